Background: an optimization exercise with open tools, aiming at a short achievable clock period and few clock cycles. Do not read the settings as production practice.
Function was checked by simulation only, so behaviour that the tests miss may differ from the original.
The runs stand in the order in which they began. Some may have run side by side, so a run need not build on the results above it, and the first need not be the original design.
The series may have gaps, and a smaller design here may also do less where the tests do not look.
Power is estimated from default activity; no workload was simulated.

==> design.v <==
package mipsPkg;
    localparam int DataWidth    = 32;
    localparam int RegAddrWidth = 5;
    localparam int MemAddrWidth = 7;
    localparam int NumRegs      = 2 ** RegAddrWidth;
    localparam logic [RegAddrWidth-1:0] LinkReg = 5'd31;
    localparam logic [5:0] opRType = 6'h00;
    localparam logic [5:0] opJ     = 6'h02;
    localparam logic [5:0] opJal   = 6'h03;
    localparam logic [5:0] opBeq   = 6'h04;
    localparam logic [5:0] opBne   = 6'h05;
    localparam logic [5:0] opAddi  = 6'h08;
    localparam logic [5:0] opLw    = 6'h23;
    localparam logic [5:0] opSw    = 6'h2b;
    localparam logic [5:0] fnSll = 6'h00;
    localparam logic [5:0] fnSrl = 6'h02;
    localparam logic [5:0] fnJr  = 6'h08;
    localparam logic [5:0] fnAdd = 6'h20;
    localparam logic [5:0] fnSub = 6'h22;
    localparam logic [5:0] fnAnd = 6'h24;
    localparam logic [5:0] fnOr  = 6'h25;
    localparam logic [5:0] fnSlt = 6'h2a;
    localparam int AluAdd = 0;
    localparam int AluSub = 1;
    localparam int AluAnd = 2;
    localparam int AluOr  = 3;
    localparam int AluSlt = 4;
    localparam int AluSll = 5;
    localparam int AluSrl = 6;
    localparam int NumAluOps = 7;
endpackage
`timescale 1ns/1ns
import mipsPkg::*;
module mipsControl (
    input  logic [31:0]             instr,
    output logic [NumAluOps-1:0]    aluOp,      
    output logic                    useImm,     
    output logic [RegAddrWidth-1:0] dest,       
    output logic                    memRead,
    output logic                    memWrite,
    output logic                    branchEq,
    output logic                    branchNe,
    output logic                    jump,       
    output logic                    link,       
    output logic                    jumpReg     
);
    logic [5:0] opcode;
    logic [5:0] funct;
    assign opcode = instr[31:26];
    assign funct  = instr[5:0];
    always_comb begin
        aluOp    = '0;
        useImm   = 1'b0;
        dest     = '0;
        memRead  = 1'b0;
        memWrite = 1'b0;
        branchEq = 1'b0;
        branchNe = 1'b0;
        jump     = 1'b0;
        link     = 1'b0;
        jumpReg  = 1'b0;
        case (opcode)
            opRType: begin
                case (funct)
                    fnAdd: begin aluOp = NumAluOps'(1) << AluAdd; dest = instr[15:11]; end
                    fnSub: begin aluOp = NumAluOps'(1) << AluSub; dest = instr[15:11]; end
                    fnAnd: begin aluOp = NumAluOps'(1) << AluAnd; dest = instr[15:11]; end
                    fnOr:  begin aluOp = NumAluOps'(1) << AluOr; dest = instr[15:11]; end
                    fnSlt: begin aluOp = NumAluOps'(1) << AluSlt; dest = instr[15:11]; end
                    fnSll: begin aluOp = NumAluOps'(1) << AluSll; dest = instr[15:11]; end
                    fnSrl: begin aluOp = NumAluOps'(1) << AluSrl; dest = instr[15:11]; end
                    fnJr:  jumpReg = 1'b1;
                    default: ;
                endcase
            end
            opAddi: begin
                aluOp = NumAluOps'(1) << AluAdd;
                useImm        = 1'b1;
                dest          = instr[20:16];
            end
            opLw: begin
                aluOp = NumAluOps'(1) << AluAdd;
                useImm        = 1'b1;
                dest          = instr[20:16];
                memRead       = 1'b1;
            end
            opSw: begin
                aluOp = NumAluOps'(1) << AluAdd;
                useImm        = 1'b1;
                memWrite      = 1'b1;
            end
            opBeq: branchEq = 1'b1;
            opBne: branchNe = 1'b1;
            opJ:   jump     = 1'b1;
            opJal: begin
                jump          = 1'b1;
                link          = 1'b1;
                aluOp = NumAluOps'(1) << AluAdd;
                dest          = LinkReg;
            end
            default: ;
        endcase
    end
endmodule
`timescale 1ns/1ns
import mipsPkg::*;
module regFile (
    input  logic                          clk,
    input  logic                          rst_n,
    input  logic [RegAddrWidth-1:0]       rdIdx1,
    input  logic [RegAddrWidth-1:0]       rdIdx2,
    input  logic [RegAddrWidth-1:0]       wrIdx,
    input  logic [mipsPkg::DataWidth-1:0] wrData,
    output logic [mipsPkg::DataWidth-1:0] rdData1,
    output logic [mipsPkg::DataWidth-1:0] rdData2
);
    logic [DataWidth-1:0] regs [1:NumRegs-1];
    assign rdData1 = (rdIdx1 == '0) ? '0 : regs[rdIdx1];
    assign rdData2 = (rdIdx2 == '0) ? '0 : regs[rdIdx2];
    always_ff @(posedge clk) begin
        if (rst_n) begin
            for (int i = 1; i < NumRegs; i++) begin
                regs[i] <= '0;
            end
        end else if (wrIdx != '0) begin
            regs[wrIdx] <= wrData;
        end
    end
endmodule
`timescale 1ns/1ns
import mipsPkg::*;
module alu (
    input  logic [NumAluOps-1:0]          aluOp,
    input  logic [mipsPkg::DataWidth-1:0] opA,
    input  logic [mipsPkg::DataWidth-1:0] opB,
    input  logic [4:0]                    shamt,
    output logic [mipsPkg::DataWidth-1:0] aluResult
);
    logic [DataWidth-1:0] sum;
    logic [DataWidth-1:0] diff;
    logic                 less;
    assign sum  = opA + opB;
    assign diff = opA - opB;
    assign less = (opA[DataWidth-1] ^ opB[DataWidth-1]) ? opA[DataWidth-1] : diff[DataWidth-1];
    always_comb begin
        aluResult = ({DataWidth{aluOp[AluAdd]}} & sum)
                  | ({DataWidth{aluOp[AluSub]}} & diff)
                  | ({DataWidth{aluOp[AluAnd]}} & (opA & opB))
                  | ({DataWidth{aluOp[AluOr]}}  & (opA | opB))
                  | ({DataWidth{aluOp[AluSlt]}} & DataWidth'(less))
                  | ({DataWidth{aluOp[AluSll]}} & (opB << shamt))
                  | ({DataWidth{aluOp[AluSrl]}} & (opB >> shamt));
    end
endmodule
`timescale 1ns/1ns
import mipsPkg::*;
module pcUnit (
    input  logic                          clk,
    input  logic                          rst_n,
    input  logic [31:0]                   instr,
    input  logic                          jump,
    input  logic                          jumpReg,
    input  logic                          branchEq,
    input  logic                          branchNe,
    input  logic                          opsEqual,
    input  logic [mipsPkg::DataWidth-1:0] rsVal,
    output logic [mipsPkg::DataWidth-1:0] pc,
    output logic [mipsPkg::DataWidth-1:0] pcPlus4
);
    logic [DataWidth-1:0] pcSeq;
    logic [DataWidth-1:0] pcTgt;
    logic                 useTgt;
    logic [DataWidth-1:0] branchAddr;
    logic [DataWidth-1:0] jumpAddr;
    logic [DataWidth-1:0] tgtNext;
    logic                 redirect;
    assign pc      = useTgt ? pcTgt : pcSeq;
    assign pcPlus4 = pc + DataWidth'(4);
    assign branchAddr = pcPlus4 + {{14{instr[15]}}, instr[15:0], 2'b00};
    assign jumpAddr   = {pc[DataWidth-1:DataWidth-4], instr[25:0], 2'b00};
    always_comb begin
        if (jump) begin
            tgtNext = jumpAddr;
        end else if (jumpReg) begin
            tgtNext = rsVal;
        end else begin
            tgtNext = branchAddr;
        end
    end
    assign redirect = jump | jumpReg
                    | (branchEq & opsEqual) | (branchNe & ~opsEqual);
    always_ff @(posedge clk) begin
        if (rst_n) begin
            pcSeq  <= '0;
            pcTgt  <= '0;
            useTgt <= 1'b0;
        end else begin
            pcSeq  <= pcPlus4;
            pcTgt  <= tgtNext;
            useTgt <= redirect;
        end
    end
endmodule
`timescale 1ns/1ns
import mipsPkg::*;
module mipsCore (
    input  logic                                clk,
    input  logic                                rst_n,
    input  logic [31:0]                         instr,
    input  logic [mipsPkg::DataWidth-1:0]       memRdata,
    output logic [mipsPkg::DataWidth-1:0]       instrAddr,
    output logic [mipsPkg::MemAddrWidth-1:0]    memAddr,
    output logic [mipsPkg::DataWidth-1:0]       memWdata,
    output logic                                memCen,
    output logic                                memWen,
    output logic                                memOen
);
    logic [NumAluOps-1:0]    aluOp;
    logic                    useImm;
    logic [RegAddrWidth-1:0] dest;
    logic                    memRead;
    logic                    memWrite;
    logic                    branchEq;
    logic                    branchNe;
    logic                    jump;
    logic                    link;
    logic                    jumpReg;
    logic [DataWidth-1:0] pc;
    logic [DataWidth-1:0] pcPlus4;
    logic [DataWidth-1:0] rfData1;
    logic [DataWidth-1:0] rfData2;
    logic [DataWidth-1:0] rsVal;
    logic [DataWidth-1:0] rtVal;
    logic [DataWidth-1:0] immExt;
    logic                 opsEqual;
    logic [NumAluOps-1:0]    exAluOp;
    logic [DataWidth-1:0]    exOpA;
    logic [DataWidth-1:0]    exOpB;
    logic [DataWidth-1:0]    exImm;
    logic [DataWidth-1:0]    exStData;
    logic [4:0]              exShamt;
    logic [RegAddrWidth-1:0] exDest;
    logic                    exMemRead;
    logic                    exMemWrite;
    logic [DataWidth-1:0]    exAluResult;
    logic [DataWidth-1:0]    exResult;
    logic [8:0]              exByteAddr;
    mipsControl uControl (
        .instr    (instr),
        .aluOp    (aluOp),
        .useImm   (useImm),
        .dest     (dest),
        .memRead  (memRead),
        .memWrite (memWrite),
        .branchEq (branchEq),
        .branchNe (branchNe),
        .jump     (jump),
        .link     (link),
        .jumpReg  (jumpReg)
    );
    regFile uRegFile (
        .clk     (clk),
        .rst_n   (rst_n),
        .rdIdx1  (instr[25:21]),
        .rdIdx2  (instr[20:16]),
        .wrIdx   (exDest),
        .wrData  (exResult),
        .rdData1 (rfData1),
        .rdData2 (rfData2)
    );
    assign rsVal = (instr[25:21] == exDest && exDest != '0) ? exResult : rfData1;
    assign rtVal = (instr[20:16] == exDest && exDest != '0) ? exResult : rfData2;
    assign opsEqual = (rsVal == rtVal);
    assign immExt   = {{16{instr[15]}}, instr[15:0]};
    pcUnit uPcUnit (
        .clk      (clk),
        .rst_n    (rst_n),
        .instr    (instr),
        .jump     (jump),
        .jumpReg  (jumpReg),
        .branchEq (branchEq),
        .branchNe (branchNe),
        .opsEqual (opsEqual),
        .rsVal    (rsVal),
        .pc       (pc),
        .pcPlus4  (pcPlus4)
    );
    assign instrAddr = pc;
    always_ff @(posedge clk) begin
        if (rst_n) begin
            exDest     <= '0;
            exMemRead  <= 1'b0;
            exMemWrite <= 1'b0;
        end else begin
            exDest     <= dest;
            exMemRead  <= memRead;
            exMemWrite <= memWrite;
        end
        exAluOp  <= aluOp;
        exOpA    <= link ? pcPlus4 : rsVal;
        exOpB    <= link ? '0 : (useImm ? immExt : rtVal);
        exImm    <= immExt;
        exStData <= rtVal;
        exShamt  <= instr[10:6];
    end
    alu uAlu (
        .aluOp     (exAluOp),
        .opA       (exOpA),
        .opB       (exOpB),
        .shamt     (exShamt),
        .aluResult (exAluResult)
    );
    assign exResult = exMemRead ? memRdata : exAluResult;
    assign exByteAddr = exOpA[8:0] + exImm[8:0];
    assign memAddr    = exByteAddr[MemAddrWidth+1:2];
    assign memWdata   = exStData;
    assign memCen = ~(exMemRead | exMemWrite) | rst_n;
    assign memWen = ~exMemWrite | rst_n;
    assign memOen = ~exMemRead | rst_n;
endmodule
==> run.sh <==
#!/bin/bash
# synth_recipe.tcl (not shown) runs the flow's synth.tcl, then flattens the netlist and writes it again
# the make line also repeats each setting of config.mk as NAME=value (left out here)
make -C /OpenROAD-flow-scripts/flow DESIGN_CONFIG=/design/flow/config.mk WORK_HOME=/design/flow/orfs CLKGATE_MAP_FILE= SYNTH_SCRIPT=/design/flow/synth_recipe.tcl finish
==> config.mk <==
export PLATFORM = sky130hd
export DESIGN_NAME = mipsCore
export DESIGN_NICKNAME = mipsCore
export VERILOG_FILES = /design/flow/design.v
export SDC_FILE = /design/flow/constraint.sdc
export NUM_CORES = 4
export LEC_CHECK = 0
export ABC_CLOCK_PERIOD_IN_PS = 4000
export CAP_MARGIN = 20
export CORE_MARGIN = 2
export CORE_UTILIZATION = 35
export PLACE_DENSITY = 0.45
export SETUP_SLACK_MARGIN = 5
export SLEW_MARGIN = 20
==> constraint.sdc <==
create_clock -name core_clock -period 12.0 [get_ports {clk}]
set_input_delay 2.4000 -clock core_clock [delete_from_list [all_inputs] [get_ports {clk}]]
set_output_delay 2.4000 -clock core_clock [all_outputs]
set_load 0.01 [all_outputs]
==> run notes, run 1 <==
* Effective utilization at floorplan at 35.2%
* Overall overflow remaining after global route at 0
* Area growth from synthesis to final layout at 12.8%
* Warnings, synthesis at 5
* Net count, final at 6466
* Post-Route Skew at 47.7 ps
* Total die area at 212000 µm²
* Most frequent cells after synthesis: sky130_fd_sc_hd__nor2_1, sky130_fd_sc_hd__edfxtp_1, sky130_fd_sc_hd__mux4_2
* Summed instance area of the synthesized netlist at 72800 µm²
* Cell accounting for the most synthesized area: sky130_fd_sc_hd__edfxtp_1
* Worst Setup Slack post-DPL at 3750 ps
* Endpoint kind of the worst setup timing path: register
* CTS sink cnt at 1210
* Final-report max-slew violation count at 0
* Synthesized instance count at 6308
* Number of global-route vias before repair at 55.9k
* Area fraction of the dominant cell type after synthesis at 42.3%
* Clock-pin transition on the worst setup and hold timing paths at 60 ps
* Post-route DRC violation count at 0
* Most frequent cell after synthesis: sky130_fd_sc_hd__nor2_1
* Number of placement rows at 167
* Largest net degree at the start of global routing at 103
* Total GRT Usage at 31.0%
* Detailed-route wire length at 334000 µm
* Number of synthesized flops with an enable pin at 1024
* Average instance area after synthesis at 11.5 µm²
* Total count of hold-check failures in the final report at 0
* Cell area after layout at 82000 µm²
* Routability-driven placement congestion ratio at 1.02
* #FFs+latches synth at 1210
* Setup TNS at 0 ps
* Max-capacitance violation count at 0
* Placed standard-cell area at 77100 µm²
* Most area-consuming cells after synthesis: sky130_fd_sc_hd__edfxtp_1, sky130_fd_sc_hd__mux4_2, sky130_fd_sc_hd__nor2_1
* FF-to-FF path depth at 17
* Clock latency on the worst-skew pair at 840 ps
* Placed wire-length estimate at 217000 µm
* Nature of the critical path startpoint: primary input
* Fraction of final layout cells sized beyond drive strength 1 at 18.5%
* Inserted Clock Buffers at 145
* Number of setup violations in the final report at 0
* Crit Path Max Fanout at 38
* Number of ports placed on the die boundary at 140
* Share of synthesized registers carrying an async set or reset at 0%
* VDD IR-drop max at 0.157 mV
* Horizontal extent of the die at 460 µm
* Worst hold path cell count at 2
* Number of routed nets with antenna violations at 0
* Final hold slack at 558 ps
* Final worst-path cycle share at 59.2%
* Number of detailed-route iterations in the first pass at 7
* Clock period minus worst slack at 7100 ps
* Number of input and output port buffers inserted at 139
* Share of the yosys chip area belonging to registers at 47.4%
* Power Dens Cells at 143 nW/µm²
* Data arrival time of the critical path at 7790 ps
* Static leakage at 29.0 nW
* Number of different library cells in the post-synthesis netlist at 114
* Outcome: complete, no violations
* RSZ-0062 raised after global routing: yes
* Wire length of the first global-routing pass at 459000 µm
* Via count at 57.3k
* Normalized max-slew margin at 14.4%
* Maximum clock insertion buffer count at 3
* Drt wl/cell at 36.7 µm
* Worst hold path class: reg2reg
* Primary FF master, synth: sky130_fd_sc_hd__edfxtp_1
* Worst-Margin Slew at 1280 ps
* Initial antenna violation count at 17
* Average vias per placed instance at 6.30
* Required arrival time at the worst endpoint at 12690 ps
* Deepest level of the CTS H-tree at 4
* Clk Tree Root Cell: sky130_fd_sc_hd__clkbuf_16
* Die boundary height at 460 µm
* Worst path setup slack after routing at 4900 ps
* TritonCTS clock tree: built
* Start-to-end type of the worst setup path: in2reg
* Number of design-rule violations left by the first detailed-router iteration at 7352
* Core region area at 207000 µm²
* Maximum clock frequency at 141 MHz
-- through the flow --
step	utilization (%)	instances	total power [mW]
4_1_cts	39.6	9065	11.8
3_5_place_dp	37.3	8807	7.35
2_1_floorplan	-	6339	6.34
5_1_grt	39.7	9095	12.1
3_3_place_gp	37.3	8805	7.36
6_report	39.7	9098	11.8
-- worst paths after layout --
kind / start / to / slack (ps)
min: uPcUnit.pcSeq[0] / uPcUnit.pcSeq[0] / 560
max: instr[23] / uPcUnit.useTgt / 4900
min reg2reg: uPcUnit.pcSeq[0] / uPcUnit.pcSeq[0] / 560
max reg2reg: exShamt[2] / uPcUnit.useTgt / 5260
-- cells in the final DEF (no fill, tap or decap), types with 43 or more instances in the layout --
master                            count
sky130_fd_sc_hd__o21ai_0            142
sky130_fd_sc_hd__ha_1               133
sky130_fd_sc_hd__xnor2_1             56
sky130_fd_sc_hd__a221oi_1           102
sky130_fd_sc_hd__nand3_1             67
sky130_fd_sc_hd__buf_4              205
sky130_fd_sc_hd__dfxtp_1            168
sky130_fd_sc_hd__edfxtp_1          1024
sky130_fd_sc_hd__nor3_1              77
sky130_fd_sc_hd__a22oi_1            133
sky130_fd_sc_hd__nand2_1            267
sky130_fd_sc_hd__clkbuf_16          150
sky130_fd_sc_hd__inv_1              196
sky130_fd_sc_hd__nor2b_1             60
sky130_fd_sc_hd__clkdlybuf4s50_1    128
sky130_fd_sc_hd__o211ai_1            43
sky130_fd_sc_hd__nor2_1            1303
sky130_fd_sc_hd__a21oi_1            235
sky130_fd_sc_hd__mux2i_1            306
sky130_fd_sc_hd__mux4_2             519
-- repair_timing --
item / in CTS / in global routing
hold buffers: 0 / 0
setup endpoints to repair: 1 / 2
resized for setup: 33 / 18
gates cloned: 0 / 2
pin swaps: 3 / 4
setup buffers: 1 / 2
-- power by group --
part	internal (mW)	switching (mW)	leakage (nW)
clock	2.52	1.87	2.23
combinational	0.839	1.63	14.7
sequential	4.73	0.157	12.1
-- per-layer routing --
layer | vias up | share of wire, % | track usage (%) | routed length, µm
met5 | - | 0.014 | 0 | 47
met4 | 8 | 5.7 | 15.3 | 19000
met3 | 691 | 8.6 | 6.03 | 28700
met2 | 3217 | 46 | 49.5 | 155000
met1 | 29800 | 39 | 40.3 | 131000
li1 | 23600 | - | - | -
-- layout make-up --
type                    count  area [µm²]
fillers                 19700      125000
well taps                2704        3380
flip-flops and latches   1210       34500
inverters                 210         793
multi-input cells        4337       35600
clock buffers             192        3940
repair buffers            351        3100
clock inverters            65         644
diodes                     29        72.6
-- logic make-up (layout without fill, tap and decap cells) --
kind of cell	count (synthesis)	in the layout	share of synthesized area, %
other	1	61	0.00515
DFF	1210	1210	47.4
and+or+nand+nor	2101	2102	12.5
buffers and inverters	793	818	4.75
adders and majority gates	145	145	2.53
xor gates and xnor gates	92	92	1.12
AOI/OAI and AO/OA	1092	1092	10.7
muxes	874	874	21.1
-- critical path, stage by stage --
cell                        delay, ps
sky130_fd_sc_hd__buf_4            250
sky130_fd_sc_hd__buf_4            430
sky130_fd_sc_hd__nor2_4           310
sky130_fd_sc_hd__buf_4            480
sky130_fd_sc_hd__buf_6            470
sky130_fd_sc_hd__a221oi_1         290
sky130_fd_sc_hd__a22oi_1          220
sky130_fd_sc_hd__o21ai_0          380
sky130_fd_sc_hd__a22o_1           380
sky130_fd_sc_hd__a31o_2           220
sky130_fd_sc_hd__a21oi_2          560
sky130_fd_sc_hd__xnor2_1          200
sky130_fd_sc_hd__o2111ai_1        340
sky130_fd_sc_hd__nor4_4           410
sky130_fd_sc_hd__xnor2_1          180
sky130_fd_sc_hd__o22ai_2           80
-- flip-flops by register name, summed over array words and instances (netlist names) --
signal and cells:
uPcUnit.useTgt 1, uRegFile.regs 1024, exImm 6, exStData 32, exOpA 32, uPcUnit.pcTgt 32, exMemRead 1, exDest 5
exAluOp 7, exOpB 32, exShamt 5, uPcUnit.pcSeq 32, exMemWrite 1
Testbench counts, summed over its fixed seeds: cycles 37,966.
==> run 2: changes to the inputs <==
==> flow/run.sh (new file) <==
#!/bin/bash
set -euo pipefail
cd "$(dirname "$0")/.."
MARGIN=$(cat flow/margin.txt)
sed -e "s|\"\${@:-finish}\"|SETUP_SLACK_MARGIN=${MARGIN} \"\${@:-finish}\"|" standard.sh > flow_margin.sh
grep -q "SETUP_SLACK_MARGIN=${MARGIN} " flow_margin.sh
bash flow_margin.sh finish > flow_make.log 2>&1
==> flow/margin.txt (new file) <==
7.5
==> standard.sh (new file) <==
#!/bin/bash
# synth_recipe.tcl (not shown) runs the flow's synth.tcl, then flattens the netlist and writes it again
# the make line also repeats each setting of config.mk as NAME=value (left out here)
make -C /OpenROAD-flow-scripts/flow DESIGN_CONFIG=/design/flow/config.mk WORK_HOME=/design/flow/orfs CLKGATE_MAP_FILE= SYNTH_SCRIPT=/design/flow/synth_recipe.tcl "${@:-finish}"
--- a/config.mk
+++ b/config.mk
@@ -5,7 +5,7 @@
 export SDC_FILE = /design/flow/constraint.sdc
 export NUM_CORES = 4
 export LEC_CHECK = 0
-export ABC_CLOCK_PERIOD_IN_PS = 4000
+export ABC_CLOCK_PERIOD_IN_PS = 3000
 export CAP_MARGIN = 20
 export CORE_MARGIN = 2
 export CORE_UTILIZATION = 35
removed: run.sh
==> run 2 against run 1 <==
  * Combinational power increased by 15%
  * Critical path type is now reg2reg
  * Die area unchanged
  * Critical endpoint unchanged
  * Largest cell class unchanged
  * Sequential share of layout area fell by 3.2 points
==> run notes, run 2 <==
* Outcome: complete, no violations
* Inserted Clock Buffers at 147
* Synthesized instance count at 6308
* Primary FF master, synth: sky130_fd_sc_hd__edfxtp_1
* Placed standard-cell area at 77200 µm²
* Number of flip-flops in the largest register at 1024
* Endpoint of the worst hold path: uPcUnit.pcSeq[0]
* FF+latch area at 34600 µm²
* Core region area at 207000 µm²
* Largest net degree at the start of global routing at 70
* Worst reg-to-reg setup slack at 5680 ps
* Post-route DRC violation count at 0
* Net count, final at 6752
* Fraction of final layout cells sized beyond drive strength 1 at 29.0%
* Hold_buf cts at 0
* Standard cell with the maximum stage delay on the critical path: sky130_fd_sc_hd__nor4_4
* Share of synthesized registers carrying an async set or reset at 0%
* Final standard cell utilization of the core at 43.1%
* Number of placement rows at 167
* Normalized max-slew margin at 18.9%
* Maximum clock insertion buffer count at 3
* Data arrival time of the critical path at 7010 ps
* Most used cells in the layout excluding fill and tap cells: sky130_fd_sc_hd__nor2_1, sky130_fd_sc_hd__edfxtp_1, sky130_fd_sc_hd__mux4_2, sky130_fd_sc_hd__buf_4, sky130_fd_sc_hd__mux2i_1
* Summed instance area of the synthesized netlist at 72800 µm²
* Most frequent standard cell in the layout excluding fill and tap cells: sky130_fd_sc_hd__nor2_1
* Footprint of the multi-input gates at 38300 µm²
* Total die area at 212000 µm²
* CTS sink cnt at 1210
* Static leakage at 32.0 nW
* Cell total after placement at 8775
* Most area-consuming cells after synthesis: sky130_fd_sc_hd__edfxtp_1, sky130_fd_sc_hd__mux4_2, sky130_fd_sc_hd__nor2_1
* RSZ-0062 raised after global routing: yes
* Final hold slack at 672 ps
* Cell area after layout at 89200 µm²
* Number of global-route vias before repair at 57.1k
* Routability-driven placement congestion ratio at 0.996
* Final worst-path cycle share at 52.7%
* Placed wire-length estimate at 216000 µm
* Average vias per placed instance at 6.41
* Crit Path Max Fanout at 2
* Share of the yosys chip area belonging to registers at 47.4%
* Cell accounting for the most synthesized area: sky130_fd_sc_hd__edfxtp_1
* Die boundary height at 460 µm
* Number of design-rule violations left by the first detailed-router iteration at 8322
* Start-to-end type of the worst setup path: reg2reg
* Stage delay of the slowest cell on the critical path at 510 ps
* Overall power of the completed layout at 12.4 mW
* Total count of hold-check failures in the final report at 0
* Setup TNS at 0 ps
* Worst hold path class: reg2reg
* VDD IR-drop max at 0.152 mV
* Overall overflow remaining after global route at 0
* FF-to-FF path depth at 31
* Clock latency on the worst-skew pair at 840 ps
* Reg2Reg Capture Point: uPcUnit.useTgt
* Final non-filler cell total at 9373
* Largest register by flop count: uRegFile.regs
* WP buf/inv at 2
* Worst path setup slack after routing at 5680 ps
* Post-Route Skew at 66.4 ps
* Nature of the critical path startpoint: register
* Maximum clock frequency at 158 MHz
* Number of ports placed on the die boundary at 140
* Launch point of the worst hold path: uPcUnit.pcSeq[0]
* Clk Tree Root Cell: sky130_fd_sc_hd__clkbuf_16
* Drt wl/cell at 37.9 µm
* Launching element of the worst setup path: exOpA[1]
* Via count at 60.1k
* FF-to-FF Start: exOpA[1]
* TritonCTS clock tree: built
* Clock period minus worst slack at 6320 ps
* Most frequent cell after synthesis: sky130_fd_sc_hd__nor2_1
* Most frequent cells after synthesis: sky130_fd_sc_hd__nor2_1, sky130_fd_sc_hd__edfxtp_1, sky130_fd_sc_hd__mux4_2
* Power Dens Cells at 139 nW/µm²
* Initial antenna violation count at 17
* Number of input and output port buffers inserted at 139
* Deepest level of the CTS H-tree at 4
* Number of synthesized flops with an enable pin at 1024
* Area growth from synthesis to final layout at 22.6%
* CP delay by family, top: compound AO/OA/AOI/OAI gates
* Number of detailed-route iterations in the first pass at 7
* Area fraction of the dominant cell type after synthesis at 42.3%
* Layout fillers at 19.3k
* Max-capacitance violation count at 0
* Total GRT Usage at 32.3%
* #FFs+latches synth at 1210
* Effective utilization at floorplan at 35.2%
* Final-report max-slew violation count at 0
* Detailed-route wire length at 355000 µm
* Most repeated library cell on the critical path: sky130_fd_sc_hd__nor2_1
* Worst hold path cell count at 3
* Number of routed nets with antenna violations at 0
* Warnings, synthesis at 5
* Endpoint kind of the worst setup timing path: register
* Worst Setup Slack post-DPL at 3190 ps
* Wire length of the first global-routing pass at 476000 µm
* Clock-pin transition on the worst setup and hold timing paths at 60 ps
* Number of different library cells in the post-synthesis netlist at 114
* Number of setup violations in the final report at 0
* Average instance area after synthesis at 11.5 µm²
* Worst-Margin Slew at 1210 ps
* Required arrival time at the worst endpoint at 12690 ps
* Horizontal extent of the die at 460 µm
run 2: where the power goes:
part | internal, mW | switching [mW] | total [mW]
sequential | 4.74 | 0.180 | 4.92
clock | 2.66 | 1.98 | 4.63
combinational | 1.08 | 1.77 | 2.85
total | 8.48 | 3.92 | 12.4
run 2: cell families (layout without fill, tap and decap cells):
kind of cell | count (synthesis) | after routing | synth area share [%]
and+or+nand+nor | 2101 | 2105 | 12.5
DFF | 1210 | 1210 | 47.4
AOI/OAI and AO/OA | 1092 | 1092 | 10.7
muxes | 874 | 874 | 21.1
buffers and inverters | 793 | 1115 | 4.75
adders and majority gates | 145 | 145 | 2.53
xor gates and xnor gates | 92 | 92 | 1.12
other | 1 | 36 | 0.00515
run 2: worst max path at each step:
stage,to,slack (ps),cells after the start
2_1_floorplan,uPcUnit.useTgt,6560,15
3_3_place_gp,uPcUnit.useTgt,3270,15
3_5_place_dp,uPcUnit.useTgt,3190,15
4_1_cts,uPcUnit.useTgt,5590,31
5_1_grt,uPcUnit.useTgt,5590,31
6_report,uPcUnit.useTgt,5680,31
run 2: metal layers:
metal	wire length, µm	track usage [%]	up-vias
met1	138000	42.2	31400
li1	-	-	24300
met5	63	0	-
met4	20100	14.4	8
met2	162000	51.6	3696
met3	34800	6.78	773
run 2: layout make-up:
cell class,instances,area share (%)
multi-input cells,4340,43.0
inverters,210,0.912
repair buffers,632,8.03
clock buffers,185,4.48
flip-flops and latches,1210,38.8
clock inverters,88,1.02
diodes,4,0.0112
well taps,2704,3.79
run 2: worst reg2reg max path, delay by kind of cell, from the launching register on:
family                   cells  cell delay, ps
AND/OR/NAND/NOR             13            2360
XOR/XNOR                     1             210
AO/OA/AOI/OAI               13            2390
adder cells (fa/ha/maj)      2             650
flip-flops                   1             390
buffers and inverters        2             220
run 2: repair_timing:
item,4_1_cts,5_1_grt
pin swaps,112,89
setup endpoints to repair,738,316
resized for setup,798,300
cloned,33,15
setup buffers,142,131
hold endpoints to repair,0,0
==> run 3: changes to the inputs <==
--- a/design.v
+++ b/design.v
@@ -104,6 +104,15 @@
 endmodule
 `timescale 1ns/1ns
 import mipsPkg::*;
+module regRead (
+    input  logic [NumRegs-1:1][DataWidth-1:0] regs,
+    input  logic [RegAddrWidth-1:0]           idx,
+    output logic [DataWidth-1:0]              data
+);
+    logic [NumRegs-1:0][DataWidth-1:0] all;
+    assign all  = {regs, {DataWidth{1'b0}}};
+    assign data = all[idx];
+endmodule
 module regFile (
     input  logic                          clk,
     input  logic                          rst_n,
@@ -114,21 +123,57 @@
     output logic [mipsPkg::DataWidth-1:0] rdData1,
     output logic [mipsPkg::DataWidth-1:0] rdData2
 );
-    logic [DataWidth-1:0] regs [1:NumRegs-1];
-    assign rdData1 = (rdIdx1 == '0) ? '0 : regs[rdIdx1];
-    assign rdData2 = (rdIdx2 == '0) ? '0 : regs[rdIdx2];
+    logic [NumRegs-1:1][DataWidth-1:0] regs;
+    regRead uRead1 (
+        .regs (regs),
+        .idx  (rdIdx1),
+        .data (rdData1)
+    );
+    regRead uRead2 (
+        .regs (regs),
+        .idx  (rdIdx2),
+        .data (rdData2)
+    );
     always_ff @(posedge clk) begin
         if (rst_n) begin
+            regs <= '0;
+        end else begin
             for (int i = 1; i < NumRegs; i++) begin
-                regs[i] <= '0;
+                if (wrIdx == RegAddrWidth'(i)) begin
+                    regs[i] <= wrData;
+                end
             end
-        end else if (wrIdx != '0) begin
-            regs[wrIdx] <= wrData;
         end
     end
 endmodule
 `timescale 1ns/1ns
 import mipsPkg::*;
+module prefixAdder #(
+    parameter int W = 32
+) (
+    input  logic [W-1:0] a,
+    input  logic [W-1:0] b,
+    input  logic         cin,
+    output logic [W-1:0] sum
+);
+    localparam int Levels = (W > 32) ? 6 : (W > 16) ? 5 : (W > 8) ? 4 : (W > 4) ? 3 : (W > 2) ? 2 : 1;
+    logic [W-1:0] g [Levels+1];
+    logic [W-1:0] p [Levels+1];
+    assign g[0] = {a[W-1:1] & b[W-1:1], (a[0] & b[0]) | (cin & (a[0] ^ b[0]))};
+    assign p[0] = a ^ b;
+    for (genvar l = 0; l < Levels; l++) begin : gLevel
+        for (genvar i = 0; i < W; i++) begin : gBit
+            if (i >= (1 << l)) begin : gMerge
+                assign g[l+1][i] = g[l][i] | (p[l][i] & g[l][i-(1<<l)]);
+                assign p[l+1][i] = p[l][i] & p[l][i-(1<<l)];
+            end else begin : gPass
+                assign g[l+1][i] = g[l][i];
+                assign p[l+1][i] = p[l][i];
+            end
+        end
+    end
+    assign sum = p[0] ^ {g[Levels][W-2:0], cin};
+endmodule
 module alu (
     input  logic [NumAluOps-1:0]          aluOp,
     input  logic [mipsPkg::DataWidth-1:0] opA,
@@ -139,8 +184,18 @@
     logic [DataWidth-1:0] sum;
     logic [DataWidth-1:0] diff;
     logic                 less;
-    assign sum  = opA + opB;
-    assign diff = opA - opB;
+    prefixAdder #(.W(DataWidth)) uAdd (
+        .a   (opA),
+        .b   (opB),
+        .cin (1'b0),
+        .sum (sum)
+    );
+    prefixAdder #(.W(DataWidth)) uSub (
+        .a   (opA),
+        .b   (~opB),
+        .cin (1'b1),
+        .sum (diff)
+    );
     assign less = (opA[DataWidth-1] ^ opB[DataWidth-1]) ? opA[DataWidth-1] : diff[DataWidth-1];
     always_comb begin
         aluResult = ({DataWidth{aluOp[AluAdd]}} & sum)
@@ -154,6 +209,34 @@
 endmodule
 `timescale 1ns/1ns
 import mipsPkg::*;
+module branchUnit (
+    input  logic                          jumpAny,
+    input  logic                          branchEq,
+    input  logic                          branchNe,
+    input  logic                          fwdRs,
+    input  logic                          fwdRt,
+    input  logic [mipsPkg::DataWidth-1:0] rfData1,
+    input  logic [mipsPkg::DataWidth-1:0] rfData2,
+    input  logic [mipsPkg::DataWidth-1:0] exResult,
+    output logic                          redirect
+);
+    logic eqRegs;
+    logic eqFwdS;
+    logic eqFwdT;
+    logic opsEqual;
+    assign eqRegs = (rfData1 == rfData2);
+    assign eqFwdS = (exResult == rfData2);
+    assign eqFwdT = (rfData1 == exResult);
+    always_comb begin
+        case ({fwdRs, fwdRt})
+            2'b11:   opsEqual = 1'b1;
+            2'b10:   opsEqual = eqFwdS;
+            2'b01:   opsEqual = eqFwdT;
+            default: opsEqual = eqRegs;
+        endcase
+    end
+    assign redirect = jumpAny | (branchEq & opsEqual) | (branchNe & ~opsEqual);
+endmodule
 module pcUnit (
     input  logic                          clk,
     input  logic                          rst_n,
@@ -162,7 +245,11 @@
     input  logic                          jumpReg,
     input  logic                          branchEq,
     input  logic                          branchNe,
-    input  logic                          opsEqual,
+    input  logic                          fwdRs,
+    input  logic                          fwdRt,
+    input  logic [mipsPkg::DataWidth-1:0] rfData1,
+    input  logic [mipsPkg::DataWidth-1:0] rfData2,
+    input  logic [mipsPkg::DataWidth-1:0] exResult,
     input  logic [mipsPkg::DataWidth-1:0] rsVal,
     output logic [mipsPkg::DataWidth-1:0] pc,
     output logic [mipsPkg::DataWidth-1:0] pcPlus4
@@ -176,7 +263,12 @@
     logic                 redirect;
     assign pc      = useTgt ? pcTgt : pcSeq;
     assign pcPlus4 = pc + DataWidth'(4);
-    assign branchAddr = pcPlus4 + {{14{instr[15]}}, instr[15:0], 2'b00};
+    prefixAdder #(.W(DataWidth)) uBranchAdd (
+        .a   (pcPlus4),
+        .b   ({{14{instr[15]}}, instr[15:0], 2'b00}),
+        .cin (1'b0),
+        .sum (branchAddr)
+    );
     assign jumpAddr   = {pc[DataWidth-1:DataWidth-4], instr[25:0], 2'b00};
     always_comb begin
         if (jump) begin
@@ -187,19 +279,29 @@
             tgtNext = branchAddr;
         end
     end
-    assign redirect = jump | jumpReg
-                    | (branchEq & opsEqual) | (branchNe & ~opsEqual);
+    branchUnit uBranch (
+        .jumpAny  (jump | jumpReg),
+        .branchEq (branchEq),
+        .branchNe (branchNe),
+        .fwdRs    (fwdRs),
+        .fwdRt    (fwdRt),
+        .rfData1  (rfData1),
+        .rfData2  (rfData2),
+        .exResult (exResult),
+        .redirect (redirect)
+    );
     always_ff @(posedge clk) begin
         if (rst_n) begin
             pcSeq  <= '0;
             pcTgt  <= '0;
-            useTgt <= 1'b0;
         end else begin
             pcSeq  <= pcPlus4;
             pcTgt  <= tgtNext;
-            useTgt <= redirect;
         end
     end
+    always_ff @(posedge clk) begin
+        useTgt <= redirect;
+    end
 endmodule
 `timescale 1ns/1ns
 import mipsPkg::*;
@@ -232,11 +334,12 @@
     logic [DataWidth-1:0] rsVal;
     logic [DataWidth-1:0] rtVal;
     logic [DataWidth-1:0] immExt;
-    logic                 opsEqual;
+    logic                 fwdRs;
+    logic                 fwdRt;
+    logic [8:0]           byteAddr;
     logic [NumAluOps-1:0]    exAluOp;
     logic [DataWidth-1:0]    exOpA;
     logic [DataWidth-1:0]    exOpB;
-    logic [DataWidth-1:0]    exImm;
     logic [DataWidth-1:0]    exStData;
     logic [4:0]              exShamt;
     logic [RegAddrWidth-1:0] exDest;
@@ -244,7 +347,10 @@
     logic                    exMemWrite;
     logic [DataWidth-1:0]    exAluResult;
     logic [DataWidth-1:0]    exResult;
-    logic [8:0]              exByteAddr;
+    logic [MemAddrWidth-1:0] exMemAddr;
+    logic                    exCenN;
+    logic                    exWenN;
+    logic                    exOenN;
     mipsControl uControl (
         .instr    (instr),
         .aluOp    (aluOp),
@@ -268,9 +374,10 @@
         .rdData1 (rfData1),
         .rdData2 (rfData2)
     );
-    assign rsVal = (instr[25:21] == exDest && exDest != '0) ? exResult : rfData1;
-    assign rtVal = (instr[20:16] == exDest && exDest != '0) ? exResult : rfData2;
-    assign opsEqual = (rsVal == rtVal);
+    assign fwdRs = (instr[25:21] == exDest) && (exDest != '0);
+    assign fwdRt = (instr[20:16] == exDest) && (exDest != '0);
+    assign rsVal = fwdRs ? exResult : rfData1;
+    assign rtVal = fwdRt ? exResult : rfData2;
     assign immExt   = {{16{instr[15]}}, instr[15:0]};
     pcUnit uPcUnit (
         .clk      (clk),
@@ -280,28 +387,44 @@
         .jumpReg  (jumpReg),
         .branchEq (branchEq),
         .branchNe (branchNe),
-        .opsEqual (opsEqual),
+        .fwdRs    (fwdRs),
+        .fwdRt    (fwdRt),
+        .rfData1  (rfData1),
+        .rfData2  (rfData2),
+        .exResult (exResult),
         .rsVal    (rsVal),
         .pc       (pc),
         .pcPlus4  (pcPlus4)
     );
     assign instrAddr = pc;
+    prefixAdder #(.W(9)) uAddrAdd (
+        .a   (rsVal[8:0]),
+        .b   (instr[8:0]),
+        .cin (1'b0),
+        .sum (byteAddr)
+    );
     always_ff @(posedge clk) begin
         if (rst_n) begin
             exDest     <= '0;
             exMemRead  <= 1'b0;
             exMemWrite <= 1'b0;
+            exCenN     <= 1'b1;
+            exWenN     <= 1'b1;
+            exOenN     <= 1'b1;
         end else begin
             exDest     <= dest;
             exMemRead  <= memRead;
             exMemWrite <= memWrite;
+            exCenN     <= ~(memRead | memWrite);
+            exWenN     <= ~memWrite;
+            exOenN     <= ~memRead;
         end
-        exAluOp  <= aluOp;
-        exOpA    <= link ? pcPlus4 : rsVal;
-        exOpB    <= link ? '0 : (useImm ? immExt : rtVal);
-        exImm    <= immExt;
-        exStData <= rtVal;
-        exShamt  <= instr[10:6];
+        exAluOp   <= aluOp;
+        exOpA     <= link ? pcPlus4 : rsVal;
+        exOpB     <= link ? '0 : (useImm ? immExt : rtVal);
+        exStData  <= rtVal;
+        exShamt   <= instr[10:6];
+        exMemAddr <= byteAddr[MemAddrWidth+1:2];
     end
     alu uAlu (
         .aluOp     (exAluOp),
@@ -311,10 +434,9 @@
         .aluResult (exAluResult)
     );
     assign exResult = exMemRead ? memRdata : exAluResult;
-    assign exByteAddr = exOpA[8:0] + exImm[8:0];
-    assign memAddr    = exByteAddr[MemAddrWidth+1:2];
-    assign memWdata   = exStData;
-    assign memCen = ~(exMemRead | exMemWrite) | rst_n;
-    assign memWen = ~exMemWrite | rst_n;
-    assign memOen = ~exMemRead | rst_n;
+    assign memAddr  = exMemAddr;
+    assign memWdata = exStData;
+    assign memCen = exCenN | rst_n;
+    assign memWen = exWenN | rst_n;
+    assign memOen = exOenN | rst_n;
 endmodule
==> flow/margin.txt (replaced) <==
7.2
--- a/config.mk
+++ b/config.mk
@@ -12,3 +12,5 @@
 export PLACE_DENSITY = 0.45
 export SETUP_SLACK_MARGIN = 5
 export SLEW_MARGIN = 20
+export SYNTH_HIERARCHICAL = 1
+export SYNTH_MINIMUM_KEEP_SIZE = 0
==> run 3 against run 2 <==
  * Sequential power shrank 19%
  * Non-clock buffer count shrank 29
  * Core utilization shrank 1.4 points
  * Critical path depth shrank 28
  * Synthesized area grew 5.8%
  * Register-to-register slack gained 1200 ps
  * Routed wire length shrank 6.1%
  * Critical endpoint is now memCen
  * Power shrank 19%
==> run notes, run 3 <==
* Outcome: complete, no violations
* Largest net degree at the start of global routing at 252
* Worst path setup slack after routing at 6740 ps
* Most used cells in the layout excluding fill and tap cells: sky130_fd_sc_hd__mux2i_1, sky130_fd_sc_hd__dfxtp_1, sky130_fd_sc_hd__nand2b_1, sky130_fd_sc_hd__mux4_2, sky130_fd_sc_hd__buf_4
* Switching share of power at 27.8%
* Final worst-path cycle share at 43.8%
* FF-to-FF Start: exOpA[0]
* Via count at 63.8k
* Setup TNS at 0 ps
* Max-capacitance violation count at 0
* Average vias per placed instance at 6.01
* Detailed-route wire length at 333000 µm
* FF-to-FF path depth at 22
* Die boundary height at 473 µm
* Register share of total power at 39.9%
* Maximum clock insertion buffer count at 3
* Effective utilization at floorplan at 35.1%
* Horizontal extent of the die at 473 µm
* Area growth from synthesis to final layout at 18.8%
* Critical Path End: memCen
* Net count, final at 7801
* Fraction of final layout cells sized beyond drive strength 1 at 22.9%
* Overall overflow remaining after global route at 0
* Placed wire-length estimate at 202000 µm
* Clock period minus worst slack at 5260 ps
* Worst Setup Slack post-DPL at 4550 ps
* Relative contribution of the clock network to total power at 45.5%
* Summed instance area of the synthesized netlist at 77000 µm²
* Worst-Margin Slew at 1070 ps
* Average instance area after synthesis at 10.1 µm²
* Most frequent standard cell in the layout excluding fill and tap cells: sky130_fd_sc_hd__mux2i_1
* Total die area at 224000 µm²
* Routability-driven placement congestion ratio at 0.968
* Number of global-route vias before repair at 62.0k
* Drt wl/cell at 31.4 µm
* NetSw at 2.79 mW
* Reg2Reg Capture Point: uPcUnit.useTgt
* Portion of total power attributed to combinational logic at 14.6%
* Number of ports placed on the die boundary at 140
* Synthesized instance count at 7622
* Post-route DRC violation count at 0
* Initial antenna violation count at 11
* Wire length of the first global-routing pass at 471000 µm
* Largest register by flop count: uRegFile.regs
* Data arrival time of the critical path at 2860 ps
* Number of placement rows at 172
* Final-report max-slew violation count at 0
* Warnings, synthesis at 18
* Start-to-end type of the worst setup path: in2out
* Required arrival time at the worst endpoint at 9600 ps
* Number of design-rule violations left by the first detailed-router iteration at 6347
* VDD IR-drop max at 0.136 mV
* Number of detailed-route iterations in the first pass at 8
* Power Dens Cells at 110 nW/µm²
* Hold_buf cts at 0
* Clock-pin transition on the worst setup and hold timing paths at 50 ps
* Crit Path Max Fanout at 5
* Endpoint kind of the worst setup timing path: output pin
* Internal Power at 7.24 mW
* Launching element of the worst setup path: rst_n
* TritonCTS clock tree: built
* RSZ-0062 raised after global routing: yes
* Total GRT Usage at 28.8%
* Deepest level of the CTS H-tree at 4
* Worst reg-to-reg setup slack at 6870 ps
* Nature of the critical path startpoint: primary input
* CTS sink cnt at 1181
* Number of setup violations in the final report at 0
* Core region area at 219000 µm²
* Number of flip-flops in the largest register at 992
* Post-Route Skew at 46.0 ps
* Clock latency on the worst-skew pair at 840 ps
* Normalized max-slew margin at 27.8%
* Total count of hold-check failures in the final report at 0
* Maximum clock frequency at 190 MHz
* Number of input and output port buffers inserted at 139
* Number of routed nets with antenna violations at 0
* Clk Tree Root Cell: sky130_fd_sc_hd__clkbuf_16
* Worst hold path class: reg2reg
* Inserted Clock Buffers at 146
* Static leakage at 39.4 nW
[run 3: changes by cell type in the layout (fill, tap and decap cells not counted), sizes merged, moves of 87 or more]
| cell | before | now |
|---|---|---|
| a221oi | 103 | 16 |
| a22o | 23 | 197 |
| a22oi | 133 | 42 |
| dfxtp | 186 | 1181 |
| edfxtp | 1024 | 0 |
| mux2i | 306 | 1322 |
| nand2b | 73 | 1045 |
| nor2 | 1310 | 211 |
| o21ai | 162 | 321 |
[run 3: layout make-up]
class                   count  area (µm²)
diodes                      7        17.5
clock buffers             214        4270
clock inverters            45         587
fillers                 21200      128000
inverters                 152         602
multi-input cells        5543       51300
flip-flops and latches   1181       23700
well taps                2871        3590
repair buffers            603        7330
[run 3: worst min-delay path by stage]
stage / from / to / slack (ps) / cells after the start
floorplan: uRegFile.regs[65] / uRegFile.regs[65] / 460 / 2
global placement: uRegFile.regs[89] / uRegFile.regs[89] / 470 / 2
detailed placement: uRegFile.regs[980] / uRegFile.regs[980] / 480 / 2
CTS: uRegFile.regs[428] / uRegFile.regs[428] / 490 / 2
global route: uRegFile.regs[626] / uRegFile.regs[626] / 500 / 2
finish: uRegFile.regs[729] / uRegFile.regs[729] / 480 / 2
[run 3: power by group through the flow]
stage / registers (mW) / logic (mW) / clock network, mW
6_report: 4.00 / 1.46 / 4.56
5_1_grt: 4.00 / 1.51 / 4.81
4_1_cts: 4.00 / 1.40 / 4.66
3_5_place_dp: 4.09 / 1.18 / 0
3_3_place_gp: 4.09 / 1.18 / 0
2_1_floorplan: 4.07 / 0.779 / 0
[run 3: timing repair]
item                                     CTS  global route
gates cloned                              47             6
resized for setup                        684           134
endpoints found under the setup margin  1058           298
setup buffers                            143            44
pin swaps                                 69            39
[run 3: metrics by stage]
| step | instances | total power, mW | area, µm² | util (%) | hold WS (ps) |
|---|---|---|---|---|---|
| floorplan | 7625 | 4.84 | 77200 | - | 458 |
| CTS | 10600 | 10.1 | 90400 | 41.3 | 487 |
| global route | 10600 | 10.3 | 91400 | 41.7 | 504 |
| detailed placement | 10100 | 5.27 | 80000 | 36.5 | 476 |
| finish | 10600 | 10.0 | 91500 | 41.7 | 485 |
| global placement | 10100 | 5.27 | 80000 | 36.5 | 467 |
[run 3: worst max-delay path, stage by stage]
cell and delay, ps:
sky130_fd_sc_hd__buf_16 110, sky130_fd_sc_hd__or2_4 230, sky130_fd_sc_hd__buf_6 120
[run 3: metal layers]
| layer | track usage (%) | up-vias | share of wire (%) |
|---|---|---|---|
| met5 | 0 | - | 0 |
| met4 | 13.5 | 0 | 5.1 |
| met3 | 4.04 | 620 | 6.3 |
| met2 | 45.2 | 2604 | 45 |
| met1 | 39.0 | 32500 | 44 |
| li1 | - | 28000 | - |
Testbench counts for the RTL of run 3, summed over its fixed seeds: cycles 37,966.
==> run 4: changes to the inputs <==
--- a/design.v
+++ b/design.v
@@ -436,7 +436,29 @@
     assign exResult = exMemRead ? memRdata : exAluResult;
     assign memAddr  = exMemAddr;
     assign memWdata = exStData;
-    assign memCen = exCenN | rst_n;
-    assign memWen = exWenN | rst_n;
-    assign memOen = exOenN | rst_n;
+    resetGate uCenGate (.rst (rst_n), .en_n (exCenN), .y (memCen));
+    resetGate uWenGate (.rst (rst_n), .en_n (exWenN), .y (memWen));
+    resetGate uOenGate (.rst (rst_n), .en_n (exOenN), .y (memOen));
+endmodule
+module resetGate (
+    input  logic rst,
+    input  logic en_n,
+    output logic y
+);
+    logic y_n;
+    norGate uNor (.a (rst), .b (en_n), .y (y_n));
+    invGate uInv (.a (y_n), .y (y));
+endmodule
+module norGate (
+    input  logic a,
+    input  logic b,
+    output logic y
+);
+    assign y = ~(a | b);
+endmodule
+module invGate (
+    input  logic a,
+    output logic y
+);
+    assign y = ~a;
 endmodule
==> run 4 against run 3 <==
  * Non-clock buffer count fell by 56
  * Clock-buffer cell count up 1
  * Critical path type is now in2reg
  * Sequential share of layout area up 0.41 points
  * Final cell count fell by 0.44%
  * Critical path depth grew 11
  * Synthesized cell count barely moved
  * Die area hardly changed
  * Setup slack improved by 52 ps
  * Clock power increased by 2%
  * Sequential power hardly changed
  * Still clean on timing, DRC and antenna
  * Final area down 1.6%
  * Worst hold slack better by 2.3 ps
  * Largest power group unchanged
==> run notes, run 4 <==
* Final non-filler cell total at 10.6k
* Worst hold path class: reg2reg
* CTS sink cnt at 1181
* Most used cells in the layout excluding fill and tap cells: sky130_fd_sc_hd__mux2i_1, sky130_fd_sc_hd__dfxtp_1, sky130_fd_sc_hd__nand2b_1, sky130_fd_sc_hd__mux4_2, sky130_fd_sc_hd__buf_4
* TritonCTS clock tree: built
* Setup TNS at 0 ps
* FF+latch area at 23700 µm²
* Met1 usage at 39.4%
* NetSw at 2.81 mW
* Number of global-route vias before repair at 63.1k
* Normalized max-slew margin at 16.2%
* Global routing usage on met3 at 4.64%
* Clk Tree Root Cell: sky130_fd_sc_hd__clkbuf_16
* Hold_buf cts at 0
* Final worst-path cycle share at 43.4%
* RSZ-0062 raised after global routing: yes
* WP buf/inv at 3
* Effective utilization at floorplan at 35.1%
* Largest register by flop count: uRegFile.regs
* Average vias per placed instance at 6.04
* Number of input and output port buffers inserted at 139
* VDD IR-drop max at 0.160 mV
* Power Dens Cells at 112 nW/µm²
* Outcome: complete, no violations
* Number of detailed-route iterations in the first pass at 7
* Relative contribution of the clock network to total power at 46.4%
* Total die area at 224000 µm²
* Most frequent standard cell in the layout excluding fill and tap cells: sky130_fd_sc_hd__mux2i_1
* Maximum clock insertion buffer count at 3
* Cells along the critical path: buf_12, bufbuf_16, mux4_2, a22o_1, o21ai_1, o31ai_1, buf_4, xor2_1, nor4_1, nand4_1, nor2_1, o21ai_0, o21ai_2, mux2i_1
* Overall power of the completed layout at 10.1 mW
* Stage delay of the slowest cell on the critical path at 490 ps
* Clock latency on the worst-skew pair at 840 ps
* Cell total after placement at 10.1k
* Placed wire-length estimate at 203000 µm
* Clock-pin transition on the worst setup and hold timing paths at 70 ps
* Total count of hold-check failures in the final report at 0
* Met2 track demand over resource at 44.9%
* Drt wl/cell at 31.7 µm
* Via count at 63.8k
* Total GRT Usage at 29.1%
* Max-capacitance violation count at 0
* Cell area after layout at 90000 µm²
* Deepest level of the CTS H-tree at 4
* Worst path setup slack after routing at 6790 ps
* Initial antenna violation count at 19
* Number of design-rule violations left by the first detailed-router iteration at 6045
* Final standard cell utilization of the core at 41.1%
* Post-Route Skew at 51.2 ps
* Portion of total power attributed to combinational logic at 13.8%
* Core region area at 219000 µm²
* Most heavily used metal layer in global routing: met2
* Maximum clock frequency at 192 MHz
* Average instance area after synthesis at 10.1 µm²
* Number of setup violations in the final report at 0
* Overall overflow remaining after global route at 0
* Standard cell with the maximum stage delay on the critical path: sky130_fd_sc_hd__o21ai_1
* Die boundary height at 473 µm
* Crit Path Max Fanout at 31
* Data arrival time of the critical path at 5950 ps
* Nature of the critical path startpoint: primary input
* Routability-driven placement congestion ratio at 0.958
* Switching share of power at 27.9%
* Final-report max-slew violation count at 0
* Post-route DRC violation count at 0
* Number of routed nets with antenna violations at 0
* Placed standard-cell area at 80000 µm²
* Worst-Margin Slew at 1260 ps
* Final hold slack at 487 ps
* Summed instance area of the synthesized netlist at 77000 µm²
* Inserted Clock Buffers at 147
* Detailed-route wire length at 335000 µm
* Synthesized instance count at 7625
* Warnings, synthesis at 18
* Horizontal extent of the die at 473 µm
* Number of flip-flops in the largest register at 992
* Start-to-end type of the worst setup path: in2reg
* Required arrival time at the worst endpoint at 12740 ps
* Worst Setup Slack post-DPL at 4530 ps
* Clock period minus worst slack at 5210 ps
* CP delay by family, top: compound AO/OA/AOI/OAI gates
* Area growth from synthesis to final layout at 17.0%
* Footprint of the multi-input gates at 50900 µm²
* Wire length of the first global-routing pass at 475000 µm
* Register share of total power at 39.8%
* Number of ports placed on the die boundary at 140
* Internal Power at 7.27 mW
* Static leakage at 38.8 nW
* Fraction of final layout cells sized beyond drive strength 1 at 21.6%
* Largest net degree at the start of global routing at 277
* Number of placement rows at 172
* Layout fillers at 21.1k
* Endpoint kind of the worst setup timing path: register
* Net count, final at 7751
-- run 4: cell types whose count changed in the layout (fill, tap and decap cells not counted), moves of 8 or more --
cell / change
sky130_fd_sc_hd__clkdlybuf4s50_1: -9
sky130_fd_sc_hd__o31ai_1: +8
sky130_fd_sc_hd__ha_4: -10
sky130_fd_sc_hd__buf_4: -27
sky130_fd_sc_hd__buf_16: -13
sky130_fd_sc_hd__bufbuf_16: -10
sky130_fd_sc_hd__o21ai_2: +9
sky130_fd_sc_hd__o21ai_4: -23
sky130_fd_sc_hd__o21ai_1: +15
-- run 4: what timing repair did --
| item | in CTS | in global routing |
|---|---|---|
| setup buffers | 94 | 58 |
| cloned | 35 | 0 |
| pin swaps | 35 | 57 |
| resized for setup | 478 | 225 |
| endpoints found under the setup margin | 886 | 380 |
| endpoints found under the hold margin | 0 | 0 |
-- run 4: power groups by stage --
stage               clock network, mW  registers [mW]  logic, mW
floorplan                           0            4.07      0.779
global placement                    0            4.10       1.18
detailed placement                  0            4.10       1.18
CTS                              4.77            4.01       1.33
global route                     4.93            4.01       1.45
finish                           4.67            4.01       1.39
-- run 4: worst reg2reg max path: stages, from the launching register on --
cell,delay [ps]
sky130_fd_sc_hd__dfxtp_1,310
sky130_fd_sc_hd__buf_6,170
sky130_fd_sc_hd__ha_1,510
sky130_fd_sc_hd__nand4_1,290
sky130_fd_sc_hd__or3_1,420
sky130_fd_sc_hd__o211ai_1,350
sky130_fd_sc_hd__a21oi_1,90
sky130_fd_sc_hd__a22oi_1,190
sky130_fd_sc_hd__nand3_1,240
sky130_fd_sc_hd__a31oi_1,230
sky130_fd_sc_hd__o211ai_1,180
sky130_fd_sc_hd__mux2i_1,680
sky130_fd_sc_hd__inv_1,240
sky130_fd_sc_hd__xor2_1,200
sky130_fd_sc_hd__nor4_1,300
sky130_fd_sc_hd__nand4_1,170
sky130_fd_sc_hd__nor2_1,120
sky130_fd_sc_hd__o21ai_0,100
sky130_fd_sc_hd__o21ai_2,90
sky130_fd_sc_hd__mux2i_1,200
-- run 4: cell type report --
class	count	area share, %
multi-input combinational	5545	56.5
sequential	1181	26.3
timing repair buffer	547	6.93
clock buffer	215	4.77
tap	2871	3.99
clock inverter	48	0.766
inverter	155	0.674
antenna	7	0.0195
-- run 4: final timing paths --
kind / start / end / slack (ps) / depth (start not counted)
hold / removal: uRegFile.regs[409] / uRegFile.regs[409] / 490 / 2
setup reg to reg: exOpB[14] / uPcUnit.useTgt / 6840 / 19
setup / recovery: instr[18] / uPcUnit.useTgt / 6790 / 14
hold reg to reg: uRegFile.regs[409] / uRegFile.regs[409] / 490 / 2
-- run 4: metal layers --
metal	vias to the layer above	wire length, µm
met2	2650	147000
met5	-	78
met1	32400	145000
met4	12	18700
li1	28000	-
met3	715	23600
Testbench counts for the RTL of run 4, summed over its fixed seeds: cycles 37,966.
==> run 5: changes to the inputs <==
--- a/design.v
+++ b/design.v
@@ -149,30 +149,92 @@
 `timescale 1ns/1ns
 import mipsPkg::*;
 module prefixAdder #(
-    parameter int W = 32
+    parameter int W    = 32,
+    parameter bit InvB = 1'b0,
+    parameter bit Cin  = 1'b0
+) (
+    input  logic [W-1:0] a,
+    input  logic [W-1:0] b,
+    output logic [W-1:0] sum
+);
+    logic [W-1:0] g;
+    logic [W-1:0] p;
+    logic [W-1:0] carry;
+    adderGen #(.W(W), .InvB(InvB)) uGen (
+        .a (a),
+        .b (b),
+        .g (g)
+    );
+    adderProp #(.W(W), .InvB(InvB)) uProp (
+        .a (a),
+        .b (b),
+        .p (p)
+    );
+    prefixTree #(.W(W), .Cin(Cin)) uTree (
+        .g     (g),
+        .p     (p),
+        .carry (carry)
+    );
+    adderSum #(.W(W)) uSum (
+        .p     (p),
+        .carry (carry),
+        .sum   (sum)
+    );
+endmodule
+module adderGen #(
+    parameter int W    = 32,
+    parameter bit InvB = 1'b0
+) (
+    input  logic [W-1:0] a,
+    input  logic [W-1:0] b,
+    output logic [W-1:0] g
+);
+    assign g = a & (b ^ {W{InvB}});
+endmodule
+module adderProp #(
+    parameter int W    = 32,
+    parameter bit InvB = 1'b0
 ) (
     input  logic [W-1:0] a,
     input  logic [W-1:0] b,
-    input  logic         cin,
+    output logic [W-1:0] p
+);
+    assign p = a ^ b ^ {W{InvB}};
+endmodule
+module adderSum #(
+    parameter int W = 32
+) (
+    input  logic [W-1:0] p,
+    input  logic [W-1:0] carry,
     output logic [W-1:0] sum
 );
+    assign sum = p ^ carry;
+endmodule
+module prefixTree #(
+    parameter int W   = 32,
+    parameter bit Cin = 1'b0
+) (
+    input  logic [W-1:0] g,
+    input  logic [W-1:0] p,
+    output logic [W-1:0] carry
+);
     localparam int Levels = (W > 32) ? 6 : (W > 16) ? 5 : (W > 8) ? 4 : (W > 4) ? 3 : (W > 2) ? 2 : 1;
-    logic [W-1:0] g [Levels+1];
-    logic [W-1:0] p [Levels+1];
-    assign g[0] = {a[W-1:1] & b[W-1:1], (a[0] & b[0]) | (cin & (a[0] ^ b[0]))};
-    assign p[0] = a ^ b;
+    logic [W-1:0] gl [Levels+1];
+    logic [W-1:0] pl [Levels+1];
+    assign gl[0] = {g[W-1:1], g[0] | (Cin & p[0])};
+    assign pl[0] = p;
     for (genvar l = 0; l < Levels; l++) begin : gLevel
         for (genvar i = 0; i < W; i++) begin : gBit
             if (i >= (1 << l)) begin : gMerge
-                assign g[l+1][i] = g[l][i] | (p[l][i] & g[l][i-(1<<l)]);
-                assign p[l+1][i] = p[l][i] & p[l][i-(1<<l)];
+                assign gl[l+1][i] = gl[l][i] | (pl[l][i] & gl[l][i-(1<<l)]);
+                assign pl[l+1][i] = pl[l][i] & pl[l][i-(1<<l)];
             end else begin : gPass
-                assign g[l+1][i] = g[l][i];
-                assign p[l+1][i] = p[l][i];
+                assign gl[l+1][i] = gl[l][i];
+                assign pl[l+1][i] = pl[l][i];
             end
         end
     end
-    assign sum = p[0] ^ {g[Levels][W-2:0], cin};
+    assign carry = {gl[Levels][W-2:0], Cin};
 endmodule
 module alu (
     input  logic [NumAluOps-1:0]          aluOp,
@@ -187,13 +249,11 @@
     prefixAdder #(.W(DataWidth)) uAdd (
         .a   (opA),
         .b   (opB),
-        .cin (1'b0),
         .sum (sum)
     );
-    prefixAdder #(.W(DataWidth)) uSub (
+    prefixAdder #(.W(DataWidth), .InvB(1'b1), .Cin(1'b1)) uSub (
         .a   (opA),
-        .b   (~opB),
-        .cin (1'b1),
+        .b   (opB),
         .sum (diff)
     );
     assign less = (opA[DataWidth-1] ^ opB[DataWidth-1]) ? opA[DataWidth-1] : diff[DataWidth-1];
@@ -209,6 +269,13 @@
 endmodule
 `timescale 1ns/1ns
 import mipsPkg::*;
+module eqCmp (
+    input  logic [mipsPkg::DataWidth-1:0] a,
+    input  logic [mipsPkg::DataWidth-1:0] b,
+    output logic                          eq
+);
+    assign eq = (a == b);
+endmodule
 module branchUnit (
     input  logic                          jumpAny,
     input  logic                          branchEq,
@@ -224,9 +291,9 @@
     logic eqFwdS;
     logic eqFwdT;
     logic opsEqual;
-    assign eqRegs = (rfData1 == rfData2);
-    assign eqFwdS = (exResult == rfData2);
-    assign eqFwdT = (rfData1 == exResult);
+    eqCmp uEqRegs (.a (rfData1),  .b (rfData2),  .eq (eqRegs));
+    eqCmp uEqFwdS (.a (exResult), .b (rfData2),  .eq (eqFwdS));
+    eqCmp uEqFwdT (.a (rfData1),  .b (exResult), .eq (eqFwdT));
     always_comb begin
         case ({fwdRs, fwdRt})
             2'b11:   opsEqual = 1'b1;
@@ -266,7 +333,6 @@
     prefixAdder #(.W(DataWidth)) uBranchAdd (
         .a   (pcPlus4),
         .b   ({{14{instr[15]}}, instr[15:0], 2'b00}),
-        .cin (1'b0),
         .sum (branchAddr)
     );
     assign jumpAddr   = {pc[DataWidth-1:DataWidth-4], instr[25:0], 2'b00};
@@ -337,6 +403,8 @@
     logic                 fwdRs;
     logic                 fwdRt;
     logic [8:0]           byteAddr;
+    logic [8:0]           byteAddrRf;
+    logic [8:0]           byteAddrFwd;
     logic [NumAluOps-1:0]    exAluOp;
     logic [DataWidth-1:0]    exOpA;
     logic [DataWidth-1:0]    exOpB;
@@ -397,12 +465,17 @@
         .pcPlus4  (pcPlus4)
     );
     assign instrAddr = pc;
-    prefixAdder #(.W(9)) uAddrAdd (
-        .a   (rsVal[8:0]),
+    prefixAdder #(.W(9)) uAddrAddRf (
+        .a   (rfData1[8:0]),
+        .b   (instr[8:0]),
+        .sum (byteAddrRf)
+    );
+    prefixAdder #(.W(9)) uAddrAddFwd (
+        .a   (exResult[8:0]),
         .b   (instr[8:0]),
-        .cin (1'b0),
-        .sum (byteAddr)
+        .sum (byteAddrFwd)
     );
+    assign byteAddr = fwdRs ? byteAddrFwd : byteAddrRf;
     always_ff @(posedge clk) begin
         if (rst_n) begin
             exDest     <= '0;
==> run 5 against run 4 <==
  * Register-to-register slack better by 90 ps
  * Clock skew is 17 ps lower
  * Setup slack worse by 51 ps
  * Final cell count is 2.7% lower
  * Clock power is 1% higher
  * Fmax is 0.97% lower
  * Core utilization is 0.37 points higher
  * Sequential share of layout area is 0.30 points higher
  * Via count is 4.4% lower
  * Critical path depth is 2 lower
  * Clock-buffer cell count is 6 lower
  * Largest power group unchanged
==> run notes, run 5 <==
* Core region area at 215000 µm²
* Area growth from synthesis to final layout at 17.7%
* Average vias per placed instance at 5.93
* Number of input and output port buffers inserted at 139
* Maximum clock frequency at 190 MHz
* Wire length of the first global-routing pass at 453000 µm
* Power Dens Cells at 113 nW/µm²
* Number of design-rule violations left by the first detailed-router iteration at 5581
* Most frequent standard cell in the layout excluding fill and tap cells: sky130_fd_sc_hd__mux2i_1
* Outcome: complete, no violations
* Post-route DRC violation count at 0
* Setup TNS at 0 ps
* Number of detailed-route iterations in the first pass at 6
* Total GRT Usage at 28.2%
* Max-capacitance violation count at 0
* Static leakage at 38.8 nW
* Average instance area after synthesis at 10.2 µm²
* Crit Path Max Fanout at 28
* Clock period minus worst slack at 5260 ps
* Worst path setup slack after routing at 6740 ps
* VDD IR-drop max at 0.148 mV
* Horizontal extent of the die at 469 µm
* Layout fillers at 20.6k
* CTS sink cnt at 1181
* Number of setup violations in the final report at 0
* Number of ports placed on the die boundary at 140
* Die boundary height at 469 µm
* Number of placement rows at 170
* FF-to-FF Start: exOpB[8]
* Synthesized instance count at 7398
* Worst Setup Slack post-DPL at 4370 ps
* Most used cells in the layout excluding fill and tap cells: sky130_fd_sc_hd__mux2i_1, sky130_fd_sc_hd__dfxtp_1, sky130_fd_sc_hd__nand2b_1, sky130_fd_sc_hd__mux4_2, sky130_fd_sc_hd__xor2_1
* Standard cell with the maximum stage delay on the critical path: sky130_fd_sc_hd__buf_6
* Endpoint kind of the worst setup timing path: register
* Drt wl/cell at 31.1 µm
* Overall overflow remaining after global route at 0
* Deepest level of the CTS H-tree at 4
* Largest register by flop count: uRegFile.regs
* Worst reg-to-reg setup slack at 6930 ps
* Maximum clock insertion buffer count at 3
* Number of flip-flops in the largest register at 992
* Net count, final at 7396
* Initial antenna violation count at 10
* RSZ-0062 raised after global routing: yes
* Worst-Margin Slew at 1090 ps
* Final-report max-slew violation count at 0
* Placed wire-length estimate at 201000 µm
* Routability-driven placement congestion ratio at 0.977
* Launching element of the worst setup path: instr[20]
* Largest net degree at the start of global routing at 213
* Start-to-end type of the worst setup path: in2reg
* Stage delay of the slowest cell on the critical path at 550 ps
* Effective utilization at floorplan at 35.2%
* Clock-pin transition on the worst setup and hold timing paths at 60 ps
* TritonCTS clock tree: built
* Post-Route Skew at 34.2 ps
* Warnings, synthesis at 21
* Number of routed nets with antenna violations at 0
* Detailed-route wire length at 320000 µm
* Nature of the critical path startpoint: primary input
* Fraction of final layout cells sized beyond drive strength 1 at 22.6%
* Number of global-route vias before repair at 59.9k
* Normalized max-slew margin at 27.6%
* Total count of hold-check failures in the final report at 0
* Via count at 61.0k
* Data arrival time of the critical path at 5990 ps
* Summed instance area of the synthesized netlist at 75700 µm²
* Launch point of the worst hold path: uRegFile.regs[776]
* Worst hold path class: reg2reg
* Final worst-path cycle share at 43.8%
* Total die area at 220000 µm²
* Clk Tree Root Cell: sky130_fd_sc_hd__clkbuf_16
* Cells along the critical path: buf_4, buf_8, buf_6, o21ai_1, o31ai_2, xor2_1, nor4_2, nand4_1, nor2_2, or4b_4, o32ai_2, a211oi_1
* Clock latency on the worst-skew pair at 830 ps
* Inserted Clock Buffers at 147
* Required arrival time at the worst endpoint at 12730 ps
-- run 5: worst max-delay path, delay by kind of cell --
family	cells	cell delay, ps
AO/OA/AOI/OAI	4	840
XOR/XNOR	1	160
buffers and inverters	3	1500
AND/OR/NAND/NOR	4	920
-- run 5: report_power, final --
part	switching, mW	internal, mW
registers	0.0650	3.95
logic	0.796	0.510
clock network	1.93	2.80
total	2.79	7.26
-- run 5: path summary, 6_finish.rpt --
path	endpoint	cells after the start
min	uRegFile.regs[776]	2
min reg2reg	uRegFile.regs[776]	2
max reg2reg	uPcUnit.useTgt	25
max	uPcUnit.useTgt	12
-- run 5: stage by stage --
step                instances  hold WS (ps)  power [mW]  utilization (%)  area [µm²]
global placement         9872           467        5.22             36.7       78900
floorplan                7401           458        4.81                -       76200
CTS                     10200           488        10.1             40.6       87300
global route            10300           501        10.4             41.5       89100
detailed placement       9875           476        5.22             36.8       79000
finish                  10300           484        10.1             41.5       89100
-- run 5: per-layer routing --
metal / vias to the layer above / GRT usage, % / share of wire, %
met3: 515 / 4.40 / 6.6
met1: 31300 / 39.0 / 45
met5: - / 0 / 0.0041
li1: 26800 / - / -
met2: 2339 / 43.9 / 45
met4: 2 / 11.0 / 4.2
-- run 5: cell type report --
class,instances,area [µm²],share of cell area (%)
clock buffer,209,4260,4.79
inverter,113,445,0.500
timing repair buffer,481,5360,6.02
tap,2838,3550,3.99
sequential,1181,23700,26.6
multi-input combinational,5403,50900,57.1
antenna,2,5.00,0.00562
clock inverter,61,842,0.946
-- run 5: timing repair --
item                                    4_1_cts  5_1_grt
gates cloned                                 20        8
pin swaps                                    27       65
setup buffers                                59       54
resized for setup                           474      225
endpoints found under the setup margin      998      481
endpoints found under the hold margin         0        0
hold buffers                                  0        0
Testbench counts for the RTL of run 5, summed over its fixed seeds: cycles 37,966.
==> run 6: changes to the inputs <==
--- a/design.v
+++ b/design.v
@@ -104,14 +104,41 @@
 endmodule
 `timescale 1ns/1ns
 import mipsPkg::*;
+module idxDecode (
+    input  logic [RegAddrWidth-1:0] idx,
+    output logic [NumRegs-1:1]      sel
+);
+    for (genvar i = 1; i < NumRegs; i++) begin : gSel
+        assign sel[i] = (idx == RegAddrWidth'(i));
+    end
+endmodule
+module wordSelect (
+    input  logic [NumRegs-1:1][DataWidth-1:0] regs,
+    input  logic [NumRegs-1:1]                sel,
+    output logic [DataWidth-1:0]              data
+);
+    always_comb begin
+        data = '0;
+        for (int i = 1; i < NumRegs; i++) begin
+            data = data | (regs[i] & {DataWidth{sel[i]}});
+        end
+    end
+endmodule
 module regRead (
     input  logic [NumRegs-1:1][DataWidth-1:0] regs,
     input  logic [RegAddrWidth-1:0]           idx,
     output logic [DataWidth-1:0]              data
 );
-    logic [NumRegs-1:0][DataWidth-1:0] all;
-    assign all  = {regs, {DataWidth{1'b0}}};
-    assign data = all[idx];
+    logic [NumRegs-1:1] sel;
+    idxDecode uDecode (
+        .idx (idx),
+        .sel (sel)
+    );
+    wordSelect uSelect (
+        .regs (regs),
+        .sel  (sel),
+        .data (data)
+    );
 endmodule
 module regFile (
     input  logic                          clk,
==> run 6 against run 5 <==
  * Combinational power shrank 46%
  * Synthesized cell count grew 2.5%
  * Register-to-register slack got worse by 30 ps
  * Clock power decreased by 3%
  * Final area down 4.8%
  * Critical path depth up 3
  * Via count is 6.2% higher
  * Critical path type unchanged
  * Critical endpoint is now exMemAddr[5]
  * Largest power group unchanged
  * Highest routed layer unchanged
==> run notes, run 6 <==
* Worst path setup slack after routing at 6660 ps
* TritonCTS clock tree: built
* Worst reg-to-reg setup slack at 6900 ps
* FF-to-FF path depth at 20
* FF+latch area at 23700 µm²
* CTS sink cnt at 1181
* Number of routed nets with antenna violations at 0
* Overall overflow remaining after global route at 0
* Placed standard-cell area at 74300 µm²
* Most used cells in the layout excluding fill and tap cells: sky130_fd_sc_hd__dfxtp_1, sky130_fd_sc_hd__mux2i_1, sky130_fd_sc_hd__nand2b_1, sky130_fd_sc_hd__a22oi_1, sky130_fd_sc_hd__buf_4
* Number of detailed-route iterations in the first pass at 9
* Fraction of final layout cells sized beyond drive strength 1 at 18.5%
* Final worst-path cycle share at 44.5%
* Data arrival time of the critical path at 6050 ps
* Worst hold path cell count at 2
* Clock-pin transition on the worst setup and hold timing paths at 50 ps
* Most frequent standard cell in the layout excluding fill and tap cells: sky130_fd_sc_hd__dfxtp_1
* Required arrival time at the worst endpoint at 12710 ps
* Clock latency on the worst-skew pair at 840 ps
* Layout fillers at 19.5k
* Number of input and output port buffers inserted at 139
* Effective utilization at floorplan at 35.3%
* Total count of hold-check failures in the final report at 0
* Maximum clock frequency at 187 MHz
* Total die area at 205000 µm²
* Endpoint kind of the worst setup timing path: register
* Worst hold path class: reg2reg
* Static leakage at 37.1 nW
* Clk Tree Root Cell: sky130_fd_sc_hd__clkbuf_16
* Die boundary height at 453 µm
* Final non-filler cell total at 10.4k
* Total GRT Usage at 33.4%
* Via count at 64.8k
* Detailed-route wire length at 356000 µm
* Drt wl/cell at 34.2 µm
* Deepest level of the CTS H-tree at 4
* Summed instance area of the synthesized netlist at 70500 µm²
* Maximum clock insertion buffer count at 3
* Top layer in use: met5
* Largest net degree at the start of global routing at 270
* Number of flip-flops in the largest register at 992
* Footprint of the multi-input gates at 45800 µm²
* Average vias per placed instance at 6.22
* Routed wire length on met2 at 156000 µm
* Cell total after placement at 9901
* Worst Setup Slack post-DPL at 4290 ps
* Post-Route Skew at 43.3 ps
* Largest register by flop count: uRegFile.regs
* Area growth from synthesis to final layout at 20.3%
* Start-to-end type of the worst setup path: in2reg
* Synthesized instance count at 7580
* Number of placement rows at 164
* Crit Path Max Fanout at 6
* Warnings, synthesis at 22
* Post-route DRC violation count at 0
* Net count, final at 7709
* FF-to-FF Start: exOpB[16]
* Reg2Reg Capture Point: exMemAddr[6]
* Final standard cell utilization of the core at 42.4%
* Wire length of the first global-routing pass at 491000 µm
* Final-report max-slew violation count at 0
* Nature of the critical path startpoint: primary input
* Number of ports placed on the die boundary at 140
* Core region area at 200000 µm²
* Number of setup violations in the final report at 0
* Launch point of the worst hold path: uRegFile.regs[57]
* Endpoint of the worst hold path: uRegFile.regs[57]
* Outcome: complete, no violations
* Clock period minus worst slack at 5340 ps
* Power Dens Cells at 109 nW/µm²
* Overall power of the completed layout at 9.26 mW
* Inserted Clock Buffers at 146
* Setup TNS at 0 ps
* Normalized max-slew margin at 9.24%
* Cell area after layout at 84800 µm²
* Horizontal extent of the die at 453 µm
* Number of global-route vias before repair at 61.6k
* Number of design-rule violations left by the first detailed-router iteration at 9024
* Met3 Routed Length at 31300 µm
* VDD IR-drop max at 0.154 mV
* RSZ-0062 raised after global routing: yes
* Max-capacitance violation count at 0
* Average instance area after synthesis at 9.31 µm²
* Placed wire-length estimate at 225000 µm
* Worst-Margin Slew at 1360 ps
* Met1 Routed Length at 142000 µm
* Initial antenna violation count at 18
* Final hold slack at 491 ps
* Routability-driven placement congestion ratio at 0.965
## run 6: power by group
group	switching [mW]	internal [mW]	total [mW]
combinational	0.433	0.279	0.712
clock	1.90	2.67	4.58
sequential	0.0273	3.94	3.97
total	2.36	6.89	9.26
## run 6: layer usage
metal | vias to the layer above | track usage (%)
li1 | 28000 | -
met1 | 32200 | 42.2
met2 | 3568 | 51.2
met3 | 881 | 7.05
met4 | 12 | 22.0
met5 | - | 0
## run 6: cell type report
class | instances | share of cell area (%)
clock inverter | 51 | 0.717
timing repair buffer | 598 | 7.95
inverter | 111 | 0.496
tap | 2656 | 3.92
antenna | 8 | 0.0236
clock buffer | 206 | 5.03
multi-input combinational | 5602 | 53.9
sequential | 1181 | 27.9
## run 6: timing repair
item | CTS | global route
resized for setup | 590 | 219
hold endpoints to repair | 0 | 0
hold buffers | 0 | 0
setup buffers | 186 | 36
pin swaps | 119 | 91
setup endpoints to repair | 934 | 270
cloned | 20 | 5
## run 6: how the worst max path moves through the flow
stage | start | end | slack, ps
final | instr[21] | exMemAddr[5] | 6660
after global routing | instr[18] | uPcUnit.useTgt | 6750
after CTS | rst_n | memCen | 6870
after detailed placement | instr[24] | exMemAddr[5] | 4290
after global placement | instr[24] | exMemAddr[5] | 4250
after floorplan | instr[25] | exMemAddr[5] | 6780
## run 6: worst max-delay path, cell delays in order
cell and delay [ps]:
sky130_fd_sc_hd__buf_12 120, sky130_fd_sc_hd__or3b_4 280, sky130_fd_sc_hd__nor2_4 60, sky130_fd_sc_hd__buf_12 150
sky130_fd_sc_hd__buf_12 150, sky130_fd_sc_hd__a22oi_2 150, sky130_fd_sc_hd__nand4_1 570, sky130_fd_sc_hd__or4_4 800
sky130_fd_sc_hd__and2_4 210, sky130_fd_sc_hd__a211oi_4 220, sky130_fd_sc_hd__o31ai_2 110, sky130_fd_sc_hd__a21o_1 190
sky130_fd_sc_hd__a21o_2 200, sky130_fd_sc_hd__xor2_1 150, sky130_fd_sc_hd__mux2_4 270
Testbench counts for the RTL of run 6, summed over its fixed seeds: cycles 37,966.
==> run 7: changes to the inputs <==
==> flow/run.sh (replaced) <==
#!/bin/bash
set -euo pipefail
cd "$(dirname "$0")/.."
MARGIN=$(cat flow/margin.txt)
EXTRA="SETUP_SLACK_MARGIN=${MARGIN} PRE_IO_PLACEMENT_TCL=$PWD/flow/io.tcl"
sed -e "s|\"\${@:-finish}\"|${EXTRA} \"\${@:-finish}\"|" standard.sh > flow_margin.sh
grep -q "SETUP_SLACK_MARGIN=${MARGIN} " flow_margin.sh
bash flow_margin.sh finish > flow_make.log 2>&1
==> flow/io.tcl (new file) <==
# Keep the reset input next to the memory-enable outputs it gates, so that the
# input-to-output path through the reset gate has short wires.
set_io_pin_constraint -group -order -pin_names {memCen memWen rst_n memOen} -region left:*
==> run 7 against run 6 <==
  * Still clean
  * Core utilization about the same
  * Global-route usage fell by 0.19 points
  * Clock power increased by 3%
  * Final area hardly changed
  * Critical path depth shrank 1
  * Die area did not move
  * Routed wire length is essentially flat
  * Worst hold slack barely moved
  * Via count up 0.36%
==> run notes, run 7 <==
* Critical Path End: uPcUnit.useTgt
* Detailed-route wire length at 356000 µm
* Inserted Clock Buffers at 146
* Relative contribution of the clock network to total power at 50.1%
* Wire length of the first global-routing pass at 490000 µm
* Outcome: complete, no violations
* Via count at 65.0k
* Number of detailed-route iterations in the first pass at 8
* Clock latency on the worst-skew pair at 830 ps
* Required arrival time at the worst endpoint at 12730 ps
* Number of flip-flops in the largest register at 992
* Horizontal extent of the die at 453 µm
* Normalized max-slew margin at 7.44%
* Max-capacitance violation count at 0
* RSZ-0062 raised after global routing: yes
* Worst-Margin Slew at 1390 ps
* Fraction of final layout cells sized beyond drive strength 1 at 18.6%
* Most used cells in the layout excluding fill and tap cells: sky130_fd_sc_hd__dfxtp_1, sky130_fd_sc_hd__mux2i_1, sky130_fd_sc_hd__nand2b_1, sky130_fd_sc_hd__a22oi_1, sky130_fd_sc_hd__buf_4
* Total die area at 205000 µm²
* Overall power of the completed layout at 9.37 mW
* Largest register by flop count: uRegFile.regs
* Worst path setup slack after routing at 6590 ps
* Cells along the critical path: buf_6, or3b_4, nor2_4, buf_4, a22oi_1, nand3_1, or4_4, xor2_1, nor4_2, nand4_1, nor2_1, mux2_4, nor4_4, a211oi_2
* Data arrival time of the critical path at 6140 ps
* Setup TNS at 0 ps
* Summed instance area of the synthesized netlist at 70500 µm²
* Post-route DRC violation count at 0
* Cell total after placement at 9909
* Number of global-route vias before repair at 62.0k
* Drt wl/cell at 34.2 µm
* Routability-driven placement congestion ratio at 0.994
* Crit Path Max Fanout at 17
* Final non-filler cell total at 10.4k
* Synthesized instance count at 7580
* Area growth from synthesis to final layout at 20.1%
* Number of input and output port buffers inserted at 139
* Endpoint kind of the worst setup timing path: register
* Portion of total power attributed to combinational logic at 7.5%
* Average vias per placed instance at 6.24
* Launching element of the worst setup path: instr[16]
* Core region area at 200000 µm²
* Maximum clock insertion buffer count at 3
* Nature of the critical path startpoint: primary input
* Placed standard-cell area at 74300 µm²
* Power Dens Cells at 111 nW/µm²
* Overall overflow remaining after global route at 0
* Worst reg-to-reg setup slack at 6850 ps
* Static leakage at 37.0 nW
* Post-Route Skew at 58.1 ps
* Number of routed nets with antenna violations at 0
* Net count, final at 7695
* Most frequent standard cell in the layout excluding fill and tap cells: sky130_fd_sc_hd__dfxtp_1
* CTS sink cnt at 1181
* Die boundary height at 453 µm
* Final-report max-slew violation count at 0
* Maximum clock frequency at 185 MHz
* Final standard cell utilization of the core at 42.4%
* Switching share of power at 25.4%
* Average instance area after synthesis at 9.31 µm²
* Clock period minus worst slack at 5410 ps
* Number of design-rule violations left by the first detailed-router iteration at 8391
* Initial antenna violation count at 21
* Total GRT Usage at 33.2%
* Deepest level of the CTS H-tree at 4
* Final worst-path cycle share at 45.1%
* Clk Tree Root Cell: sky130_fd_sc_hd__clkbuf_16
* TritonCTS clock tree: built
* VDD IR-drop max at 0.145 mV
* Register share of total power at 42.3%
* Worst Setup Slack post-DPL at 4500 ps
* Start-to-end type of the worst setup path: in2reg
* Final hold slack at 491 ps
* Cell area after layout at 84700 µm²
* Worst hold path class: reg2reg
* Reg2Reg Capture Point: exMemAddr[6]
* Placed wire-length estimate at 227000 µm
* Warnings, synthesis at 22
* Hold_buf cts at 0
* Clock-pin transition on the worst setup and hold timing paths at 60 ps
* Largest net degree at the start of global routing at 168
* Effective utilization at floorplan at 35.3%
* Total count of hold-check failures in the final report at 0
* Number of ports placed on the die boundary at 140
* NetSw at 2.38 mW
* Stage delay of the slowest cell on the critical path at 630 ps
* FF-to-FF path depth at 19
* Number of placement rows at 164
* Internal Power at 6.99 mW
* FF-to-FF Start: exOpA[1]
* Number of setup violations in the final report at 0
* Standard cell with the maximum stage delay on the critical path: sky130_fd_sc_hd__nor2_4
-- run 7: power by group through the flow --
| stage | clock [mW] | sequential [mW] | combinational, mW |
|---|---|---|---|
| 5_1_grt | 4.94 | 3.97 | 0.727 |
| 6_report | 4.70 | 3.97 | 0.704 |
| 2_1_floorplan | 0 | 4.04 | 0.376 |
| 3_5_place_dp | 0 | 4.05 | 0.594 |
| 4_1_cts | 4.78 | 3.97 | 0.656 |
| 3_3_place_gp | 0 | 4.05 | 0.596 |
-- run 7: worst min-delay path by stage --
stage,startpoint,end,slack [ps],cells after the start
finish,uRegFile.regs[51],uRegFile.regs[51],490,2
CTS,uRegFile.regs[382],uRegFile.regs[382],490,2
global route,uRegFile.regs[438],uRegFile.regs[438],510,2
detailed placement,uRegFile.regs[38],uRegFile.regs[38],480,2
global placement,uRegFile.regs[59],uRegFile.regs[59],470,2
floorplan,uRegFile.regs[62],uRegFile.regs[62],460,2
-- run 7: worst max-delay path: cells and delay by family --
kind,cells,cell delay (ps)
compound gates,2,390
xor+xnor,1,120
simple gates,8,2350
buf+inv,2,620
mux,1,190
-- run 7: area by class of cell --
cell class / count / area (µm²)
tap: 2656 / 3320
antenna: 6 / 15.0
inverter: 111 / 424
clock buffer: 219 / 4340
sequential: 1181 / 23700
multi-input combinational: 5603 / 45900
clock inverter: 50 / 738
timing repair buffer: 583 / 6290
fill: 19400 / 115000
-- run 7: metal layers --
metal / share of wire, % / wire length (µm) / track usage [%]
met3: 9.3 / 33200 / 8.17
met2: 44 / 155000 / 51.5
met4: 7.9 / 28100 / 22.0
met1: 39 / 139000 / 40.7
met5: 0.056 / 200 / 0
-- run 7: what timing repair did --
action,CTS,global route
setup buffers,127,75
resized for setup,544,257
pin swaps,114,112
gates cloned,13,8
setup endpoints to repair,980,515
==> run 8: changes to the inputs <==
--- a/design.v
+++ b/design.v
@@ -104,41 +104,14 @@
 endmodule
 `timescale 1ns/1ns
 import mipsPkg::*;
-module idxDecode (
-    input  logic [RegAddrWidth-1:0] idx,
-    output logic [NumRegs-1:1]      sel
-);
-    for (genvar i = 1; i < NumRegs; i++) begin : gSel
-        assign sel[i] = (idx == RegAddrWidth'(i));
-    end
-endmodule
-module wordSelect (
-    input  logic [NumRegs-1:1][DataWidth-1:0] regs,
-    input  logic [NumRegs-1:1]                sel,
-    output logic [DataWidth-1:0]              data
-);
-    always_comb begin
-        data = '0;
-        for (int i = 1; i < NumRegs; i++) begin
-            data = data | (regs[i] & {DataWidth{sel[i]}});
-        end
-    end
-endmodule
 module regRead (
     input  logic [NumRegs-1:1][DataWidth-1:0] regs,
     input  logic [RegAddrWidth-1:0]           idx,
     output logic [DataWidth-1:0]              data
 );
-    logic [NumRegs-1:1] sel;
-    idxDecode uDecode (
-        .idx (idx),
-        .sel (sel)
-    );
-    wordSelect uSelect (
-        .regs (regs),
-        .sel  (sel),
-        .data (data)
-    );
+    logic [NumRegs-1:0][DataWidth-1:0] all;
+    assign all  = {regs, {DataWidth{1'b0}}};
+    assign data = all[idx];
 endmodule
 module regFile (
     input  logic                          clk,
==> run 8 against run 7 <==
  * Sequential power rose by 1%
  * Register-to-register slack better by 20 ps
  * Routed wire length down 9.7%
  * Clock-buffer cell count is 6 lower
  * Clock power rose by 4%
  * Fmax grew 5.2%
  * Synthesized area grew 7.3%
  * Core utilization fell by 0.74 points
  * Via count down 6.1%
  * Sequential share of layout area down 1.4 points
  * Synthesized cell count down 2.4%
  * Worst hold slack worse by 5.8 ps
  * Largest cell class unchanged
==> run notes, run 8 <==
* Outcome: complete, no violations
* Launch point of the worst hold path: uRegFile.regs[616]
* Maximum clock insertion buffer count at 3
* Standard cell with the maximum stage delay on the critical path: sky130_fd_sc_hd__buf_16
* Setup TNS at 0 ps
* Drt wl/cell at 31.2 µm
* Average vias per placed instance at 5.92
* Most frequent standard cell in the layout excluding fill and tap cells: sky130_fd_sc_hd__mux2i_1
* Fraction of final layout cells sized beyond drive strength 1 at 22.5%
* Average instance area after synthesis at 10.2 µm²
* TritonCTS clock tree: built
* Most used cells in the layout excluding fill and tap cells: sky130_fd_sc_hd__mux2i_1, sky130_fd_sc_hd__dfxtp_1, sky130_fd_sc_hd__nand2b_1, sky130_fd_sc_hd__mux4_2, sky130_fd_sc_hd__xor2_1
* Horizontal extent of the die at 469 µm
* Clock-pin transition on the worst setup and hold timing paths at 50 ps
* Maximum clock frequency at 195 MHz
* Clock latency on the worst-skew pair at 820 ps
* Die boundary height at 469 µm
* Number of detailed-route iterations in the first pass at 6
* Crit Path Max Fanout at 5
* VDD IR-drop max at 0.153 mV
* Layout fillers at 20.5k
* Relative contribution of the clock network to total power at 47.9%
* NetSw at 2.78 mW
* Stage delay of the slowest cell on the critical path at 120 ps
* Cells along the critical path: buf_16, nor2_4, inv_2, buf_6
* Data arrival time of the critical path at 2740 ps
* Hold_buf cts at 0
* Start-to-end type of the worst setup path: in2out
* Final hold slack at 485 ps
* Placed standard-cell area at 78900 µm²
* Warnings, synthesis at 21
* Number of placement rows at 170
* Core region area at 215000 µm²
* Number of input and output port buffers inserted at 139
* Final-report max-slew violation count at 0
* Post-route DRC violation count at 0
* Number of ports placed on the die boundary at 140
* Nature of the critical path startpoint: primary input
* Total die area at 220000 µm²
* Portion of total power attributed to combinational logic at 12.9%
* Effective utilization at floorplan at 35.2%
* WP buf/inv at 3
* Synthesized instance count at 7398
* Detailed-route wire length at 322000 µm
* Largest register by flop count: uRegFile.regs
* Via count at 61.0k
* CTS sink cnt at 1181
* Final standard cell utilization of the core at 41.6%
* Number of flip-flops in the largest register at 992
* Initial antenna violation count at 17
* Worst-Margin Slew at 1090 ps
* Total count of hold-check failures in the final report at 0
* Max-capacitance violation count at 0
* Number of setup violations in the final report at 0
* Required arrival time at the worst endpoint at 9600 ps
* Static leakage at 39.0 nW
* Wire length of the first global-routing pass at 456000 µm
* Inserted Clock Buffers at 148
* Routability-driven placement congestion ratio at 0.958
* Post-Route Skew at 42.8 ps
* RSZ-0062 raised after global routing: yes
* Largest net degree at the start of global routing at 123
* Register share of total power at 39.2%
* Area growth from synthesis to final layout at 18.1%
* Number of design-rule violations left by the first detailed-router iteration at 5980
* Summed instance area of the synthesized netlist at 75700 µm²
* Cell area after layout at 89400 µm²
* Net count, final at 7404
* Placed wire-length estimate at 195000 µm
* Switching share of power at 27.2%
* Clock period minus worst slack at 5140 ps
* Normalized max-slew margin at 27.6%
* Power Dens Cells at 114 nW/µm²
* Worst hold path class: reg2reg
* Deepest level of the CTS H-tree at 4
* FF-to-FF Start: exOpA[1]
* Clk Tree Root Cell: sky130_fd_sc_hd__clkbuf_16
* Internal Power at 7.45 mW
* Launching element of the worst setup path: rst_n
* CP delay by family, top: buffers and inverters
* Overall overflow remaining after global route at 0
* Number of global-route vias before repair at 60.2k
* Final worst-path cycle share at 42.8%
* Endpoint kind of the worst setup timing path: output pin
* Total GRT Usage at 28.5%
* Number of routed nets with antenna violations at 0
## run 8: final timing paths
kind | cells past startpoint | slack, ps | to
max | 4 | 6860 | memOen
min | 2 | 480 | uRegFile.regs[616]
max reg2reg | 23 | 6870 | uPcUnit.useTgt
min reg2reg | 2 | 480 | uRegFile.regs[616]
## run 8: tightest hold or removal path, delay by kind of cell (launching register included)
family,cells,cell delay [ps]
multiplexers,1,60
AND/OR/NAND/NOR,1,70
flip-flops,1,310
## run 8: per-layer routing
metal | vias to the layer above | GRT usage, % | wire, µm
met5 | - | 0 | 13
met4 | 2 | 10.9 | 13500
li1 | 26900 | - | -
met3 | 501 | 5.18 | 22600
met2 | 2463 | 44.4 | 143000
met1 | 31200 | 39.0 | 143000
## run 8: cell type report
class                           count  area, µm²  share of cell area, %
Timing Repair Buffer              490       5690                   6.36
Antenna cell                        7       17.5                 0.0196
Clock inverter                     60        903                   1.01
Tap cell                         2838       3550                   3.97
Sequential cell                  1181      23700                   26.6
Multi-Input combinational cell   5401      50700                   56.7
Inverter                          113        439                  0.491
Clock buffer                      213       4380                   4.90
## run 8: what timing repair did
| item | in CTS | in global routing |
|---|---|---|
| gates cloned | 38 | 1 |
| setup buffers | 100 | 27 |
| endpoints found under the setup margin | 1071 | 328 |
| gates resized for setup | 566 | 111 |
| pin swaps | 56 | 22 |
## run 8: per-stage QoR
step / worst slack, ps / cells / power, mW
floorplan: 6790 / 7401 / 4.81
global placement: 4890 / 9857 / 5.21
detailed placement: 4870 / 9857 / 5.20
CTS: 6850 / 10300 / 10.3
global route: 6720 / 10300 / 10.5
finish: 6860 / 10300 / 10.2
## run 8: power by group through the flow
stage	clock network, mW	logic (mW)	registers (mW)
2_1_floorplan	0	0.733	4.07
3_3_place_gp	0	1.11	4.10
3_5_place_dp	0	1.11	4.10
4_1_cts	4.99	1.29	4.01
5_1_grt	5.13	1.38	4.01
6_report	4.90	1.32	4.01
Testbench counts for the RTL of run 8, summed over its fixed seeds: cycles 37,966.
==> run 9: changes to the inputs <==
--- a/config.mk
+++ b/config.mk
@@ -8,8 +8,8 @@
 export ABC_CLOCK_PERIOD_IN_PS = 3000
 export CAP_MARGIN = 20
 export CORE_MARGIN = 2
-export CORE_UTILIZATION = 35
-export PLACE_DENSITY = 0.45
+export CORE_UTILIZATION = 50
+export PLACE_DENSITY = 0.7
 export SETUP_SLACK_MARGIN = 5
 export SLEW_MARGIN = 20
 export SYNTH_HIERARCHICAL = 1
==> run 9 against run 8 <==
  * Sequential cell count is the same
  * Critical path depth increased by 9
  * Worst hold slack got worse by 0.63 ps
  * Critical endpoint is now uPcUnit.useTgt
  * Clock-buffer cell count is 29 lower
==> run notes, run 9 <==
* Number of detailed-route iterations in the first pass at 8
* WP buf/inv at 2
* Final worst-path cycle share at 43.2%
* Static leakage at 38.0 nW
* Worst-Margin Slew at 1320 ps
* Initial antenna violation count at 17
* Total count of hold-check failures in the final report at 0
* Relative contribution of the clock network to total power at 44.6%
* Internal Power at 6.89 mW
* Total die area at 155000 µm²
* Met2 track demand over resource at 54.0%
* Hold_buf cts at 0
* Normalized max-slew margin at 11.3%
* Cell total after placement at 9046
* Worst hold path cell count at 2
* Clock latency on the worst-skew pair at 820 ps
* Wire length of the first global-routing pass at 405000 µm
* Largest register by flop count: uRegFile.regs
* Data arrival time of the critical path at 5900 ps
* Portion of total power attributed to combinational logic at 13.2%
* Register share of total power at 42.3%
* Number of placement rows at 142
* Inserted Clock Buffers at 135
* Endpoint kind of the worst setup timing path: register
* Area growth from synthesis to final layout at 14.5%
* Cells along the critical path: buf_16, nand2b_2, buf_4, o22ai_1, a211oi_2, o31ai_4, xor2_1, nor4_2, nand4_1, nor2_1, mux2_2, nor4_1, a211oi_1
* Worst hold path class: reg2reg
* Fraction of final layout cells sized beyond drive strength 1 at 21.3%
* Start-to-end type of the worst setup path: in2reg
* Number of routed nets with antenna violations at 0
* Most used cells in the layout excluding fill and tap cells: sky130_fd_sc_hd__mux2i_1, sky130_fd_sc_hd__dfxtp_1, sky130_fd_sc_hd__nand2b_1, sky130_fd_sc_hd__mux4_2, sky130_fd_sc_hd__buf_4
* Die boundary height at 393 µm
* TritonCTS clock tree: built
* CTS sink cnt at 1181
* Placed wire-length estimate at 170000 µm
* CP delay by family, top: compound AO/OA/AOI/OAI gates
* Outcome: complete, no violations
* Post-Route Skew at 44.3 ps
* Post-route DRC violation count at 0
* Clock period minus worst slack at 5190 ps
* Nature of the critical path startpoint: primary input
* Routability-driven placement congestion ratio at 1.01
* Required arrival time at the worst endpoint at 12710 ps
* Max-capacitance violation count at 0
* Final standard cell utilization of the core at 57.7%
* Average vias per placed instance at 6.65
* Core region area at 150000 µm²
* Largest net degree at the start of global routing at 302
* Overall overflow remaining after global route at 0
* Deepest level of the CTS H-tree at 4
* Warnings, synthesis at 21
* Crit Path Max Fanout at 74
* Stage delay of the slowest cell on the critical path at 570 ps
* Detailed-route wire length at 280000 µm
* Net count, final at 7376
* Critical path depth in cells at 13
* Summed instance area of the synthesized netlist at 75700 µm²
* VDD IR-drop max at 0.150 mV
* Number of input and output port buffers inserted at 139
* Number of global-route vias before repair at 60.5k
* Synthesized instance count at 7398
* Total GRT Usage at 35.2%
* Power Dens Cells at 110 nW/µm²
* Standard cell with the maximum stage delay on the critical path: sky130_fd_sc_hd__o31ai_4
* Most frequent standard cell in the layout excluding fill and tap cells: sky130_fd_sc_hd__mux2i_1
* Clock-pin transition on the worst setup and hold timing paths at 60 ps
* Number of design-rule violations left by the first detailed-router iteration at 7531
* FF-to-FF path depth at 16
* Horizontal extent of the die at 393 µm
* Final non-filler cell total at 9433
* Number of ports placed on the die boundary at 140
* Effective utilization at floorplan at 50.4%
* Number of setup violations in the final report at 0
* Via count at 62.7k
* NetSw at 2.60 mW
* Switching share of power at 27.4%
* Global routing usage on met3 at 8.00%
* Final hold slack at 484 ps
* Clk Tree Root Cell: sky130_fd_sc_hd__clkbuf_16
* Maximum clock frequency at 193 MHz
* RSZ-0062 raised after global routing: yes
* Setup TNS at 0 ps
* Final-report max-slew violation count at 0
* Average instance area after synthesis at 10.2 µm²
* Drt wl/cell at 29.7 µm
* Number of flip-flops in the largest register at 992
* Maximum clock insertion buffer count at 3
* Most heavily used metal layer in global routing: met2
* Met1 usage at 44.9%
==> run 9: repair_timing <==
action | CTS | global route
endpoints found under the setup margin | 841 | 542
setup buffers | 45 | 66
hold endpoints to repair | 0 | 0
pin swaps | 15 | 49
resized for setup | 324 | 235
gates cloned | 26 | 3
==> run 9: worst min-delay path: stages, from the launching register on <==
cell,delay [ps]
sky130_fd_sc_hd__dfxtp_1,310
sky130_fd_sc_hd__nand2b_1,60
sky130_fd_sc_hd__mux2i_1,60
==> run 9: path summary, 6_finish.rpt <==
kind                      startpoint  slack (ps)                  to
setup / recovery           instr[18]        6810      uPcUnit.useTgt
hold / removal    uRegFile.regs[294]         480  uRegFile.regs[294]
hold reg to reg   uRegFile.regs[294]         480  uRegFile.regs[294]
setup reg to reg          exShamt[3]        6880        exMemAddr[6]
==> run 9: power groups by stage <==
stage          registers, mW  logic, mW  clock network [mW]
6_report                4.01       1.25                4.23
4_1_cts                 4.01       1.15                4.27
3_3_place_gp            4.10       1.04                   0
5_1_grt                 4.01       1.29                4.42
2_1_floorplan           4.07      0.733                   0
3_5_place_dp            4.10       1.04                   0
==> run 9: final cells by class <==
type	count	area, µm²
Inverter	113	428
Sequential cell	1181	23700
Timing Repair Buffer	475	5250
Antenna cell	6	15.0
Tap cell	2016	2520
Multi-Input combinational cell	5401	50200
Clock buffer	184	3790
Fill cell	12400	63500
Clock inverter	57	696
==> run 9: stage by stage <==
stage | setup WS, ps | area, µm² | power, mW
global route | 6770 | 86600 | 9.72
global placement | 4690 | 77800 | 5.14
floorplan | 6790 | 76200 | 4.81
finish | 6810 | 86600 | 9.49
CTS | 6870 | 84900 | 9.43
detailed placement | 4820 | 77800 | 5.14
==> run 9: layer usage <==
layer / up-vias / wire, µm / part of all wire, %
met2: 3630 / 125000 / 44
met4: 18 / 19800 / 7.1
met3: 937 / 26700 / 9.5
met5: - / 118 / 0.042
li1: 26800 / - / -
met1: 31400 / 109000 / 39
==> run 10: changes to the inputs <==
--- a/design.v
+++ b/design.v
@@ -269,40 +269,37 @@
 endmodule
 `timescale 1ns/1ns
 import mipsPkg::*;
-module eqCmp (
+module eqGroups (
     input  logic [mipsPkg::DataWidth-1:0] a,
     input  logic [mipsPkg::DataWidth-1:0] b,
-    output logic                          eq
+    output logic [3:0]                    grpEq
 );
-    assign eq = (a == b);
+    for (genvar k = 0; k < 4; k++) begin : gGroup
+        assign grpEq[k] = (a[8*k+7:8*k] == b[8*k+7:8*k]);
+    end
 endmodule
 module branchUnit (
-    input  logic                          jumpAny,
-    input  logic                          branchEq,
-    input  logic                          branchNe,
     input  logic                          fwdRs,
     input  logic                          fwdRt,
     input  logic [mipsPkg::DataWidth-1:0] rfData1,
     input  logic [mipsPkg::DataWidth-1:0] rfData2,
     input  logic [mipsPkg::DataWidth-1:0] exResult,
-    output logic                          redirect
+    output logic [3:0]                    grpEq
 );
-    logic eqRegs;
-    logic eqFwdS;
-    logic eqFwdT;
-    logic opsEqual;
-    eqCmp uEqRegs (.a (rfData1),  .b (rfData2),  .eq (eqRegs));
-    eqCmp uEqFwdS (.a (exResult), .b (rfData2),  .eq (eqFwdS));
-    eqCmp uEqFwdT (.a (rfData1),  .b (exResult), .eq (eqFwdT));
+    logic [3:0] eqRegs;
+    logic [3:0] eqFwdS;
+    logic [3:0] eqFwdT;
+    eqGroups uEqRegs (.a (rfData1),  .b (rfData2),  .grpEq (eqRegs));
+    eqGroups uEqFwdS (.a (exResult), .b (rfData2),  .grpEq (eqFwdS));
+    eqGroups uEqFwdT (.a (rfData1),  .b (exResult), .grpEq (eqFwdT));
     always_comb begin
         case ({fwdRs, fwdRt})
-            2'b11:   opsEqual = 1'b1;
-            2'b10:   opsEqual = eqFwdS;
-            2'b01:   opsEqual = eqFwdT;
-            default: opsEqual = eqRegs;
+            2'b11:   grpEq = '1;
+            2'b10:   grpEq = eqFwdS;
+            2'b01:   grpEq = eqFwdT;
+            default: grpEq = eqRegs;
         endcase
     end
-    assign redirect = jumpAny | (branchEq & opsEqual) | (branchNe & ~opsEqual);
 endmodule
 module pcUnit (
     input  logic                          clk,
@@ -323,12 +320,20 @@
 );
     logic [DataWidth-1:0] pcSeq;
     logic [DataWidth-1:0] pcTgt;
-    logic                 useTgt;
+    logic [3:0]           grpEq;
+    logic [3:0]           pcGrpEq;
+    logic                 pcSelIfEq;
+    logic                 pcSelIfNe;
+    logic [DataWidth-1:0] pcIfEq;
+    logic [DataWidth-1:0] pcIfNe;
+    logic                 pcOpsEqual;
     logic [DataWidth-1:0] branchAddr;
     logic [DataWidth-1:0] jumpAddr;
     logic [DataWidth-1:0] tgtNext;
-    logic                 redirect;
-    assign pc      = useTgt ? pcTgt : pcSeq;
+    assign pcOpsEqual = &pcGrpEq;
+    assign pcIfEq     = pcSelIfEq ? pcTgt : pcSeq;
+    assign pcIfNe     = pcSelIfNe ? pcTgt : pcSeq;
+    assign pc         = pcOpsEqual ? pcIfEq : pcIfNe;
     assign pcPlus4 = pc + DataWidth'(4);
     prefixAdder #(.W(DataWidth)) uBranchAdd (
         .a   (pcPlus4),
@@ -346,15 +351,12 @@
         end
     end
     branchUnit uBranch (
-        .jumpAny  (jump | jumpReg),
-        .branchEq (branchEq),
-        .branchNe (branchNe),
         .fwdRs    (fwdRs),
         .fwdRt    (fwdRt),
         .rfData1  (rfData1),
         .rfData2  (rfData2),
         .exResult (exResult),
-        .redirect (redirect)
+        .grpEq    (grpEq)
     );
     always_ff @(posedge clk) begin
         if (rst_n) begin
@@ -366,7 +368,9 @@
         end
     end
     always_ff @(posedge clk) begin
-        useTgt <= redirect;
+        pcSelIfEq <= jump | jumpReg | branchEq;
+        pcSelIfNe <= jump | jumpReg | branchNe;
+        pcGrpEq   <= grpEq;
     end
 endmodule
 `timescale 1ns/1ns
@@ -402,9 +406,8 @@
     logic [DataWidth-1:0] immExt;
     logic                 fwdRs;
     logic                 fwdRt;
-    logic [8:0]           byteAddr;
-    logic [8:0]           byteAddrRf;
-    logic [8:0]           byteAddrFwd;
+    logic [8:0]           addrGen;
+    logic [8:0]           addrProp;
     logic [NumAluOps-1:0]    exAluOp;
     logic [DataWidth-1:0]    exOpA;
     logic [DataWidth-1:0]    exOpB;
@@ -415,7 +418,10 @@
     logic                    exMemWrite;
     logic [DataWidth-1:0]    exAluResult;
     logic [DataWidth-1:0]    exResult;
-    logic [MemAddrWidth-1:0] exMemAddr;
+    logic [8:0]              exAddrGen;
+    logic [8:0]              exAddrProp;
+    logic [8:0]              exAddrCarry;
+    logic [8:0]              exByteAddr;
     logic                    exCenN;
     logic                    exWenN;
     logic                    exOenN;
@@ -465,17 +471,8 @@
         .pcPlus4  (pcPlus4)
     );
     assign instrAddr = pc;
-    prefixAdder #(.W(9)) uAddrAddRf (
-        .a   (rfData1[8:0]),
-        .b   (instr[8:0]),
-        .sum (byteAddrRf)
-    );
-    prefixAdder #(.W(9)) uAddrAddFwd (
-        .a   (exResult[8:0]),
-        .b   (instr[8:0]),
-        .sum (byteAddrFwd)
-    );
-    assign byteAddr = fwdRs ? byteAddrFwd : byteAddrRf;
+    assign addrGen  = rsVal[8:0] & instr[8:0];
+    assign addrProp = rsVal[8:0] ^ instr[8:0];
     always_ff @(posedge clk) begin
         if (rst_n) begin
             exDest     <= '0;
@@ -497,7 +494,8 @@
         exOpB     <= link ? '0 : (useImm ? immExt : rtVal);
         exStData  <= rtVal;
         exShamt   <= instr[10:6];
-        exMemAddr <= byteAddr[MemAddrWidth+1:2];
+        exAddrGen  <= addrGen;
+        exAddrProp <= addrProp;
     end
     alu uAlu (
         .aluOp     (exAluOp),
@@ -507,7 +505,17 @@
         .aluResult (exAluResult)
     );
     assign exResult = exMemRead ? memRdata : exAluResult;
-    assign memAddr  = exMemAddr;
+    prefixTree #(.W(9)) uAddrTree (
+        .g     (exAddrGen),
+        .p     (exAddrProp),
+        .carry (exAddrCarry)
+    );
+    adderSum #(.W(9)) uAddrSum (
+        .p     (exAddrProp),
+        .carry (exAddrCarry),
+        .sum   (exByteAddr)
+    );
+    assign memAddr  = exByteAddr[MemAddrWidth+1:2];
     assign memWdata = exStData;
     resetGate uCenGate (.rst (rst_n), .en_n (exCenN), .y (memCen));
     resetGate uWenGate (.rst (rst_n), .en_n (exWenN), .y (memWen));
--- a/config.mk
+++ b/config.mk
@@ -8,8 +8,8 @@
 export ABC_CLOCK_PERIOD_IN_PS = 3000
 export CAP_MARGIN = 20
 export CORE_MARGIN = 2
-export CORE_UTILIZATION = 50
-export PLACE_DENSITY = 0.7
+export CORE_UTILIZATION = 35
+export PLACE_DENSITY = 0.45
 export SETUP_SLACK_MARGIN = 5
 export SLEW_MARGIN = 20
 export SYNTH_HIERARCHICAL = 1
==> run 10 against run 9 <==
  * Via count down 2.7%
  * Non-clock buffer count up 47
  * Critical path depth is 8 lower
  * Routed wire length rose by 12%
  * Power grew 4.3%
  * Final cell count grew 9.5%
  * Clock skew decreased by 4.9 ps
  * Synthesized cell count barely moved
  * Sequential power increased by 1%
  * Global-route usage fell by 7.9 points
  * Sequential share of layout area fell by 0.37 points
  * Final area is 2.6% higher
==> run notes, run 10 <==
* Fraction of final layout cells sized beyond drive strength 1 at 23.0%
* Most used cells in the layout excluding fill and tap cells: sky130_fd_sc_hd__mux2i_1, sky130_fd_sc_hd__dfxtp_1, sky130_fd_sc_hd__nand2b_1, sky130_fd_sc_hd__mux4_2, sky130_fd_sc_hd__buf_4
* Routability-driven placement congestion ratio at 0.946
* Detailed-route wire length at 313000 µm
* Die boundary height at 470 µm
* Critical Path End: memOen
* Launching element of the worst setup path: rst_n
* Worst hold path class: reg2reg
* Maximum clock frequency at 191 MHz
* Worst path setup slack after routing at 6770 ps
* Net count, final at 7454
* Overall overflow remaining after global route at 0
* Deepest level of the CTS H-tree at 4
* Final hold slack at 486 ps
* Number of detailed-route iterations in the first pass at 6
* Average vias per placed instance at 5.90
* CTS sink cnt at 1195
* Total GRT Usage at 27.3%
* Core region area at 215000 µm²
* FF-to-FF Start: uPcUnit.pcGrpEq[3]
* RSZ-0062 raised after global routing: yes
* Number of routed nets with antenna violations at 0
* Worst Setup Slack post-DPL at 5180 ps
* Portion of total power attributed to combinational logic at 12.6%
* Most frequent standard cell in the layout excluding fill and tap cells: sky130_fd_sc_hd__mux2i_1
* Largest net degree at the start of global routing at 185
* Data arrival time of the critical path at 2830 ps
* Number of ports placed on the die boundary at 140
* Power Dens Cells at 111 nW/µm²
* Normalized max-slew margin at 17.4%
* Standard cell with the maximum stage delay on the critical path: sky130_fd_sc_hd__buf_16
* Largest register by flop count: uRegFile.regs
* Total die area at 221000 µm²
* Max-capacitance violation count at 0
* Drt wl/cell at 30.3 µm
* Setup TNS at 0 ps
* Register share of total power at 41.2%
* Switching share of power at 27.4%
* Worst reg-to-reg setup slack at 7150 ps
* Area growth from synthesis to final layout at 17.1%
* FF-to-FF path depth at 27
* Start-to-end type of the worst setup path: in2out
* Overall power of the completed layout at 9.90 mW
* Via count at 61.0k
* Final-report max-slew violation count at 0
* TritonCTS clock tree: built
* Endpoint kind of the worst setup timing path: output pin
* Cells along the critical path: buf_16, buf_6, nor2_4, inv_2, buf_6
* NetSw at 2.72 mW
* Post-Route Skew at 39.4 ps
* Most repeated library cell on the critical path: sky130_fd_sc_hd__buf_6
* Clock period minus worst slack at 5230 ps
* Warnings, synthesis at 21
* Inserted Clock Buffers at 149
* Worst-Margin Slew at 1230 ps
* Average instance area after synthesis at 10.3 µm²
* Summed instance area of the synthesized netlist at 75900 µm²
* Clock latency on the worst-skew pair at 830 ps
* Reg2Reg Capture Point: uPcUnit.pcTgt[31]
* Initial antenna violation count at 7
* Number of setup violations in the final report at 0
* Number of flip-flops in the largest register at 992
* Clk Tree Root Cell: sky130_fd_sc_hd__clkbuf_16
* Crit Path Max Fanout at 5
* VDD IR-drop max at 0.140 mV
* Required arrival time at the worst endpoint at 9600 ps
* Maximum clock insertion buffer count at 3
* Total count of hold-check failures in the final report at 0
* Outcome: complete, no violations
* Number of global-route vias before repair at 59.8k
* Number of input and output port buffers inserted at 139
* Post-route DRC violation count at 0
* Stage delay of the slowest cell on the critical path at 110 ps
* Clock-pin transition on the worst setup and hold timing paths at 50 ps
* Static leakage at 38.1 nW
* Number of placement rows at 170
* Final worst-path cycle share at 43.6%
* Number of design-rule violations left by the first detailed-router iteration at 5802
* Hold_buf cts at 0
* Internal Power at 7.18 mW
* Effective utilization at floorplan at 35.3%
* Synthesized instance count at 7400
* Wire length of the first global-routing pass at 445000 µm
* Horizontal extent of the die at 470 µm
* Relative contribution of the clock network to total power at 46.2%
* Placed wire-length estimate at 192000 µm
* Nature of the critical path startpoint: primary input
-- run 10: timing repair --
action                     4_1_cts  5_1_grt
pin swaps                       22       76
setup endpoints to repair      913      656
setup buffers                   90       70
gates resized for setup        526      287
cloned                          25        7
-- run 10: per-stage QoR --
stage | utilization [%] | instances | instance area [µm²]
global route | 41.3 | 10300 | 88900
detailed placement | 36.7 | 9871 | 78900
finish | 41.3 | 10300 | 88900
floorplan | - | 7403 | 75900
global placement | 36.7 | 9871 | 78900
CTS | 40.4 | 10200 | 86800
-- run 10: area by class of cell --
cell class,instances,area (µm²)
clock buffers,215,4330
well taps,2838,3550
inverters,117,459
multi-input cells,5391,50300
fillers,20500,126000
clock inverters,48,532
repair buffers,522,5670
flip-flops and latches,1195,24000
diodes,6,15.0
-- run 10: power groups by stage --
| stage | clock network, mW | logic (mW) | registers, mW |
|---|---|---|---|
| 2_1_floorplan | 0 | 0.714 | 4.12 |
| 3_3_place_gp | 0 | 1.08 | 4.15 |
| 3_5_place_dp | 0 | 1.08 | 4.15 |
| 4_1_cts | 4.66 | 1.17 | 4.07 |
| 5_1_grt | 4.83 | 1.30 | 4.07 |
| 6_report | 4.58 | 1.25 | 4.07 |
-- run 10: worst max-delay path: cells and delay by family --
kind,cells,cell delay [ps]
and+or+nand+nor,1,70
buffers and inverters,4,370
-- run 10: worst min-delay path by stage --
stage | from | end | slack (ps) | depth (start not counted)
final | uRegFile.regs[7] | uRegFile.regs[7] | 490 | 2
after global routing | uRegFile.regs[554] | uRegFile.regs[554] | 500 | 2
after CTS | uPcUnit.pcSeq[0] | uPcUnit.pcSeq[0] | 480 | 2
after detailed placement | uPcUnit.pcSeq[1] | uPcUnit.pcSeq[1] | 450 | 2
after global placement | uPcUnit.pcSeq[1] | uPcUnit.pcSeq[1] | 450 | 2
after floorplan | uPcUnit.pcSeq[0] | uPcUnit.pcSeq[0] | 440 | 2
-- run 10: per-layer routing --
metal / track usage (%) / wire length, µm / up-vias
met3: 4.19 / 19600 / 533
met1: 37.5 / 140000 / 31200
met4: 9.67 / 11800 / 0
met2: 43.3 / 142000 / 2339
li1: - / - / 26900
met5: 0 / 0 / -
Testbench counts for the RTL of run 10, summed over its fixed seeds: cycles 37,966.

## port drivers added, routing unchanged
No port has a modelled driver above. Below, the same layouts with a new extraction and two added sets of constraints. Step 1 assumes that a clkbuf_16 drives the clock port and a buf_2 every other input. Step 2 moves the port delays by t, midway between the first and last clock arrival at a register: inputs arrive t later, outputs are due t later. That takes back most of the time a late clock gives input paths. a / b / c = ideal ports / drivers / drivers and shift; a / b = the first two.
run	t, ns	slack for setup (ns)	worst register clock-pin slew, ns
run 1	0.899	4.901 / 4.964 / 4.064	0.07 / 0.07
run 2	0.889	5.678 / 5.561 / 4.671	0.08 / 0.08
run 3	0.903	6.743 / 6.569 / 5.666	0.08 / 0.08
run 4	0.903	6.795 / 6.460 / 5.557	0.07 / 0.07
run 5	0.899	6.744 / 6.576 / 5.677	0.07 / 0.07
run 6	0.905	6.657 / 6.545 / 5.641	0.07 / 0.07
run 7	0.889	6.593 / 6.523 / 5.634	0.06 / 0.06
run 8	0.893	6.861 / 6.592 / 5.698	0.07 / 0.07
run 9	0.875	6.810 / 6.557 / 5.682	0.07 / 0.07
run 10	0.893	6.770 / 6.542 / 6.099	0.06 / 0.06
After both steps setup and hold are still met in every run listed. The setup slack of run 4, which loses most, moves by -0.335 ns with the drivers and by -1.238 ns with both steps.
